This design comes from an exercise in tuning for small area on the open sky130 flow, not from production work.
RTL that was checked went through simulation tests only; none was proved equivalent to the original.
The runs stand in the order in which they began. Some may have run side by side, so a run need not build on the results above it, and the first need not be the original design.
Not every run is shown, and edits may drop behaviour that the tests do not exercise.
For run 3, only the layout was checked, not whether the RTL still works.
Power figures rest on the tool's default switching activity, not on a simulated workload.

==> flow/design.v <==
`timescale 1ns/1ps
package safe_mode_pkg;
  typedef enum logic [1:0] {
    MODE_INDEP = 2'd0,
    MODE_TMR   = 2'd1,
    MODE_DMR   = 2'd2
  } fabric_mode_e;
  typedef logic [$clog2(3)-1:0] hart_idx_t;
endpackage
`timescale 1ns/1ps
package safe_bus_pkg;
  typedef logic [32-1:0] addr_t;
  typedef logic [32-1:0] data_t;
  typedef enum logic {
    OP_READ  = 1'b0,
    OP_WRITE = 1'b1
  } bus_op_e;
endpackage
`timescale 1ns/1ps
module safe_mode_fsm (
  input  logic                    clk_i,
  input  logic                    rst_ni,
  input  logic [1:0]            mode_req_i,
  input  logic [1:0]               master_req_i,
  input  logic [3-1:0] sleep_i,
  output logic [1:0]            mode_o,
  output logic [1:0]               master_o
);
  safe_mode_pkg::fabric_mode_e state_q;
  safe_mode_pkg::fabric_mode_e state_d;
  safe_mode_pkg::hart_idx_t    master_q;
  safe_mode_pkg::hart_idx_t    master_d;
  logic         all_sleep;
  assign all_sleep = &sleep_i;
  always_comb begin
    state_d  = state_q;
    master_d = master_q;
    if (all_sleep) begin
      case (mode_req_i)
        safe_mode_pkg::MODE_INDEP: state_d = safe_mode_pkg::MODE_INDEP;
        safe_mode_pkg::MODE_TMR:   state_d = safe_mode_pkg::MODE_TMR;
        safe_mode_pkg::MODE_DMR:   state_d = safe_mode_pkg::MODE_DMR;
        default:    state_d = state_q;
      endcase
      if (master_req_i < safe_mode_pkg::hart_idx_t'(3)) begin
        master_d = master_req_i;
      end
    end
  end
  always_ff @(posedge clk_i or negedge rst_ni) begin
    if (!rst_ni) begin
      state_q  <= safe_mode_pkg::MODE_INDEP;
      master_q <= '0;
    end else begin
      state_q  <= state_d;
      master_q <= master_d;
    end
  end
  assign mode_o   = state_q;
  assign master_o = master_q;
endmodule
`timescale 1ns/1ps
module lockstep_fill_counter (
  input  logic         clk_i,
  input  logic         rst_ni,
  input  logic [1:0] mode_i,
  output logic         fill_done_o
);
  localparam int unsigned FILL_CNT = 2;
  localparam int unsigned CNT_W    = $clog2(FILL_CNT + 1);
  logic [CNT_W-1:0] cnt_q;
  always_ff @(posedge clk_i or negedge rst_ni) begin
    if (!rst_ni) begin
      cnt_q <= '0;
    end else if (mode_i != safe_mode_pkg::MODE_DMR) begin
      cnt_q <= '0;
    end else if (cnt_q != CNT_W'(FILL_CNT)) begin
      cnt_q <= cnt_q + 1'b1;
    end
  end
  assign fill_done_o = (cnt_q == CNT_W'(FILL_CNT));
endmodule
`timescale 1ns/1ps
module lockstep_delay_line (
  input  logic    clk_i,
  input  logic    rst_ni,
  input  logic    shift_i,
  input  logic    lead_req_i,
  input  logic lead_op_i,
  input  logic [32-1:0]   lead_addr_i,
  input  logic [32-1:0]   lead_wdata_i,
  input  logic    lead_gnt_i,
  input  logic    lead_rvalid_i,
  input  logic [32-1:0]   lead_rdata_i,
  output logic    dly_req_o,
  output logic dly_op_o,
  output logic [32-1:0]   dly_addr_o,
  output logic [32-1:0]   dly_wdata_o,
  output logic    dly_gnt_o,
  output logic    dly_rvalid_o,
  output logic [32-1:0]   dly_rdata_o
);
  localparam int unsigned DEPTH = 2;
  logic  [DEPTH-1:0] req_q;
  logic  [DEPTH-1:0] op_q;
  safe_bus_pkg::addr_t [DEPTH-1:0] addr_q;
  safe_bus_pkg::data_t [DEPTH-1:0] wdata_q;
  logic  [DEPTH-1:0] gnt_q;
  logic  [DEPTH-1:0] rvalid_q;
  safe_bus_pkg::data_t [DEPTH-1:0] rdata_q;
  always_ff @(posedge clk_i or negedge rst_ni) begin
    if (!rst_ni) begin
      req_q    <= '0;
      op_q     <= '0;
      addr_q   <= '0;
      wdata_q  <= '0;
      gnt_q    <= '0;
      rvalid_q <= '0;
      rdata_q  <= '0;
    end else if (shift_i) begin
      req_q[0]    <= lead_req_i;
      op_q[0]     <= lead_op_i;
      addr_q[0]   <= lead_addr_i;
      wdata_q[0]  <= lead_wdata_i;
      gnt_q[0]    <= lead_gnt_i;
      rvalid_q[0] <= lead_rvalid_i;
      rdata_q[0]  <= lead_rdata_i;
      for (int i = 1; i < DEPTH; i++) begin
        req_q[i]    <= req_q[i-1];
        op_q[i]     <= op_q[i-1];
        addr_q[i]   <= addr_q[i-1];
        wdata_q[i]  <= wdata_q[i-1];
        gnt_q[i]    <= gnt_q[i-1];
        rvalid_q[i] <= rvalid_q[i-1];
        rdata_q[i]  <= rdata_q[i-1];
      end
    end
  end
  assign dly_req_o    = req_q[DEPTH-1];
  assign dly_op_o     = safe_bus_pkg::bus_op_e'(op_q[DEPTH-1]);
  assign dly_addr_o   = addr_q[DEPTH-1];
  assign dly_wdata_o  = wdata_q[DEPTH-1];
  assign dly_gnt_o    = gnt_q[DEPTH-1];
  assign dly_rvalid_o = rvalid_q[DEPTH-1];
  assign dly_rdata_o  = rdata_q[DEPTH-1];
endmodule
`timescale 1ns/1ps
module redundancy_checker (
  input  logic [1:0]                     mode_i,
  input  logic                             fill_done_i,
  input  logic    [3-1:0]       core_req_i,
  input  logic [3-1:0]       core_op_i,
  input  logic [3-1:0][32-1:0]       core_addr_i,
  input  logic [3-1:0][32-1:0]       core_wdata_i,
  input  logic [1:0]                        partner_i,
  input  logic                             dly_req_i,
  input  logic                          dly_op_i,
  input  logic [32-1:0]                            dly_addr_i,
  input  logic [32-1:0]                            dly_wdata_i,
  output logic                             vote_req_o,
  output logic                          vote_op_o,
  output logic [32-1:0]                            vote_addr_o,
  output logic [32-1:0]                            vote_wdata_o,
  output logic                             tmr_error_o,
  output logic                             dmr_error_o
);
  localparam int unsigned REQ_W = 2 + 32 + 32;
  logic [3-1:0][REQ_W-1:0] req_word;
  logic [REQ_W-1:0]                   dly_word;
  logic                               tmr_mismatch;
  logic                               dmr_mismatch;
  for (genvar i = 0; i < 3; i++) begin : gen_word
    assign req_word[i] = {core_req_i[i], core_op_i[i], core_addr_i[i], core_wdata_i[i]};
  end
  assign dly_word = {dly_req_i, dly_op_i, dly_addr_i, dly_wdata_i};
  assign vote_req_o   = (core_req_i[0] & core_req_i[1]) | (core_req_i[0] & core_req_i[2])
                      | (core_req_i[1] & core_req_i[2]);
  assign vote_op_o    = safe_bus_pkg::bus_op_e'((core_op_i[0] & core_op_i[1]) | (core_op_i[0] & core_op_i[2])
                      | (core_op_i[1] & core_op_i[2]));
  assign vote_addr_o  = (core_addr_i[0] & core_addr_i[1]) | (core_addr_i[0] & core_addr_i[2])
                      | (core_addr_i[1] & core_addr_i[2]);
  assign vote_wdata_o = (core_wdata_i[0] & core_wdata_i[1]) | (core_wdata_i[0] & core_wdata_i[2])
                      | (core_wdata_i[1] & core_wdata_i[2]);
  assign tmr_mismatch = (req_word[0] != req_word[1]) || (req_word[1] != req_word[2]);
  assign tmr_error_o  = (mode_i == safe_mode_pkg::MODE_TMR) && tmr_mismatch;
  assign dmr_mismatch = (req_word[partner_i] != dly_word);
  assign dmr_error_o  = (mode_i == safe_mode_pkg::MODE_DMR) && fill_done_i && dmr_mismatch;
endmodule
`timescale 1ns/1ps
module hart_bus_router (
  input  logic                         clk_i,
  input  logic                         rst_ni,
  input  logic [1:0]                 mode_i,
  input  logic [1:0]                    master_i,
  input  logic    [3-1:0]   core_req_i,
  input  logic [3-1:0]   core_op_i,
  input  logic [3-1:0][32-1:0]   core_addr_i,
  input  logic [3-1:0][32-1:0]   core_wdata_i,
  output logic    [3-1:0]   core_gnt_o,
  output logic    [3-1:0]   core_rvalid_o,
  output logic [3-1:0][32-1:0]   core_rdata_o,
  output logic    [3-1:0]   mem_req_o,
  output logic [3-1:0]   mem_op_o,
  output logic [3-1:0][32-1:0]   mem_addr_o,
  output logic [3-1:0][32-1:0]   mem_wdata_o,
  input  logic    [3-1:0]   mem_gnt_i,
  input  logic    [3-1:0]   mem_rvalid_i,
  input  logic [3-1:0][32-1:0]   mem_rdata_i,
  input  logic                         vote_req_i,
  input  logic                      vote_op_i,
  input  logic [32-1:0]                        vote_addr_i,
  input  logic [32-1:0]                        vote_wdata_i,
  input  logic                         dly_gnt_i,
  input  logic                         dly_rvalid_i,
  input  logic [32-1:0]                        dly_rdata_i,
  output logic [1:0]                    partner_o
);
  safe_mode_pkg::hart_idx_t partner;
  safe_mode_pkg::hart_idx_t parked;
  logic      park_rvalid_q;
  assign partner = (master_i == safe_mode_pkg::hart_idx_t'(3 - 1)) ? '0
                                                               : master_i + safe_mode_pkg::hart_idx_t'(1);
  assign parked  = (master_i == '0) ? safe_mode_pkg::hart_idx_t'(3 - 1)
                                    : master_i - safe_mode_pkg::hart_idx_t'(1);
  assign partner_o = partner;
  always_ff @(posedge clk_i or negedge rst_ni) begin
    if (!rst_ni) begin
      park_rvalid_q <= 1'b0;
    end else begin
      park_rvalid_q <= (mode_i == safe_mode_pkg::MODE_DMR) && core_req_i[parked];
    end
  end
  always_comb begin
    for (int i = 0; i < 3; i++) begin
      mem_req_o[i]     = 1'b0;
      mem_op_o[i]      = safe_bus_pkg::OP_READ;
      mem_addr_o[i]    = '0;
      mem_wdata_o[i]   = '0;
      core_gnt_o[i]    = mem_gnt_i[i];
      core_rvalid_o[i] = mem_rvalid_i[i];
      core_rdata_o[i]  = mem_rdata_i[i];
    end
    case (mode_i)
      safe_mode_pkg::MODE_TMR: begin
        mem_req_o[master_i]   = vote_req_i;
        mem_op_o[master_i]    = vote_op_i;
        mem_addr_o[master_i]  = vote_addr_i;
        mem_wdata_o[master_i] = vote_wdata_i;
        for (int i = 0; i < 3; i++) begin
          core_gnt_o[i]    = mem_gnt_i[master_i];
          core_rvalid_o[i] = mem_rvalid_i[master_i];
          core_rdata_o[i]  = mem_rdata_i[master_i];
        end
      end
      safe_mode_pkg::MODE_DMR: begin
        mem_req_o[master_i]   = core_req_i[master_i];
        mem_op_o[master_i]    = core_op_i[master_i];
        mem_addr_o[master_i]  = core_addr_i[master_i];
        mem_wdata_o[master_i] = core_wdata_i[master_i];
        core_gnt_o[partner]    = dly_gnt_i;
        core_rvalid_o[partner] = dly_rvalid_i;
        core_rdata_o[partner]  = dly_rdata_i;
        core_gnt_o[parked]     = core_req_i[parked];
        core_rvalid_o[parked]  = park_rvalid_q;
        core_rdata_o[parked]   = 32'h1050_0073;
      end
      default: begin
        for (int i = 0; i < 3; i++) begin
          mem_req_o[i]   = core_req_i[i];
          mem_op_o[i]    = core_op_i[i];
          mem_addr_o[i]  = core_addr_i[i];
          mem_wdata_o[i] = core_wdata_i[i];
        end
      end
    endcase
  end
endmodule
`timescale 1ns/1ps
module safe_bus_fabric (
  input  logic         clk_i,
  input  logic         rst_ni,
  input  logic [2:0]   core_req_i,
  input  logic [2:0]   core_op_i,
  input  logic [95:0]  core_addr_i,
  input  logic [95:0]  core_wdata_i,
  output logic [2:0]   core_gnt_o,
  output logic [2:0]   core_rvalid_o,
  output logic [95:0]  core_rdata_o,
  output logic [2:0]   mem_req_o,
  output logic [2:0]   mem_op_o,
  output logic [95:0]  mem_addr_o,
  output logic [95:0]  mem_wdata_o,
  input  logic [2:0]   mem_gnt_i,
  input  logic [2:0]   mem_rvalid_i,
  input  logic [95:0]  mem_rdata_i,
  input  logic [1:0]   mode_req_i,
  input  logic [1:0]   master_req_i,
  input  logic [2:0]   sleep_i,
  output logic [1:0]   mode_o,
  output logic [1:0]   master_o,
  output logic         tmr_error_o,
  output logic         dmr_error_o
);
  safe_bus_pkg::bus_op_e [3-1:0] core_op_s;
  safe_bus_pkg::addr_t   [3-1:0] core_addr_s;
  safe_bus_pkg::data_t   [3-1:0] core_wdata_s;
  safe_bus_pkg::data_t   [3-1:0] core_rdata_s;
  safe_bus_pkg::bus_op_e [3-1:0] mem_op_s;
  safe_bus_pkg::addr_t   [3-1:0] mem_addr_s;
  safe_bus_pkg::data_t   [3-1:0] mem_wdata_s;
  safe_bus_pkg::data_t   [3-1:0] mem_rdata_s;
  safe_mode_pkg::fabric_mode_e               mode_req_s;
  safe_mode_pkg::hart_idx_t                  master_req_s;
  assign core_op_s    = core_op_i;
  assign core_addr_s  = core_addr_i;
  assign core_wdata_s = core_wdata_i;
  assign mem_rdata_s  = mem_rdata_i;
  assign mode_req_s   = safe_mode_pkg::fabric_mode_e'(mode_req_i);
  assign master_req_s = master_req_i;
  assign core_rdata_o = core_rdata_s;
  assign mem_op_o     = mem_op_s;
  assign mem_addr_o   = mem_addr_s;
  assign mem_wdata_o  = mem_wdata_s;
  safe_mode_pkg::fabric_mode_e mode_s;
  safe_mode_pkg::hart_idx_t    master_s;
  safe_mode_pkg::hart_idx_t    partner_s;
  logic         fill_done_s;
  logic         vote_req_s;
  safe_bus_pkg::bus_op_e      vote_op_s;
  safe_bus_pkg::addr_t        vote_addr_s;
  safe_bus_pkg::data_t        vote_wdata_s;
  logic         dly_req_s;
  safe_bus_pkg::bus_op_e      dly_op_s;
  safe_bus_pkg::addr_t        dly_addr_s;
  safe_bus_pkg::data_t        dly_wdata_s;
  logic         dly_gnt_s;
  logic         dly_rvalid_s;
  safe_bus_pkg::data_t        dly_rdata_s;
  safe_mode_fsm u_fsm (
    .clk_i        (clk_i),
    .rst_ni       (rst_ni),
    .mode_req_i   (mode_req_s),
    .master_req_i (master_req_s),
    .sleep_i      (sleep_i),
    .mode_o   (mode_s),
    .master_o (master_s)
  );
  lockstep_fill_counter u_fill (
    .clk_i        (clk_i),
    .rst_ni       (rst_ni),
    .mode_i      (mode_s),
    .fill_done_o (fill_done_s)
  );
  lockstep_delay_line u_delay (
    .clk_i        (clk_i),
    .rst_ni       (rst_ni),
    .shift_i       (mode_s == safe_mode_pkg::MODE_DMR),
    .lead_req_i    (core_req_i[master_s]),
    .lead_op_i     (core_op_s[master_s]),
    .lead_addr_i   (core_addr_s[master_s]),
    .lead_wdata_i  (core_wdata_s[master_s]),
    .lead_gnt_i    (mem_gnt_i[master_s]),
    .lead_rvalid_i (mem_rvalid_i[master_s]),
    .lead_rdata_i  (mem_rdata_s[master_s]),
    .dly_req_o     (dly_req_s),
    .dly_op_o      (dly_op_s),
    .dly_addr_o    (dly_addr_s),
    .dly_wdata_o   (dly_wdata_s),
    .dly_gnt_o     (dly_gnt_s),
    .dly_rvalid_o  (dly_rvalid_s),
    .dly_rdata_o   (dly_rdata_s)
  );
  redundancy_checker u_check (
    .mode_i       (mode_s),
    .fill_done_i  (fill_done_s),
    .core_req_i   (core_req_i),
    .core_op_i    (core_op_s),
    .core_addr_i  (core_addr_s),
    .core_wdata_i (core_wdata_s),
    .partner_i    (partner_s),
    .dly_req_i    (dly_req_s),
    .dly_op_i     (dly_op_s),
    .dly_addr_i   (dly_addr_s),
    .dly_wdata_i  (dly_wdata_s),
    .vote_req_o   (vote_req_s),
    .vote_op_o    (vote_op_s),
    .vote_addr_o  (vote_addr_s),
    .vote_wdata_o (vote_wdata_s),
    .tmr_error_o  (tmr_error_o),
    .dmr_error_o  (dmr_error_o)
  );
  hart_bus_router u_router (
    .clk_i        (clk_i),
    .rst_ni       (rst_ni),
    .mode_i        (mode_s),
    .master_i      (master_s),
    .core_req_i   (core_req_i),
    .core_op_i    (core_op_s),
    .core_addr_i  (core_addr_s),
    .core_wdata_i (core_wdata_s),
    .core_gnt_o   (core_gnt_o),
    .core_rvalid_o (core_rvalid_o),
    .core_rdata_o (core_rdata_s),
    .mem_req_o    (mem_req_o),
    .mem_op_o     (mem_op_s),
    .mem_addr_o   (mem_addr_s),
    .mem_wdata_o  (mem_wdata_s),
    .mem_gnt_i    (mem_gnt_i),
    .mem_rvalid_i (mem_rvalid_i),
    .mem_rdata_i  (mem_rdata_s),
    .vote_req_i    (vote_req_s),
    .vote_op_i     (vote_op_s),
    .vote_addr_i   (vote_addr_s),
    .vote_wdata_i  (vote_wdata_s),
    .dly_gnt_i     (dly_gnt_s),
    .dly_rvalid_i  (dly_rvalid_s),
    .dly_rdata_i   (dly_rdata_s),
    .partner_o     (partner_s)
  );
  assign mode_o   = mode_s;
  assign master_o = master_s;
endmodule
==> flow/run.sh <==
#!/bin/bash
# synth_recipe.tcl (not shown) runs the flow's synth.tcl, then flattens the netlist and writes it again
# the make line also repeats each setting of config.mk as NAME=value (left out here)
make -C /OpenROAD-flow-scripts/flow DESIGN_CONFIG=/design/flow/config.mk WORK_HOME=/design/flow/orfs CLKGATE_MAP_FILE= SYNTH_SCRIPT=/design/flow/synth_recipe.tcl finish
==> flow/config.mk <==
export PLATFORM = sky130hd
export DESIGN_NAME = safe_bus_fabric
export DESIGN_NICKNAME = safe_bus_fabric
export VERILOG_FILES = /design/flow/design.v
export SDC_FILE = /design/flow/constraint.sdc
export NUM_CORES = 4
export LEC_CHECK = 0
export CAP_MARGIN = 20
export CORE_MARGIN = 2
export CORE_UTILIZATION = 40
export SLEW_MARGIN = 20
==> flow/constraint.sdc <==
create_clock -name core_clock -period 6.0 [get_ports {clk_i}]
set_input_delay 1.2000 -clock core_clock [delete_from_list [all_inputs] [get_ports {clk_i}]]
set_output_delay 1.2000 -clock core_clock [all_outputs]
set_load 0.01 [all_outputs]
==> reports/metrics.yaml, run 1 <==
synth:
  synth-edff-count: 0
  syn_nets: 2792
  synth_comb_area_leader: "multiplexers"
  synth_top_area_share_pct: 26.5
  synthSimpleGateAreaFrac_pct: 13.7
  synth_seq_cells: 207
  mappedNetlistArea_um2: 19600
  synth.area.mux_share_pct: 22.5
  yosysWarnings: 4
  yosysMostFrequentCell: "nand2_1"
  synthTopCellsByArea: "dfrtp_1 (26%), mux2_2 (13%), o21ai_0 (11%)"
  postSynthCellCount: 2343
  synth-async-reset-ratio_pct: 100
  synthFlopType: "dfrtp_1"
  synth-xor-area-share_pct: 2.91
  synth_commonest_cells: "nand2_1 (440), o21ai_0 (430), mux2_2 (232), dfrtp_1 (207), mux2i_1 (176)"
  synth.distinct_cells: 51
  yosysTopAreaCell: "dfrtp_1"
  ys_seq_area_share_pct: 26.5
  synth_compound_area_share_pct: 21.1
  synthAdderAreaFrac_pct: 8.96
  syn_avg_cell_area_um2: 8.35
setup_path:
  critPathCaptureType: "primary output"
  r2r-start: "u_fsm.master_q[0]"
  cp-startpoint: "u_fsm.master_q[0]"
  start_kind: "flip-flop"
  worst-path-buf-inv: 3
  r2r_cells: 4
  critPathTopFamily: "buffers and inverters"
  rrSetupSlack_ns: 3.39
  max_stage_delay_ns: 0.55
  path_cells: "inv_1, ha_4, buf_4, mux2i_1, o21ai_0, xor2_1, nor4_1, nand4_1, nor4_1, a41oi_1, clkdlybuf4s50_1"
  path_depth: 11
  crit_fanout: 17
  crit_required_ns: 4.80
  crit_path_end: "dmr_error_o"
  cp.arrival_ns: 4.56
  reg2reg_to: "u_delay.addr_q[17]"
  critical-path-slowest-cell: "clkdlybuf4s50_1"
  path_common_cell: "nor4_1"
  worstSetupPathType: "reg2out"
clocking:
  cts-htree-levels: 1
  cts_sinks: 207
  cts_buffer_depth: 3
  holdBufCountCts: 0
  clkTransAtPathRegs_ns: 0.06
  cts_buffers: 26
  cts_tree: "done"
  clk-insertion-delay-late_ns: 0.54
  cts-root-buf: "clkbuf_16"
pwr:
  vdd_drop_max_mv: 0.282
  cellPowerDensity_nw_per_um2: 381
  p_leak_nw: 11.4
  finalPower_w: 0.0104
timing:
  maxSlewHeadroom_pct: 22.3
  worstMarginPinSlew_ns: 1.17
  setup_tns_ns: 0
  skew_ns: 0.0120
  rsz0062_at_grt: "false"
  hold_viol_final: 0
  period_minus_slack_ns: 5.76
  min_period_over_period_pct: 96.0
  finalMaxSlewViolations: 0
  final-setup-viol-count: 0
  fmax_ghz: 0.174
  fin_ws_ns: 0.240
die:
  io_pins: 615
  die_w_um: 225
  fp.coreArea_um2: 48600
  die_area_um2: 50700
  start_util_pct: 40.2
  die_h_um: 225
  row_count: 81
run_status:
  outcome: "timing/DRC/antenna clean"
placement:
  port_buffers: 614
  dp_slack_ns: 0.340
  gp_congestion: 0.998
  dp_hpwl_mm: 67.7
job:
  drv_cap: 0
global_routing:
  antenna_found_initial: 15
  track_usage_pct: 34.8
  grt_pass1_wl_mm: 134
  grt_pass1_vias: 20500
  gr-total-overflow: 0
  grt_start_max_net_pins: 219
finish:
  area_growth_pct: 39.7
  num-fill-cells: 4513
  drive_gt1_share_pct: 12.4
  final_nets: 3307
drt:
  ant_nets: 0
  drc_errors: 0
  drtIter0Drc: 1651
  routedWlPerCell_um: 26.0
  viasPerCell: 5.97
  dr.pass1.iters: 6
  vias: 21000
  wirelength_mm: 91.3
min_path:
  hp-class: "reg2reg"
[per-stage QoR]
stage                     utilization, %  cell area, um2  cells  hold slack, ns
after CTS                           56.0           27300   3497           0.475
final                               56.2           27300   3510           0.474
after floorplan                        -           19600   2343           0.446
after global routing                56.2           27300   3509           0.491
after detailed placement            54.1           26300   3451           0.463
after global placement              54.1           26300   3451           0.457
[cells by family after synthesis]
| group | Yosys count |
|---|---|
| AO/OA/AOI/OAI | 715 |
| AND/OR/NAND/NOR | 610 |
| multiplexers | 409 |
| flip-flops | 207 |
| buffers and inverters | 197 |
| adder cells (fa/ha/maj) | 140 |
| XOR/XNOR | 65 |
[area by class of cell]
type	instances	area, um2	area share, %
Clock buffer	32	724	2.65
Clock inverter	14	223	0.815
Antenna cell	12	30.0	0.110
Timing Repair Buffer	672	6720	24.6
Sequential cell	207	5190	19.0
Multi-Input combinational cell	1939	13600	49.8
Tap cell	622	778	2.85
Inverter	12	45.0	0.165
[power by group]
part	internal, W	switching [W]
logic	0.00288	0.00326
registers	0.00206	0.000459
clock network	0.00111	0.000640
total	0.00605	0.00436
[registers in the layout, summed over array words and instances (netlist names)]
register and cells:
u_delay.wdata_q 64, u_router.park_rvalid_q 1, u_delay.gnt_q 2, u_delay.req_q 2, u_delay.rdata_q 64, u_fsm.state_q 2
u_delay.rvalid_q 2, u_fsm.master_q 2, u_delay.op_q 2, u_delay.addr_q 64, u_fill.cnt_q 2
[per-layer routing]
metal | wire (um) | global-route usage, %
met3 | 6790 | 6.25
met4 | 3620 | 14.8
met2 | 43800 | 58.5
met1 | 37100 | 43.7
met5 | 39 | 0
[worst min-delay path by stage]
stage | slack [ns] | depth (start not counted) | from | end
floorplan | 0.45 | 1 | u_delay.op_q[0] | u_delay.op_q[0]
global placement | 0.46 | 1 | u_delay.req_q[0] | u_delay.req_q[0]
detailed placement | 0.46 | 1 | u_delay.req_q[0] | u_delay.req_q[0]
CTS | 0.48 | 1 | u_delay.req_q[0] | u_delay.req_q[0]
global route | 0.49 | 1 | u_delay.req_q[0] | u_delay.req_q[0]
finish | 0.47 | 1 | u_delay.req_q[0] | u_delay.req_q[0]
[timing repair]
action                     CTS  global route
pin swaps                    0             1
gates resized for setup      1             2
setup buffers                0             1
setup endpoints to repair    1             1
[layout by cell type (no fill, tap or decap), types with 27 or more instances in the layout]
| cell | count |
|---|---|
| buf_4 | 48 |
| a21oi_1 | 100 |
| dfrtp_1 | 205 |
| nand2_1 | 440 |
| mux2_2 | 232 |
| mux2i_1 | 176 |
| xor2_1 | 49 |
| and2_1 | 29 |
| a22oi_1 | 64 |
| a211o_1 | 66 |
| clkbuf_16 | 27 |
| clkdlybuf4s50_1 | 613 |
| o21ai_0 | 430 |
| nor4_1 | 43 |
| ha_1 | 135 |
==> run 2: changes to the inputs <==
==> flow/design.v (replaced) <==
`timescale 1ns/1ps
package safe_mode_pkg;
  typedef enum logic [1:0] {
    MODE_INDEP = 2'd0,
    MODE_TMR   = 2'd1,
    MODE_DMR   = 2'd2
  } fabric_mode_e;
  typedef logic [$clog2(3)-1:0] hart_idx_t;
endpackage
`timescale 1ns/1ps
package safe_bus_pkg;
  typedef logic [32-1:0] addr_t;
  typedef logic [32-1:0] data_t;
  typedef enum logic {
    OP_READ  = 1'b0,
    OP_WRITE = 1'b1
  } bus_op_e;
endpackage
`timescale 1ns/1ps
module safe_bus_fabric (
  input  logic         clk_i,
  input  logic         rst_ni,
  input  logic [2:0]   core_req_i,
  input  logic [2:0]   core_op_i,
  input  logic [95:0]  core_addr_i,
  input  logic [95:0]  core_wdata_i,
  output logic [2:0]   core_gnt_o,
  output logic [2:0]   core_rvalid_o,
  output logic [95:0]  core_rdata_o,
  output logic [2:0]   mem_req_o,
  output logic [2:0]   mem_op_o,
  output logic [95:0]  mem_addr_o,
  output logic [95:0]  mem_wdata_o,
  input  logic [2:0]   mem_gnt_i,
  input  logic [2:0]   mem_rvalid_i,
  input  logic [95:0]  mem_rdata_i,
  input  logic [1:0]   mode_req_i,
  input  logic [1:0]   master_req_i,
  input  logic [2:0]   sleep_i,
  output logic [1:0]   mode_o,
  output logic [1:0]   master_o,
  output logic         tmr_error_o,
  output logic         dmr_error_o
);
  localparam logic [31:0] WFI_INSN = 32'h1050_0073;
  logic [1:0]  mode_q;      
  logic [1:0]  master_q;    
  logic        dmr1_q;      
  logic        fill_q;      
  logic        park_q;      
  logic        v0_q, v1_q;  
  logic [65:0] s0_req_q, s1_req_q;
  logic [33:0] s0_rsp_q, s1_rsp_q;
  logic tmr, dmr, indep;
  logic [2:0] m, p, k;   
  assign tmr   = mode_q[0];
  assign dmr   = mode_q[1];
  assign indep = ~mode_q[0] & ~mode_q[1];
  assign m = {master_q[1], master_q[0], ~master_q[1] & ~master_q[0]};
  assign p = {m[1], m[0], m[2]};
  assign k = {m[0], m[2], m[1]};
  logic [65:0] word [3];
  logic [65:0] maj;
  logic [65:0] mem_word [3];
  for (genvar i = 0; i < 3; i++) begin : gen_word
    assign word[i] = {core_req_i[i], core_op_i[i], core_addr_i[32*i +: 32], core_wdata_i[32*i +: 32]};
  end
  assign maj = (word[0] & word[1]) | (word[0] & word[2]) | (word[1] & word[2]);
  for (genvar i = 0; i < 3; i++) begin : gen_mem
    logic sel_own, sel_vote;
    assign sel_own  = indep | (dmr & m[i]);
    assign sel_vote = tmr & m[i];
    assign mem_word[i] = ({66{sel_own}} & word[i]) | ({66{sel_vote}} & maj);
    assign mem_req_o[i]           = mem_word[i][65];
    assign mem_op_o[i]            = mem_word[i][64];
    assign mem_addr_o[32*i +: 32]  = mem_word[i][63:32];
    assign mem_wdata_o[32*i +: 32] = mem_word[i][31:0];
  end
  logic [33:0] rsp [3];
  logic [33:0] rsp_m;
  logic [33:0] s1_rsp;
  for (genvar i = 0; i < 3; i++) begin : gen_rsp
    assign rsp[i] = {mem_gnt_i[i], mem_rvalid_i[i], mem_rdata_i[32*i +: 32]};
  end
  assign rsp_m = ({34{m[0]}} & rsp[0]) | ({34{m[1]}} & rsp[1]) | ({34{m[2]}} & rsp[2]);
  for (genvar i = 0; i < 3; i++) begin : gen_core
    logic        sel_own, sel_dly, sel_park;
    logic [33:0] park, out;
    assign sel_own  = indep | (dmr & m[i]);
    assign sel_dly  = dmr & p[i] & v1_q;
    assign sel_park = dmr & k[i];
    assign park = {core_req_i[i], park_q, WFI_INSN};
    assign out  = ({34{sel_own}} & rsp[i]) | ({34{tmr}} & rsp_m)
                | ({34{sel_dly}} & s1_rsp_q) | ({34{sel_park}} & park);
    assign core_gnt_o[i]            = out[33];
    assign core_rvalid_o[i]         = out[32];
    assign core_rdata_o[32*i +: 32] = out[31:0];
  end
  logic [65:0] word_p;
  logic        tmr_mismatch, dmr_mismatch;
  assign tmr_mismatch = (word[0] != word[1]) || (word[1] != word[2]);
  assign tmr_error_o  = tmr & tmr_mismatch;
  assign word_p = ({66{p[0]}} & word[0]) | ({66{p[1]}} & word[1]) | ({66{p[2]}} & word[2]);
  assign dmr_mismatch = (word_p != s1_req_q);
  assign dmr_error_o  = dmr & fill_q & dmr_mismatch;
  assign mode_o   = mode_q;
  assign master_o = master_q;
  always_ff @(posedge clk_i or negedge rst_ni) begin
    if (!rst_ni) begin
      mode_q   <= 2'd0;
      master_q <= 2'd0;
      dmr1_q   <= 1'b0;
      fill_q   <= 1'b0;
      park_q   <= 1'b0;
      v0_q     <= 1'b0;
      v1_q     <= 1'b0;
    end else begin
      if (&sleep_i) begin
        if (mode_req_i != 2'd3)   mode_q   <= mode_req_i;
        if (master_req_i != 2'd3) master_q <= master_req_i;
      end
      dmr1_q <= dmr;
      fill_q <= dmr & dmr1_q;
      park_q <= dmr & |(k & core_req_i);
      if (dmr) begin
        v0_q <= 1'b1;
        v1_q <= v0_q;
      end
    end
  end
  always_ff @(posedge clk_i) begin
    s0_req_q <= mem_word[0] | mem_word[1] | mem_word[2];
    s1_req_q <= s0_req_q;
  end
  always_ff @(posedge clk_i) begin
    if (dmr) begin
      s0_rsp_q <= rsp_m;
      s1_rsp_q <= s0_rsp_q;
    end
  end
endmodule
==> reports/metrics.yaml, run 2 <==
clocking:
  clkTransAtPathRegs_ns: 0.06  # about the same
  cts-htree-levels: 1  # unchanged
  cts_sinks: 209  # was 207
  cts_resized: 0  # was 1
  cts-root-buf: "clkbuf_16"  # unchanged
  cts_tree: "done"  # unchanged
  post_cts_buffers: 0  # unchanged
  cts_buffer_depth: 3  # unchanged
  clk-insertion-delay-late_ns: 0.53  # was 0.54 ns
  cts_buffers: 25  # was 26
  holdBufCountCts: 0  # unchanged
timing:
  worstMarginPinSlew_ns: 1.13  # was 1.17 ns
  finalMaxSlewViolations: 0  # unchanged
  setup_tns_ns: 0  # unchanged
  period_minus_slack_ns: 5.62  # was 5.76 ns
  final-setup-viol-count: 0  # unchanged
  min_period_over_period_pct: 93.6  # was 96.0%
  hold_viol_final: 0  # unchanged
  skew_ns: 0.0141  # was 0.0120 ns
  fin_ws_ns: 0.381  # was 0.240 ns
  maxSlewHeadroom_pct: 24.4  # was 22.3%
  rsz0062_at_grt: "false"  # unchanged
  fmax_ghz: 0.178  # was 0.174 GHz
pwr:
  vdd_drop_max_mv: 0.218  # was 0.282 mV
  p_clk_share_pct: 20.1  # was 16.8%
  p_sw_share_pct: 40.2  # was 41.9%
  p_leak_nw: 8.52  # was 11.4 nW
  p_int_w: 0.00467  # was 0.00605 W
  combPwrFrac_pct: 52.0  # was 59.0%
  cellPowerDensity_nw_per_um2: 365  # was 381 nW/um2
  finalPower_w: 0.00780  # was 0.0104 W
  power.switching_w: 0.00314  # was 0.00436 W
  seqPwrFrac_pct: 27.9  # was 24.2%
placement:
  port_buffers: 614  # unchanged
  dp_hpwl_mm: 54.9  # was 67.7 mm
  dp_slack_ns: 0.412  # was 0.340 ns
  gp_congestion: 0.953  # was 0.998
  place_inst: 2661  # was 3,451
die:
  die_area_um2: 36400  # was 50,700 um2
  io_pins: 615  # unchanged
  die_w_um: 191  # was 225 um
  start_util_pct: 40.5  # was 40.2%
  fp.coreArea_um2: 34500  # was 48,600 um2
  row_count: 68  # was 81
  die_h_um: 191  # was 225 um
finish:
  reg_top3: "s0_req_q: 66 flops, s1_req_q: 66 flops"  # was u_delay.addr_q: 64 flops, u_delay.rdata_q: 64 flops, u_delay.wdata_q: 64 flops
  final_util_pct: 62.1  # was 56.2%
  final_cell_mix: "clkdlybuf4s50_1 (614), nand2_1 (397), o21ai_0 (198)"  # was clkdlybuf4s50_1 (613), nand2_1 (440), o21ai_0 (430)
  final_common_cell: "clkdlybuf4s50_1"  # unchanged
  drive_gt1_share_pct: 4.93  # was 12.4%
  final_nets: 2674  # was 3,307
  fin_cells: 2715  # was 3,510
  area_growth_pct: 53.4  # was 39.7%
global_routing:
  antenna_found_initial: 10  # was 15
  grt_pass1_vias: 15800  # was 20,500
  grt_start_max_net_pins: 78  # was 219
  grt_pass1_wl_mm: 105  # was 134 mm
  track_usage_pct: 38.4  # was 34.8%
  gr-total-overflow: 0  # unchanged
setup_path:
  critPathCaptureType: "primary output"  # unchanged
  crit_fanout: 4  # was 17
  worstSetupPathType: "in2out"  # was reg2out
  crit_required_ns: 4.80  # about the same
  start_kind: "input pin"  # was flip-flop
  cp.arrival_ns: 4.42  # was 4.56 ns
synth:
  ys_seq_area_share_pct: 35.2  # was 26.5%
  synth_seq_cells: 209  # was 207
  syn_avg_cell_area_um2: 8.33  # was 8.35 um2
  yosysWarnings: 4  # unchanged
  synthFlopType: "dfxtp_1"  # was dfrtp_1
  synth.distinct_cells: 39  # was 51
  synthTopCellsByArea: "dfxtp_1 (19%), edfxtp_1 (15%), ha_1 (12%)"  # was dfrtp_1 (26%), mux2_2 (13%), o21ai_0 (11%)
  yosysMostFrequentCell: "nand2_1"  # unchanged
  synth_top_area_share_pct: 19.0  # was 26.5%
  synth-edff-count: 68  # was 0
  mappedNetlistArea_um2: 13900  # was 19,600 um2
  yosysTopAreaCell: "dfxtp_1"  # was dfrtp_1
  postSynthCellCount: 1673  # was 2,343
  synth-async-reset-ratio_pct: 4.31  # was 100%
  syn_nets: 2114  # was 2,792
  synth_commonest_cells: "nand2_1 (400), o21ai_0 (198), a22oi_1 (154), dfxtp_1 (132), ha_1 (132)"  # was nand2_1 (440), o21ai_0 (430), mux2_2 (232), dfrtp_1 (207), mux2i_1 (176)
drt:
  vias: 16800  # was 21,000
  viasPerCell: 6.18  # was 5.97
  routedWlPerCell_um: 27.0  # was 26.0 um
  drtIter0Drc: 1878  # was 1,651
  ant_nets: 0  # unchanged
  dr.pass1.iters: 8  # was 6
  wirelength_mm: 73.4  # was 91.3 mm
  drc_errors: 0  # unchanged
job:
  drv_cap: 0  # unchanged
min_path:
  hp-class: "reg2reg"  # unchanged
run_status:
  outcome: "timing/DRC/antenna clean"  # unchanged
## run 2: power groups by stage
stage / registers [W] / clock network, W / logic, W
2_1_floorplan: 0.00208 / 0 / 0.00179
3_3_place_gp: 0.00218 / 0 / 0.00397
3_5_place_dp: 0.00219 / 0 / 0.00396
4_1_cts: 0.00217 / 0.00158 / 0.00400
5_1_grt: 0.00221 / 0.00164 / 0.00426
6_report: 0.00218 / 0.00157 / 0.00405
## run 2: layout make-up
type                            instances  area [um2]
Tap cell                              455         569
Clock inverter                         17         179
Inverter                                1        3.75
Sequential cell                       209        4920
Antenna cell                            9        22.5
Clock buffer                           28         667
Multi-Input combinational cell       1350        8570
Timing Repair Buffer                  646        6450
Fill cell                            2987       13100
## run 2: final timing paths
path | startpoint | end | slack [ns] | depth (start not counted)
hold / removal | s0_req_q[38] | s1_req_q[38] | 0.32 | 0
max in group asynchronous | rst_ni | master_q[1] | 4.69 | 1
hold reg to reg | s0_req_q[38] | s1_req_q[38] | 0.32 | 0
setup / recovery | core_wdata_i[70] | tmr_error_o | 0.38 | 7
min in group asynchronous | rst_ni | dmr1_q | 0.98 | 1
setup reg to reg | master_q[1] | s0_req_q[6] | 2.63 | 7
## run 2: worst max-delay path, stage by stage
cell	delay [ns]
clkdlybuf4s50_1	0.57
ha_1	0.27
nor4_1	0.67
nand4_1	0.29
or4_1	0.54
o31a_1	0.36
clkdlybuf4s50_1	0.52
## run 2: cell families after synthesis
| kind of cell | Yosys count | share of synthesized area (%) |
|---|---|---|
| AO/OA/AOI/OAI | 537 | 24.7 |
| XOR/XNOR | 28 | 1.76 |
| adder cells (fa/ha/maj) | 132 | 11.8 |
| buffers and inverters | 114 | 3.63 |
| flip-flops | 209 | 35.2 |
| multiplexers | 2 | 0.153 |
| AND/OR/NAND/NOR | 651 | 22.7 |
## run 2: layer usage
layer / track usage (%) / share of wire, % / vias to the layer above
li1: - / - / 7457
met1: 48.1 / 38 / 7976
met2: 64.7 / 47 / 1161
met3: 7.58 / 10 / 186
met4: 15.4 / 4.2 / 4
met5: 0 / 0.034 / -
## run 2: metrics by stage
stage	hold slack [ns]	cell area, um2
2_1_floorplan	0.310	13900
3_3_place_gp	0.310	20500
3_5_place_dp	0.312	20500
4_1_cts	0.323	21400
5_1_grt	0.322	21400
6_report	0.322	21400
==> run 3: changes to the inputs <==
--- a/flow/design.v
+++ b/flow/design.v
@@ -100,3 +100,3 @@
   logic        tmr_mismatch, dmr_mismatch;
-  assign tmr_mismatch = (word[0] != word[1]) || (word[1] != word[2]);
+  assign tmr_mismatch = |((word[0] | word[1] | word[2]) & ~(word[0] & word[1] & word[2]));
   assign tmr_error_o  = tmr & tmr_mismatch;
==> flow/flow/run.sh (new file) <==
#!/bin/bash
# Standard ORFS layout, but the port buffers use the plain smallest buffer
# (buffer_ports otherwise picks the weakest-drive buffer, a large delay cell).
set -euo pipefail
export BUFFER_PORTS_ARGS="-buffer_cell sky130_fd_sc_hd__buf_1"
bash standard.sh > standard.log 2>&1
==> flow/standard.sh (new file) <==
#!/bin/bash
# synth_recipe.tcl (not shown) runs the flow's synth.tcl, then flattens the netlist and writes it again
# the make line also repeats each setting of config.mk as NAME=value (left out here)
make -C /OpenROAD-flow-scripts/flow DESIGN_CONFIG=/design/flow/config.mk WORK_HOME=/design/flow/orfs CLKGATE_MAP_FILE= SYNTH_SCRIPT=/design/flow/synth_recipe.tcl "${@:-finish}"
removed: flow/run.sh
==> reports/metrics.yaml, run 3 <==
run_status:
  outcome: "timing/DRC/antenna clean"  # unchanged
setup_path:
  cp-startpoint: "master_q[1]"  # was core_wdata_i[70]
  worstSetupPathType: "reg2out"  # was in2out
  r2r_cells: 5  # was 7
  r2r-start: "master_q[0]"  # was master_q[1]
  crit_path_end: "core_gnt_o[1]"  # was tmr_error_o
  start_kind: "flip-flop"  # was input pin
  crit_required_ns: 4.80  # about the same
  critPathCaptureType: "primary output"  # unchanged
  crit_fanout: 69  # was 4
  rrSetupSlack_ns: 2.62  # was 2.63 ns
  cp.arrival_ns: 4.02  # was 4.42 ns
  reg2reg_to: "s0_req_q[49]"  # was s0_req_q[6]
placement:
  port_buffers: 614  # unchanged
  gp_congestion: 0.941  # was 0.953
  dp_hpwl_mm: 47.2  # was 54.9 mm
timing:
  fmax_ghz: 0.192  # was 0.178 GHz
  finalMaxSlewViolations: 0  # unchanged
  rsz0062_at_grt: "false"  # unchanged
  final-setup-viol-count: 0  # unchanged
  skew_ns: 0.0118  # was 0.0141 ns
  hold_viol_final: 0  # unchanged
  period_minus_slack_ns: 5.22  # was 5.62 ns
  worstMarginPinSlew_ns: 1.15  # was 1.13 ns
  min_period_over_period_pct: 87.0  # was 93.6%
  maxSlewHeadroom_pct: 23.5  # was 24.4%
  setup_tns_ns: 0  # unchanged
global_routing:
  track_usage_pct: 34.4  # was 38.4%
  met3_usage_pct: 6.26  # was 7.58%
  met1_usage_pct: 43.4  # was 48.1%
  grt_util_met2_pct: 58.9  # was 64.7%
  antenna_found_initial: 4  # was 10
  gr-total-overflow: 0  # unchanged
  grt_start_max_net_pins: 77  # was 78
  grt_pass1_vias: 14300  # was 15,800
  grt-busiest-layer: "met2"  # unchanged
  grt_pass1_wl_mm: 89.9  # was 105 mm
finish:
  final_cell_mix: "buf_1 (614), a22o_1 (226), nand2_1 (211)"  # was clkdlybuf4s50_1 (614), nand2_1 (397), o21ai_0 (198)
  area_growth_pct: 25.8  # was 53.4%
  drive_gt1_share_pct: 4.40  # was 4.93%
  final_nets: 2339  # was 2,674
  reg_top3: "s0_req_q: 66 flops, s1_req_q: 66 flops"  # unchanged
  final_util_pct: 51.0  # was 62.1%
  final_common_cell: "buf_1"  # was clkdlybuf4s50_1
  num-fill-cells: 3293  # was 2,987
clocking:
  cts-root-buf: "clkbuf_16"  # unchanged
  cts_tree: "done"  # unchanged
  holdBufCountCts: 0  # unchanged
  clkTransAtPathRegs_ns: 0.07  # was 0.06 ns
  cts_resized: 0  # unchanged
  cts_sinks: 209  # unchanged
  cts_buffers: 23  # was 25
  clk-insertion-delay-late_ns: 0.51  # was 0.53 ns
  cts_buffer_depth: 3  # unchanged
  post_cts_buffers: 0  # unchanged
  cts-htree-levels: 1  # unchanged
die:
  io_pins: 615  # unchanged
  die_h_um: 186  # was 191 um
  die_area_um2: 34400  # was 36,400 um2
  start_util_pct: 40.5  # about the same
  die_w_um: 186  # was 191 um
  row_count: 66  # was 68
  fp.coreArea_um2: 32500  # was 34,500 um2
pwr:
  power.switching_w: 0.00286  # was 0.00314 W
  p_leak_nw: 6.29  # was 8.52 nW
  cellPowerDensity_nw_per_um2: 404  # was 365 nW/um2
  combPwrFrac_pct: 45.8  # was 52.0%
  p_sw_share_pct: 42.7  # was 40.2%
  seqPwrFrac_pct: 32.9  # was 27.9%
  p_clk_share_pct: 21.3  # was 20.1%
  vdd_drop_max_mv: 0.201  # was 0.218 mV
  p_int_w: 0.00384  # was 0.00467 W
  finalPower_w: 0.00670  # was 0.00780 W
synth:
  syn_nets: 1794  # was 2,114
  syn_avg_cell_area_um2: 8.88  # was 8.33 um2
  yosysMostFrequentCell: "a22o_1"  # was nand2_1
  mappedNetlistArea_um2: 13200  # was 13,900 um2
  synthFlopType: "dfxtp_1"  # unchanged
  postSynthCellCount: 1485  # was 1,673
  synth.distinct_cells: 41  # was 39
  synth_commonest_cells: "a22o_1 (226), nand2_1 (211), a22oi_1 (155), dfxtp_1 (132), and3_1 (80)"  # was nand2_1 (400), o21ai_0 (198), a22oi_1 (154), dfxtp_1 (132), ha_1 (132)
  yosysTopAreaCell: "dfxtp_1"  # unchanged
  ys_seq_area_share_pct: 37.2  # was 35.2%
  synth-async-reset-ratio_pct: 4.31  # unchanged
  synth-edff-count: 68  # unchanged
  synth_top_area_share_pct: 20.0  # was 19.0%
  yosysWarnings: 4  # unchanged
  synth_seq_cells: 209  # unchanged
  synthTopCellsByArea: "dfxtp_1 (20%), edfxtp_1 (15%), a22o_1 (15%)"  # was dfxtp_1 (19%), edfxtp_1 (15%), ha_1 (12%)
drt:
  drc_errors: 0  # unchanged
  vias: 15700  # was 16,800
  viasPerCell: 6.30  # was 6.18
  ant_nets: 0  # unchanged
  drtIter0Drc: 1436  # was 1,878
  routedWlPerCell_um: 25.5  # was 27.0 um
  dr.pass1.iters: 7  # was 8
  wirelength_mm: 63.6  # was 73.4 mm
job:
  drv_cap: 0  # unchanged
min_path:
  hp-class: "reg2reg"  # unchanged
run 3: cell type report:
type | count | area, um2 | share of cell area [%]
multi-input cells | 1162 | 7820 | 47.1
flip-flops and latches | 209 | 4920 | 29.7
repair buffers | 633 | 2520 | 15.2
clock buffers | 35 | 724 | 4.37
well taps | 442 | 553 | 3.33
clock inverters | 6 | 38.8 | 0.234
diodes | 6 | 15.0 | 0.0905
inverters | 1 | 3.75 | 0.0226
run 3: critical path, stage by stage, from the launching register on:
cell      delay [ns]
dfrtp_4         0.77
nor2_4          0.54
buf_12          0.37
and3_1          0.98
buf_4           0.36
a222oi_1        0.11
nand2_1         0.12
buf_1           0.21
run 3: power groups by stage:
stage	Clock [W]	Sequential [W]	Combinational, W
after CTS	0.00145	0.00220	0.00303
final	0.00143	0.00221	0.00307
after floorplan	0	0.00209	0.00188
after global placement	0	0.00221	0.00300
after detailed placement	0	0.00222	0.00301
after global routing	0.00150	0.00225	0.00327
run 3: layer usage:
| layer | part of all wire [%] | up-vias |
|---|---|---|
| met5 | 0 | - |
| met4 | 3.7 | 0 |
| met3 | 9.4 | 129 |
| met2 | 48 | 1004 |
| met1 | 39 | 7589 |
| li1 | - | 6995 |
run 3: per-stage QoR:
stage               setup slack [ns]  cell area [um2]  hold WS (ns)  cells
global route                   0.671            16600         0.325   2492
floorplan                       1.33            13200         0.310   1485
CTS                            0.807            16600         0.321   2488
finish                         0.781            16600         0.318   2494
global placement                1.34            15800         0.310   2446
detailed placement              1.33            15800         0.312   2447
run 3: worst min path at each step:
stage | startpoint | end | slack [ns] | cells after the start
floorplan | s0_req_q[0] | s1_req_q[0] | 0.31 | 0
global placement | s0_req_q[37] | s1_req_q[37] | 0.31 | 0
detailed placement | s0_req_q[20] | s1_req_q[20] | 0.31 | 0
CTS | s0_req_q[29] | s1_req_q[29] | 0.32 | 0
global route | s0_req_q[5] | s1_req_q[5] | 0.32 | 0
finish | s0_req_q[29] | s1_req_q[29] | 0.32 | 0
run 3: logic make-up after synthesis:
logic type	Yosys count	share of synthesized area, %
AO/OA/AOI/OAI	513	29.9
XOR/XNOR	28	1.86
adder cells (fa/ha/maj)	60	4.55
buffers and inverters	114	3.85
flip-flops	209	37.2
multiplexers	2	0.161
AND/OR/NAND/NOR	559	22.4
==> run 4: changes to the inputs <==
--- a/flow/design.v
+++ b/flow/design.v
@@ -18,2 +18,70 @@
 endpackage
+`timescale 1ns/1ps
+module tmr_checker (
+  input  logic [65:0] w0_i,
+  input  logic [65:0] w1_i,
+  input  logic [65:0] w2_i,
+  output logic        mismatch_o
+);
+  assign mismatch_o = |((w0_i | w1_i | w2_i) & ~(w0_i & w1_i & w2_i));
+endmodule
+module dmr_checker (
+  input  logic [2:0]  sel_i,
+  input  logic [65:0] w0_i,
+  input  logic [65:0] w1_i,
+  input  logic [65:0] w2_i,
+  input  logic [65:0] dly_i,
+  output logic        mismatch_o
+);
+  logic [65:0] wp;
+  assign wp = ({66{sel_i[0]}} & w0_i) | ({66{sel_i[1]}} & w1_i) | ({66{sel_i[2]}} & w2_i);
+  assign mismatch_o = (wp != dly_i);
+endmodule
+`timescale 1ns/1ps
+module mem_router (
+  input  logic [65:0] w0_i,
+  input  logic [65:0] w1_i,
+  input  logic [65:0] w2_i,
+  input  logic [2:0]  sel_own_i,
+  input  logic [2:0]  sel_vote_i,
+  output logic [65:0] m0_o,
+  output logic [65:0] m1_o,
+  output logic [65:0] m2_o
+);
+  logic [65:0] maj;
+  assign maj  = (w0_i & w1_i) | (w0_i & w2_i) | (w1_i & w2_i);
+  assign m0_o = ({66{sel_own_i[0]}} & w0_i) | ({66{sel_vote_i[0]}} & maj);
+  assign m1_o = ({66{sel_own_i[1]}} & w1_i) | ({66{sel_vote_i[1]}} & maj);
+  assign m2_o = ({66{sel_own_i[2]}} & w2_i) | ({66{sel_vote_i[2]}} & maj);
+endmodule
+module core_router (
+  input  logic [33:0] r0_i,
+  input  logic [33:0] r1_i,
+  input  logic [33:0] r2_i,
+  input  logic [33:0] dly_i,
+  input  logic [2:0]  m_i,
+  input  logic        tmr_i,
+  input  logic [2:0]  sel_own_i,
+  input  logic [2:0]  sel_dly_i,
+  input  logic [2:0]  sel_park_i,
+  input  logic [2:0]  park_gnt_i,
+  input  logic        park_rvalid_i,
+  output logic [33:0] rm_o,
+  output logic [33:0] c0_o,
+  output logic [33:0] c1_o,
+  output logic [33:0] c2_o
+);
+  localparam logic [31:0] WFI_INSN = 32'h1050_0073;
+  logic [33:0] park [3];
+  assign rm_o = ({34{m_i[0]}} & r0_i) | ({34{m_i[1]}} & r1_i) | ({34{m_i[2]}} & r2_i);
+  for (genvar i = 0; i < 3; i++) begin : gen_park
+    assign park[i] = {park_gnt_i[i], park_rvalid_i, WFI_INSN};
+  end
+  assign c0_o = ({34{sel_own_i[0]}} & r0_i) | ({34{tmr_i}} & rm_o)
+              | ({34{sel_dly_i[0]}} & dly_i) | ({34{sel_park_i[0]}} & park[0]);
+  assign c1_o = ({34{sel_own_i[1]}} & r1_i) | ({34{tmr_i}} & rm_o)
+              | ({34{sel_dly_i[1]}} & dly_i) | ({34{sel_park_i[1]}} & park[1]);
+  assign c2_o = ({34{sel_own_i[2]}} & r2_i) | ({34{tmr_i}} & rm_o)
+              | ({34{sel_dly_i[2]}} & dly_i) | ({34{sel_park_i[2]}} & park[2]);
+endmodule
 `timescale 1ns/1ps
@@ -44,3 +112,2 @@
 );
-  localparam logic [31:0] WFI_INSN = 32'h1050_0073;
   logic [1:0]  mode_q;      
@@ -55,2 +122,3 @@
   logic [2:0] m, p, k;   
+  logic [2:0] sel_own, sel_vote, sel_dly, sel_park;
   assign tmr   = mode_q[0];
@@ -61,5 +129,9 @@
   assign k = {m[0], m[2], m[1]};
+  assign sel_own  = {3{indep}} | ({3{dmr}} & m);
+  assign sel_vote = {3{tmr}} & m;
+  assign sel_dly  = {3{dmr & v1_q}} & p;
+  assign sel_park = {3{dmr}} & k;
   logic [65:0] word [3];
-  logic [65:0] maj;
   logic [65:0] mem_word [3];
+  logic [65:0] mem_any;
   for (genvar i = 0; i < 3; i++) begin : gen_word
@@ -67,10 +139,11 @@
   end
-  assign maj = (word[0] & word[1]) | (word[0] & word[2]) | (word[1] & word[2]);
+  mem_router u_mem (
+    .w0_i (word[0]), .w1_i (word[1]), .w2_i (word[2]),
+    .sel_own_i (sel_own), .sel_vote_i (sel_vote),
+    .m0_o (mem_word[0]), .m1_o (mem_word[1]), .m2_o (mem_word[2])
+  );
+  assign mem_any = mem_word[0] | mem_word[1] | mem_word[2];
   for (genvar i = 0; i < 3; i++) begin : gen_mem
-    logic sel_own, sel_vote;
-    assign sel_own  = indep | (dmr & m[i]);
-    assign sel_vote = tmr & m[i];
-    assign mem_word[i] = ({66{sel_own}} & word[i]) | ({66{sel_vote}} & maj);
-    assign mem_req_o[i]           = mem_word[i][65];
-    assign mem_op_o[i]            = mem_word[i][64];
+    assign mem_req_o[i]            = mem_word[i][65];
+    assign mem_op_o[i]             = mem_word[i][64];
     assign mem_addr_o[32*i +: 32]  = mem_word[i][63:32];
@@ -80,3 +153,3 @@
   logic [33:0] rsp_m;
-  logic [33:0] s1_rsp;
+  logic [33:0] core_word [3];
   for (genvar i = 0; i < 3; i++) begin : gen_rsp
@@ -84,25 +157,21 @@
   end
-  assign rsp_m = ({34{m[0]}} & rsp[0]) | ({34{m[1]}} & rsp[1]) | ({34{m[2]}} & rsp[2]);
+  core_router u_core (
+    .r0_i (rsp[0]), .r1_i (rsp[1]), .r2_i (rsp[2]), .dly_i (s1_rsp_q),
+    .m_i (m), .tmr_i (tmr), .sel_own_i (sel_own), .sel_dly_i (sel_dly),
+    .sel_park_i (sel_park), .park_gnt_i (core_req_i), .park_rvalid_i (park_q),
+    .rm_o (rsp_m), .c0_o (core_word[0]), .c1_o (core_word[1]), .c2_o (core_word[2])
+  );
   for (genvar i = 0; i < 3; i++) begin : gen_core
-    logic        sel_own, sel_dly, sel_park;
-    logic [33:0] park, out;
-    assign sel_own  = indep | (dmr & m[i]);
-    assign sel_dly  = dmr & p[i] & v1_q;
-    assign sel_park = dmr & k[i];
-    assign park = {core_req_i[i], park_q, WFI_INSN};
-    assign out  = ({34{sel_own}} & rsp[i]) | ({34{tmr}} & rsp_m)
-                | ({34{sel_dly}} & s1_rsp_q) | ({34{sel_park}} & park);
-    assign core_gnt_o[i]            = out[33];
-    assign core_rvalid_o[i]         = out[32];
-    assign core_rdata_o[32*i +: 32] = out[31:0];
-  end
-  logic [65:0] word_p;
-  logic        tmr_mismatch, dmr_mismatch;
-  assign tmr_mismatch = |((word[0] | word[1] | word[2]) & ~(word[0] & word[1] & word[2]));
-  assign tmr_error_o  = tmr & tmr_mismatch;
-  assign word_p = ({66{p[0]}} & word[0]) | ({66{p[1]}} & word[1]) | ({66{p[2]}} & word[2]);
-  assign dmr_mismatch = (word_p != s1_req_q);
-  assign dmr_error_o  = dmr & fill_q & dmr_mismatch;
-  assign mode_o   = mode_q;
-  assign master_o = master_q;
+    assign core_gnt_o[i]            = core_word[i][33];
+    assign core_rvalid_o[i]         = core_word[i][32];
+    assign core_rdata_o[32*i +: 32] = core_word[i][31:0];
+  end
+  logic tmr_mismatch, dmr_mismatch;
+  tmr_checker u_tmr (.w0_i(word[0]), .w1_i(word[1]), .w2_i(word[2]), .mismatch_o(tmr_mismatch));
+  dmr_checker u_dmr (.sel_i(p), .w0_i(word[0]), .w1_i(word[1]), .w2_i(word[2]), .dly_i(s1_req_q),
+                     .mismatch_o(dmr_mismatch));
+  assign tmr_error_o = tmr & tmr_mismatch;
+  assign dmr_error_o = dmr & fill_q & dmr_mismatch;
+  assign mode_o      = mode_q;
+  assign master_o    = master_q;
   always_ff @(posedge clk_i or negedge rst_ni) begin
@@ -131,3 +200,3 @@
   always_ff @(posedge clk_i) begin
-    s0_req_q <= mem_word[0] | mem_word[1] | mem_word[2];
+    s0_req_q <= mem_any;
     s1_req_q <= s0_req_q;
--- a/flow/config.mk
+++ b/flow/config.mk
@@ -11 +11,2 @@
 export SLEW_MARGIN = 20
+export SYNTH_HIERARCHICAL = 1
==> reports/metrics.yaml, run 4 <==
setup_path:
  cp.arrival_ns: 3.96  # was 4.02 ns
  critical-path-slowest-cell: "nor4_1"  # was and3_1
  crit_required_ns: 4.80  # about the same
  worstSetupPathType: "reg2out"  # unchanged
  max_stage_delay_ns: 0.68  # was 0.98 ns
  crit_fanout: 35  # was 69
  start_kind: "flip-flop"  # unchanged
  path_cells: "nor2_4, buf_12, a222oi_1, xnor2_1, nor4_1, nand4_1, nor4_2, nand3_1, and3_1, buf_1"  # was nor2_4, buf_12, and3_1, buf_4, a222oi_1, nand2_1, buf_1
  critPathCaptureType: "primary output"  # unchanged
clocking:
  holdBufCountCts: 0  # unchanged
  cts_buffer_depth: 3  # unchanged
  clk-insertion-delay-late_ns: 0.52  # was 0.51 ns
  cts-htree-levels: 1  # unchanged
  cts-root-buf: "clkbuf_16"  # unchanged
  cts_tree: "done"  # unchanged
  clkTransAtPathRegs_ns: 0.06  # was 0.07 ns
  cts_resized: 0  # unchanged
  cts_buffers: 24  # was 23
  cts_sinks: 209  # unchanged
  post_cts_buffers: 0  # unchanged
timing:
  hold_viol_final: 0  # unchanged
  fmax_ghz: 0.194  # was 0.192 GHz
  skew_ns: 0.0139  # was 0.0118 ns
  final-setup-viol-count: 0  # unchanged
  period_minus_slack_ns: 5.16  # was 5.22 ns
  rsz0062_at_grt: "false"  # unchanged
  worstMarginPinSlew_ns: 1.10  # was 1.15 ns
  maxSlewHeadroom_pct: 26.7  # was 23.5%
  min_period_over_period_pct: 85.9  # was 87.0%
  finalMaxSlewViolations: 0  # unchanged
  fin_ws_ns: 0.844  # was 0.781 ns
  setup_tns_ns: 0  # unchanged
finish:
  final_cell_mix: "buf_1 (614), a22o_1 (198), dfxtp_1 (132)"  # was buf_1 (614), a22o_1 (226), nand2_1 (211)
  drive_gt1_share_pct: 7.41  # was 4.40%
  area_growth_pct: 23.6  # was 25.8%
  num-fill-cells: 3149  # was 3,293
  reg_top3: "s0_req_q: 66 flops, s1_req_q: 66 flops"  # unchanged
  final_util_pct: 49.8  # was 51.0%
  final_nets: 2141  # was 2,339
  final_common_cell: "buf_1"  # unchanged
placement:
  dp_hpwl_mm: 44.6  # was 47.2 mm
  port_buffers: 614  # unchanged
  gp_congestion: 0.901  # was 0.941
  dp_slack_ns: 1.17  # was 1.33 ns
synth:
  mappedNetlistArea_um2: 13000  # was 13,200 um2
  postSynthCellCount: 1293  # was 1,485
  synth-async-reset-ratio_pct: 4.31  # unchanged
  synthTopCellsByArea: "dfxtp_1 (20%), edfxtp_1 (16%), a22o_1 (13%)"  # was dfxtp_1 (20%), edfxtp_1 (15%), a22o_1 (15%)
  syn_nets: 1602  # was 1,794
  synthFlopType: "dfxtp_1"  # unchanged
  synth_commonest_cells: "a22o_1 (198), dfxtp_1 (132), a222oi_1 (106), o21ai_1 (87), or3_1 (76)"  # was a22o_1 (226), nand2_1 (211), a22oi_1 (155), dfxtp_1 (132), and3_1 (80)
  synth_seq_cells: 209  # unchanged
  yosysTopAreaCell: "dfxtp_1"  # unchanged
  yosysWarnings: 15  # was 4
  yosysMostFrequentCell: "a22o_1"  # unchanged
  synth-edff-count: 68  # unchanged
  synth.distinct_cells: 44  # was 41
  synth_top_area_share_pct: 20.3  # was 20.0%
  syn_avg_cell_area_um2: 10.1  # was 8.88 um2
  ys_seq_area_share_pct: 37.7  # was 37.2%
global_routing:
  gr-total-overflow: 0  # unchanged
  antenna_found_initial: 5  # was 4
  grt_pass1_wl_mm: 85.8  # was 89.9 mm
  grt_pass1_vias: 13200  # was 14,300
  track_usage_pct: 33.3  # was 34.4%
  grt_start_max_net_pins: 108  # was 77
drt:
  wirelength_mm: 60.5  # was 63.6 mm
  dr.pass1.iters: 10  # was 7
  vias: 14800  # was 15,700
  viasPerCell: 6.47  # was 6.30
  drc_errors: 0  # unchanged
  ant_nets: 0  # unchanged
  drtIter0Drc: 1899  # was 1,436
  routedWlPerCell_um: 26.3  # was 25.5 um
pwr:
  finalPower_w: 0.00654  # was 0.00670 W
  cellPowerDensity_nw_per_um2: 407  # was 404 nW/um2
  p_leak_nw: 5.58  # was 6.29 nW
  vdd_drop_max_mv: 0.246  # was 0.201 mV
run_status:
  outcome: "timing/DRC/antenna clean"  # unchanged
die:
  start_util_pct: 40.3  # was 40.5%
  fp.coreArea_um2: 32300  # was 32,500 um2
  die_area_um2: 34000  # was 34,400 um2
  row_count: 66  # unchanged
  die_h_um: 184  # was 186 um
  die_w_um: 184  # was 186 um
  io_pins: 615  # unchanged
min_path:
  hp-class: "reg2reg"  # unchanged
job:
  drv_cap: 0  # unchanged
[run 4: changes by cell type in the layout (fill, tap and decap cells not counted), moves of 18 or more]
cell	delta
xnor2_1	+36
or3b_2	-18
a222oi_1	+102
maj3_1	-60
a22oi_1	-82
maj3_2	+66
nand3_1	-22
nand2_1	-211
o21ai_1	+87
inv_1	+36
and3_1	-21
a21oi_1	-64
or3b_1	-19
a22o_1	-28
[run 4: layout make-up]
type,instances,area (um2),area share [%]
Antenna cell,4,10.0,0.0623
Clock buffer,38,716,4.45
Multi-Input combinational cell,928,7240,45.0
Sequential cell,209,4920,30.6
Timing Repair Buffer,631,2470,15.4
Tap cell,442,553,3.44
Clock inverter,6,28.8,0.179
Inverter,38,143,0.887
[run 4: metal layers]
| layer | vias to the layer above | share of wire, % | GRT usage, % |
|---|---|---|---|
| met2 | 1028 | 48 | 55.6 |
| met1 | 7124 | 38 | 42.0 |
| met5 | - | 0.046 | 0 |
| met3 | 157 | 9.9 | 6.32 |
| met4 | 4 | 4.6 | 14.1 |
| li1 | 6534 | - | - |
[run 4: kinds of logic (layout without fill, tap and decap cells)]
group,Yosys count,after routing,synth area share (%)
fa+ha+maj,66,66,5.71
simple gates,251,251,11.5
compound gates,544,544,33.5
flops,209,209,37.7
other cells,0,4,0
buf+inv,156,713,6.99
mux,1,1,0.0866
xor+xnor,66,66,4.44
[run 4: worst paths after layout]
check                              from  slack [ns]  cells past startpoint            to
max in group asynchronous        rst_ni        5.03                      1   master_q[0]
hold / removal             s0_req_q[11]        0.32                      0  s1_req_q[11]
hold reg to reg            s0_req_q[11]        0.32                      0  s1_req_q[11]
min in group asynchronous        rst_ni        0.61                      1     mode_q[0]
setup / recovery            master_q[1]        0.84                     10   dmr_error_o
setup reg to reg            master_q[0]        3.09                      6  s0_req_q[30]
[run 4: per-module statistics from Yosys, one instance, submodules excluded]
module / copies in the design / flip-flops and latches
core_router: 1 / 0
dmr_checker: 1 / 0
mem_router: 1 / 0
safe_bus_fabric: 1 / 209
tmr_checker: 1 / 0
[run 4: through the flow]
step	cell area, um2	std cells	hold WS, ns
2_1_floorplan	13000	1293	0.310
3_3_place_gp	15300	2248	0.310
3_5_place_dp	15300	2248	0.312
4_1_cts	16100	2292	0.323
5_1_grt	16100	2295	0.324
6_report	16100	2296	0.322
[run 4: report_power, final]
group,switching (W),internal [W],total (W)
Combinational,0.00202,0.00106,0.00308
Sequential,0.000168,0.00190,0.00207
Clock,0.000576,0.000815,0.00139
Total,0.00276,0.00378,0.00654
[run 4: worst max-delay path: cells and delay by family, from the launching register on]
| family | cells | cell delay [ns] |
|---|---|---|
| xor+xnor | 1 | 0.20 |
| compound gates | 1 | 0.16 |
| flops | 1 | 0.50 |
| buf+inv | 2 | 0.45 |
| simple gates | 6 | 2.08 |
==> run 5: changes to the inputs <==
==> flow/flow/run.sh (replaced) <==
#!/bin/bash
# Standard ORFS layout with two changes that only affect buffering:
#  * the port buffers use the plain smallest buffer (buffer_ports otherwise
#    picks the weakest-drive buffer, a large delay cell);
#  * clock tree synthesis uses small clock buffers and no dummy loads.
set -euo pipefail
export BUFFER_PORTS_ARGS="-buffer_cell sky130_fd_sc_hd__buf_1"
export CTS_ARGS="-sink_clustering_enable -repair_clock_nets -dont_use_dummy_load -buf_list {sky130_fd_sc_hd__clkbuf_4 sky130_fd_sc_hd__clkbuf_8}"
bash standard.sh > standard.log 2>&1
==> reports/metrics.yaml, run 5 <==
finish:
  area_growth_pct: 21.8  # was 23.6%
  num-fill-cells: 3179  # was 3,149
  final_area_um2: 15800  # was 16,100 um2
  fin_cells: 2290  # was 2,296
  final_common_cell: "buf_1"  # unchanged
  multi_input_area_um2: 7240  # unchanged
  final_cell_mix: "buf_1 (614), a22o_1 (198), dfxtp_1 (132)"  # unchanged
  reg_top3: "s0_req_q: 66 flops, s1_req_q: 66 flops"  # unchanged
  drive_gt1_share_pct: 7.65  # was 7.41%
  final_nets: 2154  # was 2,141
  seq_area_um2: 4920  # unchanged
  final_util_pct: 49.1  # was 49.8%
placement:
  place_inst: 2248  # unchanged
  dp_hpwl_mm: 44.6  # unchanged
  placed_area_um2: 15300  # unchanged
  gp_congestion: 0.901  # unchanged
  port_buffers: 614  # unchanged
timing:
  skew_ns: 0.0437  # was 0.0139 ns
  final-setup-viol-count: 0  # unchanged
  maxSlewHeadroom_pct: 27.7  # was 26.7%
  hold_viol_final: 0  # unchanged
  period_minus_slack_ns: 5.18  # was 5.16 ns
  fmax_ghz: 0.193  # was 0.194 GHz
  min_period_over_period_pct: 86.4  # was 85.9%
  rsz0062_at_grt: "false"  # unchanged
  finalMaxSlewViolations: 0  # unchanged
  setup_tns_ns: 0  # unchanged
  worstMarginPinSlew_ns: 1.08  # was 1.10 ns
setup_path:
  critPathTopFamily: "simple AND/OR/NAND/NOR gates"  # unchanged
  critPathCaptureType: "primary output"  # unchanged
  critical-path-slowest-cell: "nor4_1"  # unchanged
  path_cells: "nor2_4, buf_12, a222oi_1, xnor2_1, nor4_1, nand4_1, nor4_2, nand3_1, and3_1, buf_1"  # unchanged
  cp.arrival_ns: 3.98  # was 3.96 ns
  r2r_cells: 6  # unchanged
  worstSetupPathType: "reg2out"  # unchanged
  crit_fanout: 35  # unchanged
  max_stage_delay_ns: 0.71  # was 0.68 ns
  start_kind: "flip-flop"  # unchanged
  worst-path-buf-inv: 2  # unchanged
  path_depth: 10  # unchanged
  crit_required_ns: 4.80  # about the same
clocking:
  clkTransAtPathRegs_ns: 0.06  # about the same
  cts_buffer_depth: 3  # unchanged
  post_cts_buffers: 0  # unchanged
  cts-root-buf: "clkbuf_8"  # was clkbuf_16
  clk-insertion-delay-late_ns: 0.52  # about the same
  cts_buffers: 37  # was 24
  holdBufCountCts: 0  # unchanged
  cts_sinks: 209  # unchanged
  cts_tree: "done"  # unchanged
  cts_resized: 0  # unchanged
  cts-htree-levels: 2  # was 1
synth:
  syn_nets: 1602  # unchanged
  ys_seq_area_share_pct: 37.7  # unchanged
  synthFlopType: "dfxtp_1"  # unchanged
  synth.distinct_cells: 44  # unchanged
  mappedNetlistArea_um2: 13000  # unchanged
  synth_top_area_share_pct: 20.3  # unchanged
  syn_avg_cell_area_um2: 10.1  # unchanged
  yosysMostFrequentCell: "a22o_1"  # unchanged
  synthTopCellsByArea: "dfxtp_1 (20%), edfxtp_1 (16%), a22o_1 (13%)"  # unchanged
  synth-edff-count: 68  # unchanged
  synth_seq_cells: 209  # unchanged
  synth_commonest_cells: "a22o_1 (198), dfxtp_1 (132), a222oi_1 (106), o21ai_1 (87), or3_1 (76)"  # unchanged
  yosysTopAreaCell: "dfxtp_1"  # unchanged
  postSynthCellCount: 1293  # unchanged
  yosysWarnings: 15  # unchanged
  synth-async-reset-ratio_pct: 4.31  # unchanged
pwr:
  p_leak_nw: 5.47  # was 5.58 nW
  p_int_w: 0.00351  # was 0.00378 W
  power.switching_w: 0.00270  # was 0.00276 W
  cellPowerDensity_nw_per_um2: 392  # was 407 nW/um2
  combPwrFrac_pct: 49.6  # was 47.1%
  seqPwrFrac_pct: 33.4  # was 31.7%
  vdd_drop_max_mv: 0.156  # was 0.246 mV
  p_sw_share_pct: 43.5  # was 42.2%
  p_clk_share_pct: 17.1  # was 21.3%
die:
  fp.coreArea_um2: 32300  # unchanged
  row_count: 66  # unchanged
  die_area_um2: 34000  # unchanged
  die_w_um: 184  # unchanged
  start_util_pct: 40.3  # unchanged
  die_h_um: 184  # unchanged
  io_pins: 615  # unchanged
global_routing:
  antenna_found_initial: 6  # was 5
  track_usage_pct: 33.5  # was 33.3%
  grt_start_max_net_pins: 108  # unchanged
  gr-total-overflow: 0  # unchanged
  grt_pass1_vias: 13300  # was 13,200
  grt_pass1_wl_mm: 86.0  # was 85.8 mm
job:
  drv_cap: 0  # unchanged
run_status:
  outcome: "timing/DRC/antenna clean"  # unchanged
drt:
  drtIter0Drc: 1999  # was 1,899
  routedWlPerCell_um: 26.5  # was 26.3 um
  drc_errors: 0  # unchanged
  ant_nets: 0  # unchanged
  dr.pass1.iters: 10  # unchanged
  wirelength_mm: 60.6  # was 60.5 mm
  vias: 14900  # was 14,800
  viasPerCell: 6.51  # was 6.47
min_path:
  hp-class: "reg2reg"  # unchanged
  min_path_cells: 0  # unchanged
## run 5: cell counts after synthesis
No cell type changed its count.
## run 5: per-module statistics from Yosys (local to each module, per instance)
module	flops+latches	times used	cells	cell area [um2]
tmr_checker	0	1	175	1050
mem_router	0	1	306	2820
core_router	0	1	323	2060
safe_bus_fabric	209	1	313	5580
dmr_checker	0	1	176	1500
## run 5: power by group through the flow
stage          logic [W]  registers [W]  clock network (W)
2_1_floorplan    0.00194        0.00207                  0
3_3_place_gp     0.00303        0.00209                  0
3_5_place_dp     0.00303        0.00209                  0
4_1_cts          0.00304        0.00207            0.00109
5_1_grt          0.00326        0.00211            0.00116
6_report         0.00308        0.00207            0.00106
## run 5: metrics by stage
step	hold WS [ns]	worst slack [ns]	total power (W)
6_report	0.308	0.816	0.00622
5_1_grt	0.324	0.768	0.00653
3_5_place_dp	0.312	1.17	0.00512
3_3_place_gp	0.310	1.20	0.00511
2_1_floorplan	0.310	1.57	0.00401
4_1_cts	0.312	0.841	0.00620
## run 5: cell type report
class | count | area share [%]
flip-flops and latches | 209 | 31.1
multi-input cells | 928 | 45.7
clock buffers | 37 | 3.21
repair buffers | 631 | 15.6
inverters | 38 | 0.900
diodes | 5 | 0.0790
well taps | 442 | 3.49
## run 5: kinds of logic after synthesis
group	count (synthesis)	synth area share, %
adder cells (fa/ha/maj)	66	5.71
XOR/XNOR	66	4.44
buffers and inverters	156	6.99
flip-flops	209	37.7
AO/OA/AOI/OAI	544	33.5
multiplexers	1	0.0866
AND/OR/NAND/NOR	251	11.5
## run 5: per-layer routing
layer	global-route usage (%)	up-vias	part of all wire, %
met1	41.7	7173	38
met4	14.4	4	4.6
met5	0	-	0.045
met3	7.13	170	9.9
met2	55.8	1021	48
li1	-	6534	-
## run 5: final timing paths
path | end | slack, ns | start
worst max-delay path | dmr_error_o | 0.82 | master_q[1]
worst min-delay path | s1_req_q[41] | 0.31 | s0_req_q[41]
worst max register to register | s0_req_q[30] | 3.10 | master_q[0]
worst min register to register | s1_req_q[41] | 0.31 | s0_req_q[41]
max in group asynchronous | master_q[0] | 5.00 | rst_ni
min in group asynchronous | v1_q | 0.63 | rst_ni
==> run 6: changes to the inputs <==
==> flow/flow/run.sh (replaced) <==
#!/bin/bash
# ORFS layout with three changes:
#  * synthesis is the standard one (synth_recipe.tcl, same passes and register names), but
#    ABC maps with an area-oriented script (flow/abc_area_map.script) instead of the speed
#    script; the standard flow's scripts are copied and only that file is swapped;
#  * the port buffers use the plain smallest buffer (buffer_ports otherwise picks the
#    weakest-drive buffer, a large delay cell);
#  * clock tree synthesis uses mid-size clock buffers on clusters of about 14
#    flip-flops, and no dummy loads.
# Each step's full output stays in orfs/logs; make's own output goes to *.log here.
set -euo pipefail
here=$(pwd)
rm -rf "$here/scripts_abc"
cp -r "$FLOW_HOME/scripts" "$here/scripts_abc"
cp "$here/flow/abc_area_map.script" "$here/scripts_abc/abc_speed.script"
SCRIPTS_DIR="$here/scripts_abc" bash standard.sh synth > synth.log 2>&1
export BUFFER_PORTS_ARGS="-buffer_cell sky130_fd_sc_hd__buf_1"
export CTS_ARGS="-sink_clustering_enable -repair_clock_nets -dont_use_dummy_load -sink_clustering_size 14 -sink_clustering_max_diameter 70 -buf_list {sky130_fd_sc_hd__clkbuf_8}"
bash standard.sh > layout.log 2>&1
==> flow/flow/abc_area_map.script (new file) <==
strash
dch -f
amap
topo
==> reports/metrics.yaml, run 6 <==
drt:
  drc_errors: 0  # unchanged
  top_layer_used: "met5"  # unchanged
  met3WireLength_mm: 5.84  # was 6.01 mm
  vias: 15800  # was 14,900
  met2WireLength_mm: 28.0  # was 28.8 mm
  met1_length_mm: 22.8  # was 23.0 mm
  ant_nets: 0  # unchanged
  wirelength_mm: 59.5  # was 60.6 mm
  routedWlPerCell_um: 24.2  # was 26.5 um
  viasPerCell: 6.43  # was 6.51
  dr.pass1.iters: 14  # was 10
  drtIter0Drc: 2724  # was 1,999
synth:
  yosysMostFrequentCell: "nand2_1"  # was a22o_1
  synth-edff-count: 68  # unchanged
  synthTopCellsByArea: "dfxtp_1 (22%), edfxtp_1 (17%), a222oi_1 (14%)"  # was dfxtp_1 (20%), edfxtp_1 (16%), a22o_1 (13%)
  synth_top_area_share_pct: 22.1  # was 20.3%
  syn_avg_cell_area_um2: 8.49  # was 10.1 um2
  synth_commonest_cells: "nand2_1 (268), o21ai_0 (264), a222oi_1 (170), dfxtp_1 (132), a221o_1 (72)"  # was a22o_1 (198), dfxtp_1 (132), a222oi_1 (106), o21ai_1 (87), or3_1 (76)
  yosysWarnings: 15  # unchanged
  syn_nets: 1718  # was 1,602
  synth.distinct_cells: 25  # was 44
  synth_seq_cells: 209  # unchanged
  yosysTopAreaCell: "dfxtp_1"  # unchanged
  postSynthCellCount: 1409  # was 1,293
  synthFlopType: "dfxtp_1"  # unchanged
  synth-async-reset-ratio_pct: 4.31  # unchanged
  ys_seq_area_share_pct: 41.0  # was 37.7%
  mappedNetlistArea_um2: 12000  # was 13,000 um2
clocking:
  clkTransAtPathRegs_ns: 0.09  # was 0.06 ns
  post_cts_buffers: 0  # unchanged
  cts_tree: "done"  # unchanged
  cts-root-buf: "clkbuf_8"  # unchanged
  cts_buffers: 20  # was 37
  cts-htree-levels: 1  # was 2
  clk-insertion-delay-late_ns: 0.53  # was 0.52 ns
  holdBufCountCts: 0  # unchanged
  cts_resized: 0  # unchanged
  cts_sinks: 209  # unchanged
  cts_buffer_depth: 3  # unchanged
pwr:
  finalPower_w: 0.00556  # was 0.00622 W
  p_leak_nw: 5.02  # was 5.47 nW
  cellPowerDensity_nw_per_um2: 364  # was 392 nW/um2
  vdd_drop_max_mv: 0.185  # was 0.156 mV
die:
  row_count: 63  # was 66
  start_util_pct: 40.5  # was 40.3%
  die_h_um: 177  # was 184 um
  io_pins: 615  # unchanged
  die_w_um: 177  # was 184 um
  fp.coreArea_um2: 29600  # was 32,300 um2
  die_area_um2: 31300  # was 34,000 um2
setup_path:
  start_kind: "flip-flop"  # unchanged
  worstSetupPathType: "reg2out"  # unchanged
  crit_fanout: 60  # was 35
  r2r_cells: 7  # was 6
  r2r-start: "master_q[1]"  # was master_q[0]
  rrSetupSlack_ns: 2.59  # was 3.10 ns
  cp-startpoint: "master_q[0]"  # was master_q[1]
  cp.arrival_ns: 3.93  # was 3.98 ns
  crit_required_ns: 4.80  # about the same
  critPathCaptureType: "primary output"  # unchanged
timing:
  period_minus_slack_ns: 5.13  # was 5.18 ns
  hold_slack_ns: 0.300  # was 0.308 ns
  final-setup-viol-count: 0  # unchanged
  fmax_ghz: 0.195  # was 0.193 GHz
  rsz0062_at_grt: "false"  # unchanged
  worstMarginPinSlew_ns: 0.855  # was 1.08 ns
  skew_ns: 0.0391  # was 0.0437 ns
  finalMaxSlewViolations: 0  # unchanged
  maxSlewHeadroom_pct: 43.0  # was 27.7%
  hold_viol_final: 0  # unchanged
  min_period_over_period_pct: 85.4  # was 86.4%
global_routing:
  antenna_found_initial: 6  # unchanged
  gr-total-overflow: 0  # unchanged
  grt_pass1_vias: 14000  # was 13,300
  grt_start_max_net_pins: 67  # was 108
  track_usage_pct: 35.7  # was 33.5%
  grt_pass1_wl_mm: 86.0  # about the same
run_status:
  outcome: "timing/DRC/antenna clean"  # unchanged
min_path:
  hp-class: "reg2reg"  # unchanged
  min_path_cells: 0  # unchanged
  holdCritStartpoint: "s0_req_q[65]"  # was s0_req_q[41]
finish:
  area_growth_pct: 27.8  # was 21.8%
  final_common_cell: "buf_1"  # unchanged
  multi_input_area_um2: 6860  # was 7240 um2
  num-fill-cells: 2989  # was 3,179
  final_cell_mix: "buf_1 (614), nand2_1 (268), o21ai_0 (264)"  # was buf_1 (614), a22o_1 (198), dfxtp_1 (132)
  drive_gt1_share_pct: 2.67  # was 7.65%
  seq_area_um2: 4920  # unchanged
  final_util_pct: 51.7  # was 49.1%
  reg_top3: "s0_req_q: 66 flops, s1_req_q: 66 flops"  # unchanged
  final_nets: 2372  # was 2,154
job:
  drv_cap: 0  # unchanged
placement:
  gp_congestion: 0.954  # was 0.901
  dp_hpwl_mm: 43.9  # was 44.6 mm
  port_buffers: 614  # unchanged
[run 6: cell count changes after synthesis, moves of 72 or more]
cell / previous run / this run
nand2_1: 0 / 268
a221o_1: 0 / 72
a22oi_1: 73 / 0
o21ai_1: 87 / 0
a22o_1: 198 / 0
o21ai_0: 15 / 264
[run 6: final cells by class]
cell class | count | area share, %
multi-input combinational | 1137 | 44.9
timing repair buffer | 636 | 16.4
tap | 390 | 3.19
clock buffer | 20 | 1.80
sequential | 209 | 32.2
antenna | 6 | 0.0982
inverter | 59 | 1.45
[run 6: final timing paths]
path | to
hold / removal | s1_req_q[65]
setup reg to reg | s0_req_q[35]
max in group asynchronous | master_q[1]
min in group asynchronous | master_q[0]
hold reg to reg | s1_req_q[65]
setup / recovery | dmr_error_o
[run 6: modules after synthesis (local to each module, per instance)]
module / flip-flops and latches / area (um2) / cells
tmr_checker: 0 / 882 / 155
mem_router: 0 / 2410 / 465
dmr_checker: 0 / 1380 / 221
safe_bus_fabric: 209 / 5540 / 318
core_router: 0 / 1760 / 250
[run 6: routing by layer]
| metal | up-vias | global-route usage, % |
|---|---|---|
| met1 | 7304 | 45.6 |
| met2 | 1110 | 59.7 |
| met3 | 179 | 5.99 |
| met5 | - | 0 |
| met4 | 2 | 14.6 |
| li1 | 7205 | - |
[run 6: kinds of logic (layout without fill, tap and decap cells)]
family	after synthesis	in the layout	synth area share (%)
compound gates	637	637	38.2
buf+inv	63	715	2.10
flops	209	209	41.0
other cells	0	6	0
simple gates	500	500	18.7
[run 6: critical path, stage by stage, from the launching register on]
cell and delay [ns]:
dfrtp_4 0.84, buf_4 0.73, a222oi_1 0.19, nand2_1 0.12, o21ai_0 0.13, nor4_1 0.43, nand4_1 0.22, nor2_1 0.24
nand3_1 0.11, and3_1 0.19, buf_1 0.16
[run 6: power by group]
part	internal (W)	switching (W)	total (W)
Sequential	0.00188	0.000204	0.00209
Combinational	0.000841	0.00188	0.00272
Clock	0.000298	0.000452	0.000750
Total	0.00302	0.00254	0.00556
[run 6: per-stage QoR]
| stage | TNS (ns) | worst slack, ns | std cells | cell area [um2] |
|---|---|---|---|---|
| finish | 0 | 0.875 | 2457 | 15300 |
| global route | 0 | 0.581 | 2456 | 15300 |
| CTS | 0 | 0.833 | 2451 | 15300 |
| detailed placement | 0 | 1.40 | 2431 | 15000 |
| global placement | 0 | 1.31 | 2431 | 15000 |
| floorplan | -2.64 | -0.101 | 1409 | 12000 |
==> run 7: changes to the inputs <==
--- a/flow/design.v
+++ b/flow/design.v
@@ -32,3 +32,3 @@
   input  logic [65:0] w2_i,
-  input  logic [65:0] dly_i,
+  input  logic [65:0] dly_n_i,
   output logic        mismatch_o
@@ -37,3 +37,3 @@
   assign wp = ({66{sel_i[0]}} & w0_i) | ({66{sel_i[1]}} & w1_i) | ({66{sel_i[2]}} & w2_i);
-  assign mismatch_o = (wp != dly_i);
+  assign mismatch_o = (wp != ~dly_n_i);
 endmodule
@@ -60,3 +60,3 @@
   input  logic [33:0] r2_i,
-  input  logic [33:0] dly_i,
+  input  logic [33:0] dly_n_i,
   input  logic [2:0]  m_i,
@@ -68,3 +68,3 @@
   input  logic        park_rvalid_i,
-  output logic [33:0] rm_o,
+  output logic [33:0] rm_n_o,
   output logic [33:0] c0_o,
@@ -75,3 +75,7 @@
   logic [33:0] park [3];
-  assign rm_o = ({34{m_i[0]}} & r0_i) | ({34{m_i[1]}} & r1_i) | ({34{m_i[2]}} & r2_i);
+  logic [33:0] rm, t, dly;
+  assign rm     = ({34{m_i[0]}} & r0_i) | ({34{m_i[1]}} & r1_i) | ({34{m_i[2]}} & r2_i);
+  assign rm_n_o = ~rm;
+  assign dly    = ~dly_n_i;
+  assign t      = {34{tmr_i}} & rm;
   for (genvar i = 0; i < 3; i++) begin : gen_park
@@ -79,8 +83,5 @@
   end
-  assign c0_o = ({34{sel_own_i[0]}} & r0_i) | ({34{tmr_i}} & rm_o)
-              | ({34{sel_dly_i[0]}} & dly_i) | ({34{sel_park_i[0]}} & park[0]);
-  assign c1_o = ({34{sel_own_i[1]}} & r1_i) | ({34{tmr_i}} & rm_o)
-              | ({34{sel_dly_i[1]}} & dly_i) | ({34{sel_park_i[1]}} & park[1]);
-  assign c2_o = ({34{sel_own_i[2]}} & r2_i) | ({34{tmr_i}} & rm_o)
-              | ({34{sel_dly_i[2]}} & dly_i) | ({34{sel_park_i[2]}} & park[2]);
+  assign c0_o = ({34{sel_own_i[0]}} & r0_i) | t | ({34{sel_dly_i[0]}} & dly) | ({34{sel_park_i[0]}} & park[0]);
+  assign c1_o = ({34{sel_own_i[1]}} & r1_i) | t | ({34{sel_dly_i[1]}} & dly) | ({34{sel_park_i[1]}} & park[1]);
+  assign c2_o = ({34{sel_own_i[2]}} & r2_i) | t | ({34{sel_dly_i[2]}} & dly) | ({34{sel_park_i[2]}} & park[2]);
 endmodule
@@ -118,4 +119,4 @@
   logic        v0_q, v1_q;  
-  logic [65:0] s0_req_q, s1_req_q;
-  logic [33:0] s0_rsp_q, s1_rsp_q;
+  logic [65:0] s0_req_q, s1_req_q;    
+  logic [33:0] s0_rsp_q, s1_rsp_q;    
   logic tmr, dmr, indep;
@@ -135,3 +136,3 @@
   logic [65:0] mem_word [3];
-  logic [65:0] mem_any;
+  logic [65:0] mem_none;
   for (genvar i = 0; i < 3; i++) begin : gen_word
@@ -144,3 +145,3 @@
   );
-  assign mem_any = mem_word[0] | mem_word[1] | mem_word[2];
+  assign mem_none = ~(mem_word[0] | mem_word[1] | mem_word[2]);
   for (genvar i = 0; i < 3; i++) begin : gen_mem
@@ -152,3 +153,3 @@
   logic [33:0] rsp [3];
-  logic [33:0] rsp_m;
+  logic [33:0] rsp_m_n;
   logic [33:0] core_word [3];
@@ -158,6 +159,6 @@
   core_router u_core (
-    .r0_i (rsp[0]), .r1_i (rsp[1]), .r2_i (rsp[2]), .dly_i (s1_rsp_q),
+    .r0_i (rsp[0]), .r1_i (rsp[1]), .r2_i (rsp[2]), .dly_n_i (s1_rsp_q),
     .m_i (m), .tmr_i (tmr), .sel_own_i (sel_own), .sel_dly_i (sel_dly),
     .sel_park_i (sel_park), .park_gnt_i (core_req_i), .park_rvalid_i (park_q),
-    .rm_o (rsp_m), .c0_o (core_word[0]), .c1_o (core_word[1]), .c2_o (core_word[2])
+    .rm_n_o (rsp_m_n), .c0_o (core_word[0]), .c1_o (core_word[1]), .c2_o (core_word[2])
   );
@@ -170,3 +171,3 @@
   tmr_checker u_tmr (.w0_i(word[0]), .w1_i(word[1]), .w2_i(word[2]), .mismatch_o(tmr_mismatch));
-  dmr_checker u_dmr (.sel_i(p), .w0_i(word[0]), .w1_i(word[1]), .w2_i(word[2]), .dly_i(s1_req_q),
+  dmr_checker u_dmr (.sel_i(p), .w0_i(word[0]), .w1_i(word[1]), .w2_i(word[2]), .dly_n_i(s1_req_q),
                      .mismatch_o(dmr_mismatch));
@@ -200,3 +201,3 @@
   always_ff @(posedge clk_i) begin
-    s0_req_q <= mem_any;
+    s0_req_q <= mem_none;
     s1_req_q <= s0_req_q;
@@ -205,3 +206,3 @@
     if (dmr) begin
-      s0_rsp_q <= rsp_m;
+      s0_rsp_q <= rsp_m_n;
       s1_rsp_q <= s0_rsp_q;
==> reports/metrics.yaml, run 7 <==
setup_path:
  cp.arrival_ns: 4.71  # was 3.93 ns
  reg2reg_to: "s0_req_q[9]"  # was s0_req_q[35]
  r2r-start: "master_q[0]"  # was master_q[1]
  rrSetupSlack_ns: 2.48  # was 2.59 ns
  critPathCaptureType: "primary output"  # unchanged
  crit_fanout: 3  # was 60
  max_stage_delay_ns: 0.62  # was 0.84 ns
  crit_required_ns: 4.80  # about the same
  r2r_cells: 9  # was 7
  path_common_cell: "or4_4"
  path_cells: "buf_6, buf_4, a222oi_1, a21oi_1, or4_1, or4_4, or4_4, or4_4, or4_4, and3_1, buf_4"  # was buf_4, a222oi_1, nand2_1, o21ai_0, nor4_1, nand4_1, nor2_1, nand3_1, and3_1, buf_1
  worstSetupPathType: "reg2out"  # unchanged
  critical-path-slowest-cell: "a222oi_1"  # was dfrtp_4
  start_kind: "flip-flop"  # unchanged
timing:
  setup_tns_ns: 0  # unchanged
  hold_viol_final: 0  # unchanged
  hold_slack_ns: 0.306  # was 0.300 ns
  final-setup-viol-count: 0  # unchanged
  period_minus_slack_ns: 5.91  # was 5.13 ns
  finalMaxSlewViolations: 0  # unchanged
  fmax_ghz: 0.169  # was 0.195 GHz
  min_period_over_period_pct: 98.6  # was 85.4%
  rsz0062_at_grt: "false"  # unchanged
  maxSlewHeadroom_pct: 35.9  # was 43.0%
  skew_ns: 0.0364  # was 0.0391 ns
  worstMarginPinSlew_ns: 0.961  # was 0.855 ns
synth:
  syn_avg_cell_area_um2: 8.25  # was 8.49 um2
  mappedNetlistArea_um2: 11800  # was 12,000 um2
  synth_seq_cells: 209  # unchanged
  postSynthCellCount: 1428  # was 1,409
  synth.distinct_cells: 24  # was 25
  synth_top_area_share_pct: 22.4  # was 22.1%
  yosysWarnings: 15  # unchanged
  synthTopCellsByArea: "dfxtp_1 (22%), edfxtp_1 (17%), a222oi_1 (14%)"  # unchanged
  yosysTopAreaCell: "dfxtp_1"  # unchanged
  yosysMostFrequentCell: "o21ai_0"  # was nand2_1
  ys_seq_area_share_pct: 41.7  # was 41.0%
  synthFlopType: "dfxtp_1"  # unchanged
  synth_commonest_cells: "o21ai_0 (274), nand2_1 (209), a222oi_1 (167), a21oi_1 (148)"  # was nand2_1 (268), o21ai_0 (264), a222oi_1 (170), dfxtp_1 (132), a221o_1 (72)
  synth-edff-count: 68  # unchanged
  synth-async-reset-ratio_pct: 4.31  # unchanged
  syn_nets: 1737  # was 1,718
placement:
  dp_hpwl_mm: 44.9  # was 43.9 mm
  port_buffers: 614  # unchanged
  gp_congestion: 0.977  # was 0.954
  place_inst: 2470  # was 2,431
drt:
  top_layer_used: "met5"  # unchanged
  wirelength_mm: 61.7  # was 59.5 mm
  ant_nets: 0  # unchanged
  met2WireLength_mm: 29.2  # was 28.0 mm
  met3WireLength_mm: 6.75  # was 5.84 mm
  drc_errors: 0  # unchanged
  vias: 16000  # was 15,800
  met1_length_mm: 22.5  # was 22.8 mm
  drtIter0Drc: 2948  # was 2,724
  routedWlPerCell_um: 24.5  # was 24.2 um
  dr.pass1.iters: 17  # was 14
  viasPerCell: 6.36  # was 6.43
die:
  die_w_um: 176  # was 177 um
  die_h_um: 176  # was 177 um
  io_pins: 615  # unchanged
  start_util_pct: 40.8  # was 40.5%
  row_count: 62  # was 63
  die_area_um2: 30800  # was 31,300 um2
  fp.coreArea_um2: 28900  # was 29,600 um2
clocking:
  cts_sinks: 209  # unchanged
  clk-insertion-delay-late_ns: 0.52  # was 0.53 ns
  cts-htree-levels: 1  # unchanged
  cts_tree: "done"  # unchanged
  clkTransAtPathRegs_ns: 0.09  # about the same
  cts-root-buf: "clkbuf_8"  # unchanged
  cts_buffers: 20  # unchanged
  cts_buffer_depth: 3  # unchanged
finish:
  reg_top3: "s0_req_q: 66 flops, s1_req_q: 66 flops"  # unchanged
  drive_gt1_share_pct: 4.58  # was 2.67%
  seq_area_um2: 4920  # unchanged
  final_nets: 2430  # was 2,372
  multi_input_area_um2: 6810  # was 6860 um2
  area_growth_pct: 32.2  # was 27.8%
  final_common_cell: "buf_1"  # unchanged
  num-fill-cells: 2890  # was 2,989
  final_cell_mix: "buf_1 (613), o21ai_0 (274), nand2_1 (209)"  # was buf_1 (614), nand2_1 (268), o21ai_0 (264)
  final_util_pct: 54.0  # was 51.7%
  fin_cells: 2520  # was 2,457
pwr:
  p_int_w: 0.00305  # was 0.00302 W
  vdd_drop_max_mv: 0.147  # was 0.185 mV
  finalPower_w: 0.00564  # was 0.00556 W
  p_leak_nw: 5.15  # was 5.02 nW
  p_clk_share_pct: 13.5  # about the same
  power.switching_w: 0.00259  # was 0.00254 W
  p_sw_share_pct: 45.9  # was 45.6%
  seqPwrFrac_pct: 36.5  # was 37.6%
  combPwrFrac_pct: 50.0  # was 49.0%
  cellPowerDensity_nw_per_um2: 362  # was 364 nW/um2
job:
  drv_cap: 0  # unchanged
run_status:
  outcome: "timing/DRC/antenna clean"  # unchanged
min_path:
  hold-path-endpoint: "s1_req_q[63]"  # was s1_req_q[65]
  holdCritStartpoint: "s0_req_q[63]"  # was s0_req_q[65]
  min_path_cells: 0  # unchanged
  hp-class: "reg2reg"  # unchanged
global_routing:
  grt_pass1_vias: 13900  # was 14,000
  antenna_found_initial: 17  # was 6
  gr-total-overflow: 0  # unchanged
  track_usage_pct: 37.0  # was 35.7%
  grt_pass1_wl_mm: 87.0  # was 86.0 mm
  grt_start_max_net_pins: 74  # was 67
-- run 7: cell type report --
class	count	share of cell area, %
diodes	17	0.273
clock buffers	20	1.77
inverters	26	0.627
multi-input cells	1189	43.7
flip-flops and latches	209	31.6
well taps	384	3.09
repair buffers	675	18.9
-- run 7: critical path: cells and delay by family (launching register included) --
| kind | cells | cell delay (ns) |
|---|---|---|
| AND/OR/NAND/NOR | 6 | 2.41 |
| AO/OA/AOI/OAI | 2 | 0.84 |
| flip-flops | 1 | 0.51 |
| buffers and inverters | 3 | 0.45 |
-- run 7: kinds of logic after synthesis --
kind of cell / after synthesis / share of synthesized area [%]
AND/OR/NAND/NOR: 480 / 17.9
XOR/XNOR: 16 / 1.19
buffers and inverters: 30 / 1.08
flip-flops: 209 / 41.7
AO/OA/AOI/OAI: 693 / 38.1
-- run 7: Yosys stat by module (local to each module, per instance) --
| module | area (um2) | times used |
|---|---|---|
| dmr_checker | 1420 | 1 |
| tmr_checker | 882 | 1 |
| safe_bus_fabric | 5450 | 1 |
| mem_router | 2410 | 1 |
| core_router | 1610 | 1 |
-- run 7: worst max path at each step --
stage | start | to | slack [ns] | cells past startpoint
5_1_grt | master_q[1] | dmr_error_o | 0.009 | 12
3_3_place_gp | core_addr_i[50] | dmr_error_o | 0.002 | 10
6_report | master_q[1] | dmr_error_o | 0.09 | 11
3_5_place_dp | core_addr_i[50] | dmr_error_o | -0.04 | 10
2_1_floorplan | master_q[0] | dmr_error_o | 0.01 | 9
4_1_cts | core_addr_i[50] | dmr_error_o | -0.01 | 10
-- run 7: power by group through the flow --
| stage | combinational (W) | sequential, W | clock (W) |
|---|---|---|---|
| detailed placement | 0.00270 | 0.00209 | 0 |
| floorplan | 0.00140 | 0.00210 | 0 |
| global route | 0.00302 | 0.00210 | 0.000825 |
| finish | 0.00282 | 0.00206 | 0.000763 |
| CTS | 0.00272 | 0.00206 | 0.000786 |
| global placement | 0.00268 | 0.00208 | 0 |
-- run 7: layer usage --
layer,vias to the layer above,GRT usage [%]
met3,173,6.80
met5,-,0
met1,7337,46.0
met4,4,17.5
li1,7317,-
met2,1191,62.0
-- run 7: what timing repair did --
action	CTS	global route
setup buffers	2	10
hold buffers	0	0
cloned	0	1
pin swaps	3	11
setup endpoints to repair	1	1
resized for setup	3	10
-- run 7: stage by stage --
step,area [um2],setup WS [ns]
finish,15600,0.0857
global route,15600,0.00925
CTS,15400,-0.0141
detailed placement,15100,-0.0432
global placement,15000,0.00203
floorplan,11800,0.0113
==> run 8: changes to the inputs <==
--- a/flow/config.mk
+++ b/flow/config.mk
@@ -8,2 +8,4 @@
 export CAP_MARGIN = 20
+export CELL_PAD_IN_SITES_DETAIL_PLACEMENT = 1
+export CELL_PAD_IN_SITES_GLOBAL_PLACEMENT = 1
 export CORE_MARGIN = 2
==> reports/metrics.yaml, run 8 <==
setup_path:
  cp.arrival_ns: 4.77  # was 4.71 ns
  critical-path-slowest-cell: "a222oi_1"  # unchanged
  max_stage_delay_ns: 0.62  # about the same
  crit_required_ns: 4.80  # about the same
  worstSetupPathType: "reg2out"  # unchanged
  start_kind: "flip-flop"  # unchanged
  critPathCaptureType: "primary output"  # unchanged
  path_common_cell: "or4_1"  # was or4_4
  rrSetupSlack_ns: 2.62  # was 2.48 ns
  crit_fanout: 8  # was 3
  path_cells: "nor2_4, buf_12, a222oi_1, a21oi_1, or4_1, or4_4, or4_4, or4_1, or4_1, and3_1, buf_2"  # was buf_6, buf_4, a222oi_1, a21oi_1, or4_1, or4_4, or4_4, or4_4, or4_4, and3_1, buf_4
synth:
  synth_commonest_cells: "o21ai_0 (274), nand2_1 (209), a222oi_1 (167), a21oi_1 (148)"  # unchanged
  synth-async-reset-ratio_pct: 4.31  # unchanged
  synth.distinct_cells: 24  # unchanged
  mappedNetlistArea_um2: 11800  # unchanged
  ys_seq_area_share_pct: 41.7  # unchanged
  syn_nets: 1737  # unchanged
  postSynthCellCount: 1428  # unchanged
  yosysTopAreaCell: "dfxtp_1"  # unchanged
  synthTopCellsByArea: "dfxtp_1 (22%), edfxtp_1 (17%), a222oi_1 (14%)"  # unchanged
  yosysWarnings: 15  # unchanged
  synth_seq_cells: 209  # unchanged
  syn_avg_cell_area_um2: 8.25  # unchanged
  synthFlopType: "dfxtp_1"  # unchanged
  yosysMostFrequentCell: "o21ai_0"  # unchanged
  synth-edff-count: 68  # unchanged
  synth_top_area_share_pct: 22.4  # unchanged
clocking:
  cts_sinks: 209  # unchanged
  cts_buffer_depth: 3  # unchanged
  cts_tree: "done"  # unchanged
  clkTransAtPathRegs_ns: 0.09  # about the same
  cts-htree-levels: 1  # unchanged
  cts-root-buf: "clkbuf_8"  # unchanged
  clk-insertion-delay-late_ns: 0.55  # was 0.52 ns
  cts_buffers: 19  # was 20
  holdBufCountCts: 0  # unchanged
die:
  die_area_um2: 30800  # unchanged
  fp.coreArea_um2: 28900  # unchanged
  die_h_um: 176  # unchanged
  row_count: 62  # unchanged
  io_pins: 615  # unchanged
  die_w_um: 176  # unchanged
  start_util_pct: 40.8  # unchanged
finish:
  reg_top3: "s0_req_q: 66 flops, s1_req_q: 66 flops"  # unchanged
  drive_gt1_share_pct: 4.44  # was 4.58%
  final_util_pct: 53.8  # was 54.0%
  final_common_cell: "buf_1"  # unchanged
  final_cell_mix: "buf_1 (612), o21ai_0 (274), nand2_1 (209)"  # was buf_1 (613), o21ai_0 (274), nand2_1 (209)
  area_growth_pct: 31.8  # was 32.2%
  num-fill-cells: 3882  # was 2,890
  final_nets: 2428  # was 2,430
  final_area_um2: 15500  # was 15,600 um2
pwr:
  p_leak_nw: 5.14  # was 5.15 nW
  p_clk_share_pct: 13.5  # about the same
  combPwrFrac_pct: 49.9  # was 50.0%
  seqPwrFrac_pct: 36.5  # about the same
  p_sw_share_pct: 46.8  # was 45.9%
  vdd_drop_max_mv: 0.171  # was 0.147 mV
  p_int_w: 0.00302  # was 0.00305 W
  cellPowerDensity_nw_per_um2: 366  # was 362 nW/um2
  power.switching_w: 0.00266  # was 0.00259 W
placement:
  placed_area_um2: 15000  # was 15,100 um2
  port_buffers: 614  # unchanged
  gp_congestion: 0.952  # was 0.977
  dp_slack_ns: -0.0140  # was -0.0432 ns
  dp_hpwl_mm: 47.5  # was 44.9 mm
drt:
  drc_errors: 0  # unchanged
  wirelength_mm: 65.3  # was 61.7 mm
  dr.pass1.iters: 13  # was 17
  ant_nets: 0  # unchanged
  routedWlPerCell_um: 25.9  # was 24.5 um
  drtIter0Drc: 2300  # was 2,948
  viasPerCell: 6.47  # was 6.36
  vias: 16300  # was 16,000
timing:
  worstMarginPinSlew_ns: 1.12  # was 0.961 ns
  min_period_over_period_pct: 99.6  # was 98.6%
  hold_viol_final: 0  # unchanged
  fin_ws_ns: 0.0268  # was 0.0857 ns
  rsz0062_at_grt: "true"  # was false
  finalMaxSlewViolations: 0  # unchanged
  skew_ns: 0.0388  # was 0.0364 ns
  fmax_ghz: 0.167  # was 0.169 GHz
  period_minus_slack_ns: 5.97  # was 5.91 ns
  final-setup-viol-count: 0  # unchanged
  maxSlewHeadroom_pct: 25.1  # was 35.9%
  setup_tns_ns: 0  # unchanged
  hold_slack_ns: 0.292  # was 0.306 ns
global_routing:
  gr-total-overflow: 0  # unchanged
  grt_start_max_net_pins: 72  # was 74
  antenna_found_initial: 9  # was 17
  grt_pass1_vias: 15600  # was 13,900
  track_usage_pct: 39.4  # was 37.0%
  grt_pass1_wl_mm: 94.3  # was 87.0 mm
job:
  drv_cap: 0  # unchanged
run_status:
  outcome: "timing/DRC/antenna clean"  # unchanged
min_path:
  hp-class: "reg2reg"  # unchanged
run 8: per-stage QoR:
stage          power (W)  instances
3_3_place_gp     0.00473       2468
3_5_place_dp     0.00481       2468
5_1_grt          0.00597       2511
4_1_cts          0.00558       2492
6_report         0.00568       2519
2_1_floorplan    0.00351       1428
run 8: logic make-up after synthesis:
family	count (synthesis)	share of synthesized area, %
and+or+nand+nor	480	17.9
DFF	209	41.7
AOI/OAI and AO/OA	693	38.1
buffers and inverters	30	1.08
xor gates and xnor gates	16	1.19
run 8: critical path, delay by kind of cell (launching register included):
| family | cells | cell delay [ns] |
|---|---|---|
| simple gates | 7 | 2.58 |
| compound gates | 2 | 0.82 |
| flops | 1 | 0.50 |
| buf+inv | 2 | 0.30 |
run 8: Yosys stat by module (local to each module, per instance):
module,times used,flip-flops and latches,area [um2],cells
tmr_checker,1,0,882,155
safe_bus_fabric,1,209,5450,318
mem_router,1,0,2410,465
dmr_checker,1,0,1420,207
core_router,1,0,1610,283
run 8: final timing paths:
check                            start           end  cells after the start
max reg2reg                master_q[0]  s0_req_q[36]                      9
max                        master_q[1]   dmr_error_o                     11
min reg2reg                s0_req_q[4]   s1_req_q[4]                      0
min in group asynchronous       rst_ni     mode_q[0]                      1
min                        s0_req_q[4]   s1_req_q[4]                      0
max in group asynchronous       rst_ni   master_q[0]                      1
run 8: what timing repair did:
| action | 4_1_cts | 5_1_grt |
|---|---|---|
| gates cloned | 0 | 3 |
| setup buffers | 5 | 6 |
| pin swaps | 1 | 8 |
| setup endpoints to repair | 1 | 1 |
| gates resized for setup | 0 | 10 |
run 8: final cells by class:
| type | count | area (um2) | area share, % |
|---|---|---|---|
| Clock buffer | 19 | 262 | 1.69 |
| Multi-Input combinational cell | 1189 | 6800 | 43.8 |
| Tap cell | 384 | 480 | 3.10 |
| Timing Repair Buffer | 674 | 2910 | 18.8 |
| Inverter | 26 | 97.6 | 0.629 |
| Antenna cell | 18 | 45.0 | 0.290 |
| Sequential cell | 209 | 4920 | 31.7 |
run 8: power by group through the flow:
stage	Sequential [W]	Clock, W	Combinational [W]
4_1_cts	0.00207	0.000776	0.00274
3_3_place_gp	0.00208	0	0.00265
2_1_floorplan	0.00210	0	0.00140
6_report	0.00208	0.000770	0.00284
5_1_grt	0.00211	0.000826	0.00304
3_5_place_dp	0.00211	0	0.00270
run 8: layer usage:
| layer | vias to the layer above | global-route usage (%) | wire, um |
|---|---|---|---|
| met3 | 201 | 8.48 | 5910 |
| met1 | 7877 | 45.9 | 23600 |
| met2 | 932 | 67.5 | 31900 |
| li1 | 7295 | - | - |
| met4 | 0 | 21.2 | 3890 |
| met5 | - | 0 | 0 |
==> run 9: changes to the inputs <==
--- a/flow/design.v
+++ b/flow/design.v
@@ -23,5 +23,9 @@
   input  logic [65:0] w2_i,
-  output logic        mismatch_o
-);
-  assign mismatch_o = |((w0_i | w1_i | w2_i) & ~(w0_i & w1_i & w2_i));
+  output logic [5:0]  mismatch_o
+);
+  logic [65:0] ne;
+  assign ne = (w0_i | w1_i | w2_i) & ~(w0_i & w1_i & w2_i);
+  for (genvar g = 0; g < 6; g++) begin : gen_grp
+    assign mismatch_o[g] = |ne[11*g +: 11];
+  end
 endmodule
@@ -33,7 +37,10 @@
   input  logic [65:0] dly_n_i,
-  output logic        mismatch_o
-);
-  logic [65:0] wp;
+  output logic [5:0]  mismatch_o
+);
+  logic [65:0] wp, ne;
   assign wp = ({66{sel_i[0]}} & w0_i) | ({66{sel_i[1]}} & w1_i) | ({66{sel_i[2]}} & w2_i);
-  assign mismatch_o = (wp != ~dly_n_i);
+  assign ne = wp ^ ~dly_n_i;
+  for (genvar g = 0; g < 6; g++) begin : gen_grp
+    assign mismatch_o[g] = |ne[11*g +: 11];
+  end
 endmodule
@@ -169,3 +176,3 @@
   end
-  logic tmr_mismatch, dmr_mismatch;
+  logic [5:0] tmr_mismatch, dmr_mismatch;
   tmr_checker u_tmr (.w0_i(word[0]), .w1_i(word[1]), .w2_i(word[2]), .mismatch_o(tmr_mismatch));
@@ -173,4 +180,4 @@
                      .mismatch_o(dmr_mismatch));
-  assign tmr_error_o = tmr & tmr_mismatch;
-  assign dmr_error_o = dmr & fill_q & dmr_mismatch;
+  assign tmr_error_o = tmr & |tmr_mismatch;
+  assign dmr_error_o = dmr & fill_q & |dmr_mismatch;
   assign mode_o      = mode_q;
==> reports/metrics.yaml, run 9 <==
run_status:
  outcome: "timing/DRC/antenna clean"  # unchanged
setup_path:
  crit_fanout: 41  # was 8
  worstSetupPathType: "reg2out"  # unchanged
  start_kind: "flip-flop"  # unchanged
  cp.arrival_ns: 4.52  # was 4.77 ns
  critPathCaptureType: "primary output"  # unchanged
  rrSetupSlack_ns: 2.16  # was 2.62 ns
  crit_required_ns: 4.80  # about the same
drt:
  drtIter0Drc: 2276  # was 2,300
  drc_errors: 0  # unchanged
  viasPerCell: 6.47  # about the same
  dr.pass1.iters: 11  # was 13
  routedWlPerCell_um: 24.8  # was 25.9 um
  vias: 16100  # was 16,300
  ant_nets: 0  # unchanged
  wirelength_mm: 61.9  # was 65.3 mm
timing:
  maxSlewHeadroom_pct: 21.3  # was 25.1%
  final-setup-viol-count: 0  # unchanged
  hold_slack_ns: 0.329  # was 0.292 ns
  hold_viol_final: 0  # unchanged
  rsz0062_at_grt: "false"  # was true
  fmax_ghz: 0.175  # was 0.167 GHz
  finalMaxSlewViolations: 0  # unchanged
  fin_ws_ns: 0.282  # was 0.0268 ns
  skew_ns: 0.0157  # was 0.0388 ns
  min_period_over_period_pct: 95.3  # was 99.6%
  worstMarginPinSlew_ns: 1.18  # was 1.12 ns
  period_minus_slack_ns: 5.72  # was 5.97 ns
pwr:
  cellPowerDensity_nw_per_um2: 367  # was 366 nW/um2
  vdd_drop_max_mv: 0.172  # was 0.171 mV
  finalPower_w: 0.00555  # was 0.00568 W
  p_leak_nw: 4.88  # was 5.14 nW
synth:
  synth_seq_cells: 209  # unchanged
  postSynthCellCount: 1447  # was 1,428
  synth-edff-count: 68  # unchanged
  synth.distinct_cells: 26  # was 24
  syn_avg_cell_area_um2: 8.18  # was 8.25 um2
  yosysTopAreaCell: "dfxtp_1"  # unchanged
  synth_commonest_cells: "o21ai_0 (280), nand2_1 (215), a222oi_1 (167), a21oi_1 (141), nor3_1 (138)"  # was o21ai_0 (274), nand2_1 (209), a222oi_1 (167), a21oi_1 (148)
  synthFlopType: "dfxtp_1"  # unchanged
  synthTopCellsByArea: "dfxtp_1 (22%), edfxtp_1 (17%), a222oi_1 (14%)"  # unchanged
  syn_nets: 1756  # was 1,737
  synth_top_area_share_pct: 22.3  # was 22.4%
  ys_seq_area_share_pct: 41.5  # was 41.7%
  synth-async-reset-ratio_pct: 4.31  # unchanged
  mappedNetlistArea_um2: 11800  # about the same
  yosysMostFrequentCell: "o21ai_0"  # unchanged
  yosysWarnings: 15  # unchanged
finish:
  final_nets: 2410  # was 2,428
  reg_top3: "s0_req_q: 66 flops, s1_req_q: 66 flops"  # unchanged
  drive_gt1_share_pct: 2.53  # was 4.44%
  final_common_cell: "buf_1"  # unchanged
  area_growth_pct: 28.0  # was 31.8%
  final_cell_mix: "buf_1 (614), o21ai_0 (280), nand2_1 (215)"  # was buf_1 (612), o21ai_0 (274), nand2_1 (209)
  final_util_pct: 52.3  # was 53.8%
  final_area_um2: 15100  # was 15,500 um2
clocking:
  cts-htree-levels: 1  # unchanged
  cts_buffer_depth: 3  # unchanged
  cts_resized: 0  # unchanged
  cts_tree: "done"  # unchanged
  cts_sinks: 209  # unchanged
  cts_buffers: 18  # was 19
  clkTransAtPathRegs_ns: 0.09  # about the same
  post_cts_buffers: 0  # was 5
  holdBufCountCts: 0  # unchanged
  cts-root-buf: "clkbuf_8"  # unchanged
  clk-insertion-delay-late_ns: 0.51  # was 0.55 ns
global_routing:
  grt_pass1_wl_mm: 92.1  # was 94.3 mm
  antenna_found_initial: 13  # was 9
  track_usage_pct: 38.1  # was 39.4%
  grt_pass1_vias: 15200  # was 15,600
  gr-total-overflow: 0  # unchanged
  grt_start_max_net_pins: 59  # was 72
die:
  die_w_um: 176  # about the same
  row_count: 62  # unchanged
  fp.coreArea_um2: 28900  # about the same
  die_h_um: 176  # about the same
  start_util_pct: 40.9  # was 40.8%
  io_pins: 615  # unchanged
  die_area_um2: 31000  # was 30,800 um2
placement:
  port_buffers: 614  # unchanged
  placed_area_um2: 14900  # was 15,000 um2
  gp_congestion: 0.910  # was 0.952
  dp_hpwl_mm: 46.5  # was 47.5 mm
  dp_slack_ns: 0.528  # was -0.0140 ns
min_path:
  hp-class: "reg2reg"  # unchanged
job:
  drv_cap: 0  # unchanged
-- run 9: cell types whose count changed after synthesis, moves of 7 or more --
cell,delta
clkinv_1,+18
xor2_1,-9
a21oi_1,-7
nor2_1,-7
-- run 9: kinds of logic (layout without fill, tap and decap cells) --
family	count (synthesis)	in the layout	synth area share [%]
compound gates	704	704	38.7
simple gates	479	479	17.6
other cells	0	12	0
flops	209	209	41.5
xor+xnor	7	7	0.518
buf+inv	48	700	1.65
-- run 9: per-module statistics from Yosys, one instance, submodules excluded --
| module | times used | cell area (um2) |
|---|---|---|
| core_router | 1 | 1610 |
| dmr_checker | 1 | 1460 |
| mem_router | 1 | 2410 |
| safe_bus_fabric | 1 | 5470 |
| tmr_checker | 1 | 878 |
-- run 9: routing by layer --
| metal | global-route usage, % | part of all wire (%) | vias up | wire length (um) |
|---|---|---|---|---|
| li1 | - | - | 7271 | - |
| met1 | 47.2 | 37 | 7720 | 22900 |
| met2 | 62.6 | 47 | 971 | 29400 |
| met3 | 9.24 | 10 | 172 | 6400 |
| met4 | 17.8 | 5.2 | 8 | 3230 |
| met5 | 0 | 0.078 | - | 48 |
-- run 9: worst max-delay path: stages, from the launching register on --
cell and delay [ns]:
dfrtp_4 0.58, nor2_4 0.52, buf_4 0.59, a222oi_1 0.26, a22o_1 0.25, or4_1 0.54
or4_1 0.43, or4_1 0.46, nor2_1 0.13, a21oi_1 0.07, buf_1 0.17
-- run 9: metrics by stage --
step,cells,TNS [ns]
global route,2491,0
CTS,2483,0
global placement,2465,0
finish,2495,0
floorplan,1447,-0.780
detailed placement,2465,0
-- run 9: path summary, 6_finish.rpt --
check,depth (start not counted),endpoint,startpoint
min reg2reg,0,s1_req_q[26],s0_req_q[26]
min,0,s1_req_q[26],s0_req_q[26]
max in group asynchronous,1,master_q[1],rst_ni
max reg2reg,8,s0_req_q[55],master_q[0]
min in group asynchronous,1,park_q,rst_ni
max,10,dmr_error_o,master_q[0]
-- run 9: final cells by class --
type | instances | area [um2]
Antenna cell | 12 | 30.0
Clock buffer | 18 | 248
Fill cell | 3905 | 13800
Inverter | 44 | 166
Multi-Input combinational cell | 1190 | 6770
Sequential cell | 209 | 4920
Tap cell | 384 | 480
Timing Repair Buffer | 638 | 2520
-- run 9: where the power goes --
part           total [W]  internal [W]  leakage, nW  switching [W]
logic            0.00273      0.000784         2.86        0.00194
clock network   0.000729      0.000271        0.129       0.000458
registers        0.00209       0.00190         1.89       0.000193
total            0.00555       0.00296         4.88        0.00259
==> run 10: changes to the inputs <==
--- a/flow/design.v
+++ b/flow/design.v
@@ -36,3 +36,3 @@
   input  logic [65:0] w2_i,
-  input  logic [65:0] dly_n_i,
+  input  logic [65:0] dly_i,
   output logic [5:0]  mismatch_o
@@ -41,3 +41,3 @@
   assign wp = ({66{sel_i[0]}} & w0_i) | ({66{sel_i[1]}} & w1_i) | ({66{sel_i[2]}} & w2_i);
-  assign ne = wp ^ ~dly_n_i;
+  assign ne = wp ^ dly_i;
   for (genvar g = 0; g < 6; g++) begin : gen_grp
@@ -126,3 +126,3 @@
   logic        v0_q, v1_q;  
-  logic [65:0] s0_req_q, s1_req_q;    
+  logic [65:0] s0_req_q, s1_req_q;
   logic [33:0] s0_rsp_q, s1_rsp_q;    
@@ -143,3 +143,3 @@
   logic [65:0] mem_word [3];
-  logic [65:0] mem_none;
+  logic [65:0] mem_any;
   for (genvar i = 0; i < 3; i++) begin : gen_word
@@ -152,3 +152,3 @@
   );
-  assign mem_none = ~(mem_word[0] | mem_word[1] | mem_word[2]);
+  assign mem_any = mem_word[0] | mem_word[1] | mem_word[2];
   for (genvar i = 0; i < 3; i++) begin : gen_mem
@@ -178,3 +178,3 @@
   tmr_checker u_tmr (.w0_i(word[0]), .w1_i(word[1]), .w2_i(word[2]), .mismatch_o(tmr_mismatch));
-  dmr_checker u_dmr (.sel_i(p), .w0_i(word[0]), .w1_i(word[1]), .w2_i(word[2]), .dly_n_i(s1_req_q),
+  dmr_checker u_dmr (.sel_i(p), .w0_i(word[0]), .w1_i(word[1]), .w2_i(word[2]), .dly_i(s1_req_q),
                      .mismatch_o(dmr_mismatch));
@@ -208,3 +208,3 @@
   always_ff @(posedge clk_i) begin
-    s0_req_q <= mem_none;
+    s0_req_q <= mem_any;
     s1_req_q <= s0_req_q;
==> reports/metrics.yaml, run 10 <==
clocking:
  cts_tree: "done"  # unchanged
  cts_buffer_depth: 3  # unchanged
  clk-insertion-delay-late_ns: 0.51  # about the same
  cts-root-buf: "clkbuf_8"  # unchanged
  cts_sinks: 209  # unchanged
  clkTransAtPathRegs_ns: 0.09  # about the same
  post_cts_buffers: 0  # unchanged
  cts_resized: 0  # unchanged
  cts_buffers: 19  # was 18
  cts-htree-levels: 1  # unchanged
  holdBufCountCts: 0  # unchanged
drt:
  drc_errors: 0  # unchanged
  routedWlPerCell_um: 25.1  # was 24.8 um
  wirelength_mm: 62.2  # was 61.9 mm
  drtIter0Drc: 2319  # was 2,276
  ant_nets: 0  # unchanged
  dr.pass1.iters: 15  # was 11
  viasPerCell: 6.55  # was 6.47
  vias: 16200  # was 16,100
timing:
  maxSlewHeadroom_pct: 29.6  # was 21.3%
  fmax_ghz: 0.194  # was 0.175 GHz
  period_minus_slack_ns: 5.16  # was 5.72 ns
  rsz0062_at_grt: "false"  # unchanged
  final-setup-viol-count: 0  # unchanged
  min_period_over_period_pct: 86.0  # was 95.3%
  finalMaxSlewViolations: 0  # unchanged
  skew_ns: 0.0296  # was 0.0157 ns
  hold_slack_ns: 0.321  # was 0.329 ns
  hold_viol_final: 0  # unchanged
  setup_tns_ns: 0  # unchanged
  worstMarginPinSlew_ns: 1.03  # was 1.18 ns
die:
  row_count: 62  # unchanged
  io_pins: 615  # unchanged
  fp.coreArea_um2: 28900  # about the same
  start_util_pct: 40.9  # about the same
  die_h_um: 176  # about the same
  die_w_um: 176  # about the same
  die_area_um2: 30900  # was 31,000 um2
setup_path:
  r2r_cells: 7  # was 8
  worst-path-buf-inv: 1  # was 2
  rrSetupSlack_ns: 2.67  # was 2.16 ns
  crit_required_ns: 4.80  # about the same
  path_depth: 8  # was 10
  r2r-start: "master_q[0]"  # unchanged
  critPathCaptureType: "primary output"  # unchanged
  path_cells: "nor2_4, a222oi_1, o21ai_0, a2111oi_0, nand4_1, nor4_1, a21oi_1, buf_1"  # was nor2_4, buf_4, a222oi_1, a22o_1, or4_1, or4_1, or4_1, nor2_1, a21oi_1, buf_1
  critPathTopFamily: "compound AO/OA/AOI/OAI gates"  # was simple AND/OR/NAND/NOR gates
  cp-startpoint: "master_q[1]"  # was master_q[0]
  reg2reg_to: "s0_req_q[46]"  # was s0_req_q[55]
  start_kind: "flip-flop"  # unchanged
  max_stage_delay_ns: 0.88  # was 0.59 ns
  cp.arrival_ns: 3.96  # was 4.52 ns
  worstSetupPathType: "reg2out"  # unchanged
  crit_path_end: "dmr_error_o"  # unchanged
  critical-path-slowest-cell: "a2111oi_0"  # was buf_4
  crit_fanout: 46  # was 41
finish:
  drive_gt1_share_pct: 2.50  # was 2.53%
  reg_top3: "s0_req_q: 66 flops, s1_req_q: 66 flops"  # unchanged
  final_common_cell: "buf_1"  # unchanged
  area_growth_pct: 28.1  # was 28.0%
  num-fill-cells: 3841  # was 3,905
  multi_input_area_um2: 6830  # was 6770 um2
  seq_area_um2: 4920  # unchanged
  final_cell_mix: "buf_1 (614), o21ai_0 (312), nand2_1 (247)"  # was buf_1 (614), o21ai_0 (280), nand2_1 (215)
  final_nets: 2388  # was 2,410
  final_area_um2: 15100  # about the same
job:
  drv_cap: 0  # unchanged
synth:
  synth_commonest_cells: "o21ai_0 (312), nand2_1 (247), a222oi_1 (167), dfxtp_1 (132), a21oi_1 (108)"  # was o21ai_0 (280), nand2_1 (215), a222oi_1 (167), a21oi_1 (141), nor3_1 (138)
  synth.distinct_cells: 26  # unchanged
  synth-edff-count: 68  # unchanged
  synthTopCellsByArea: "dfxtp_1 (22%), edfxtp_1 (17%), a222oi_1 (14%)"  # unchanged
  yosysWarnings: 15  # unchanged
  mappedNetlistArea_um2: 11800  # about the same
  synth_top_area_share_pct: 22.4  # was 22.3%
  syn_avg_cell_area_um2: 8.27  # was 8.18 um2
  yosysTopAreaCell: "dfxtp_1"  # unchanged
  synth_seq_cells: 209  # unchanged
  synthFlopType: "dfxtp_1"  # unchanged
  yosysMostFrequentCell: "o21ai_0"  # unchanged
  syn_nets: 1734  # was 1,756
  postSynthCellCount: 1425  # was 1,447
  ys_seq_area_share_pct: 41.6  # was 41.5%
  synth-async-reset-ratio_pct: 4.31  # unchanged
pwr:
  p_leak_nw: 4.91  # was 4.88 nW
  vdd_drop_max_mv: 0.208  # was 0.172 mV
  cellPowerDensity_nw_per_um2: 366  # was 367 nW/um2
global_routing:
  grt_pass1_vias: 15000  # was 15,200
  track_usage_pct: 37.6  # was 38.1%
  grt_start_max_net_pins: 70  # was 59
  grt_pass1_wl_mm: 90.9  # was 92.1 mm
  antenna_found_initial: 14  # was 13
  gr-total-overflow: 0  # unchanged
run_status:
  outcome: "timing/DRC/antenna clean"  # unchanged
placement:
  placed_area_um2: 14800  # was 14,900 um2
  gp_congestion: 0.902  # was 0.910
  dp_hpwl_mm: 45.9  # was 46.5 mm
  port_buffers: 614  # unchanged
min_path:
  hp-class: "reg2reg"  # unchanged
==> run 10: worst min-delay path by stage <==
stage / cells after the start / endpoint / start / slack (ns)
final: 0 / s1_req_q[53] / s0_req_q[53] / 0.32
after floorplan: 0 / s1_req_q[0] / s0_req_q[0] / 0.31
after detailed placement: 0 / s1_req_q[5] / s0_req_q[5] / 0.31
after CTS: 0 / s1_req_q[37] / s0_req_q[37] / 0.32
after global placement: 0 / s1_req_q[54] / s0_req_q[54] / 0.31
after global routing: 0 / s1_req_q[34] / s0_req_q[34] / 0.33
==> run 10: layer usage <==
layer | wire length [um] | GRT usage (%) | up-vias
li1 | - | - | 7255
met1 | 24000 | 47.4 | 7837
met2 | 29400 | 62.1 | 947
met3 | 5820 | 7.45 | 186
met4 | 3090 | 17.6 | 0
met5 | 0 | 0 | -
==> run 10: Yosys stat by module, one instance, submodules excluded <==
| module | flops+latches | area, um2 |
|---|---|---|
| safe_bus_fabric | 209 | 5560 |
| dmr_checker | 0 | 1340 |
| core_router | 0 | 1610 |
| mem_router | 0 | 2410 |
| tmr_checker | 0 | 878 |
==> run 10: report_power, final <==
part	switching [W]	internal (W)	total, W
logic	0.00188	0.000781	0.00266
registers	0.000225	0.00190	0.00212
clock network	0.000459	0.000285	0.000744
total	0.00256	0.00297	0.00553
==> run 10: stage by stage <==
stage | total power (W) | cells | setup WS [ns] | utilization, %
after CTS | 0.00548 | 2461 | 0.878 | 52.2
after detailed placement | 0.00474 | 2442 | 1.16 | 51.3
after global placement | 0.00467 | 2442 | 1.14 | 51.3
after floorplan | 0.00349 | 1425 | -0.0509 | -
after global routing | 0.00583 | 2475 | 0.623 | 52.3
final | 0.00553 | 2478 | 0.838 | 52.3
==> run 10: final cells by class <==
cell class	count	share of cell area (%)
Timing Repair Buffer	637	16.6
Sequential cell	209	32.6
Clock buffer	19	1.73
Multi-Input combinational cell	1194	45.2
Antenna cell	17	0.282
Inverter	18	0.447
Tap cell	384	3.18
==> run 10: kinds of logic (layout without fill, tap and decap cells) <==
| kind of cell | after synthesis | count (layout) | share of synthesized area, % |
|---|---|---|---|
| AO/OA/AOI/OAI | 711 | 711 | 39.3 |
| AND/OR/NAND/NOR | 483 | 483 | 18.2 |
| flip-flops | 209 | 209 | 41.6 |
| buffers and inverters | 22 | 674 | 0.828 |
| other | 0 | 17 | 0 |
==> run 11: changes to the inputs <==
--- a/flow/flow/run.sh
+++ b/flow/flow/run.sh
@@ -7,3 +7,3 @@
 #    weakest-drive buffer, a large delay cell);
-#  * clock tree synthesis uses mid-size clock buffers on clusters of about 14
+#  * clock tree synthesis uses mid-size clock buffers on clusters of about 16
 #    flip-flops, and no dummy loads.
@@ -17,3 +17,3 @@
 export BUFFER_PORTS_ARGS="-buffer_cell sky130_fd_sc_hd__buf_1"
-export CTS_ARGS="-sink_clustering_enable -repair_clock_nets -dont_use_dummy_load -sink_clustering_size 14 -sink_clustering_max_diameter 70 -buf_list {sky130_fd_sc_hd__clkbuf_8}"
+export CTS_ARGS="-sink_clustering_enable -repair_clock_nets -dont_use_dummy_load -sink_clustering_size 16 -sink_clustering_max_diameter 80 -buf_list {sky130_fd_sc_hd__clkbuf_8}"
 bash standard.sh > layout.log 2>&1
==> reports/metrics.yaml, run 11 <==
placement:
  dp_hpwl_mm: 45.9  # unchanged
  gp_congestion: 0.902  # unchanged
  placed_area_um2: 14800  # unchanged
  place_inst: 2442  # unchanged
  port_buffers: 614  # unchanged
  dp_slack_ns: 1.16  # unchanged
die:
  die_h_um: 176  # unchanged
  die_w_um: 176  # unchanged
  io_pins: 615  # unchanged
  row_count: 62  # unchanged
  die_area_um2: 30900  # unchanged
  start_util_pct: 40.9  # unchanged
  fp.coreArea_um2: 28900  # unchanged
finish:
  final_area_um2: 15100  # about the same
  num-fill-cells: 3842  # was 3,841
  final_nets: 2386  # was 2,388
  drive_gt1_share_pct: 2.41  # was 2.50%
  final_common_cell: "buf_1"  # unchanged
  fin_cells: 2475  # was 2,478
  multi_input_area_um2: 6830  # unchanged
  seq_area_um2: 4920  # unchanged
  area_growth_pct: 27.9  # was 28.1%
  final_cell_mix: "buf_1 (614), o21ai_0 (312), nand2_1 (247)"  # unchanged
  reg_top3: "s0_req_q: 66 flops, s1_req_q: 66 flops"  # unchanged
synth:
  yosysMostFrequentCell: "o21ai_0"  # unchanged
  synthTopCellsByArea: "dfxtp_1 (22%), edfxtp_1 (17%), a222oi_1 (14%)"  # unchanged
  yosysWarnings: 15  # unchanged
  yosysTopAreaCell: "dfxtp_1"  # unchanged
  synth_top_area_share_pct: 22.4  # unchanged
  syn_nets: 1734  # unchanged
  synth-async-reset-ratio_pct: 4.31  # unchanged
  postSynthCellCount: 1425  # unchanged
  syn_avg_cell_area_um2: 8.27  # unchanged
  ys_seq_area_share_pct: 41.6  # unchanged
  synth.distinct_cells: 26  # unchanged
  synth-edff-count: 68  # unchanged
  synth_commonest_cells: "o21ai_0 (312), nand2_1 (247), a222oi_1 (167), dfxtp_1 (132), a21oi_1 (108)"  # unchanged
  mappedNetlistArea_um2: 11800  # unchanged
  synthFlopType: "dfxtp_1"  # unchanged
  synth_seq_cells: 209  # unchanged
global_routing:
  grt_start_max_net_pins: 70  # unchanged
  antenna_found_initial: 15  # was 14
  gr-total-overflow: 0  # unchanged
  grt_pass1_vias: 15000  # about the same
  track_usage_pct: 37.7  # was 37.6%
  grt_pass1_wl_mm: 91.0  # was 90.9 mm
job:
  drv_cap: 0  # unchanged
timing:
  hold_viol_final: 0  # unchanged
  final-setup-viol-count: 0  # unchanged
  finalMaxSlewViolations: 0  # unchanged
  rsz0062_at_grt: "false"  # unchanged
  fmax_ghz: 0.193  # was 0.194 GHz
  min_period_over_period_pct: 86.3  # was 86.0%
  period_minus_slack_ns: 5.18  # was 5.16 ns
  fin_ws_ns: 0.820  # was 0.838 ns
  worstMarginPinSlew_ns: 1.04  # was 1.03 ns
  maxSlewHeadroom_pct: 29.2  # was 29.6%
  skew_ns: 0.0328  # was 0.0296 ns
clocking:
  holdBufCountCts: 0  # unchanged
  post_cts_buffers: 0  # unchanged
  clkTransAtPathRegs_ns: 0.10  # was 0.09 ns
  cts_resized: 0  # unchanged
  cts-root-buf: "clkbuf_8"  # unchanged
  cts-htree-levels: 1  # unchanged
  cts_buffer_depth: 3  # unchanged
  cts_buffers: 17  # was 19
  cts_tree: "done"  # unchanged
  clk-insertion-delay-late_ns: 0.52  # was 0.51 ns
  cts_sinks: 209  # unchanged
drt:
  viasPerCell: 6.56  # was 6.55
  drtIter0Drc: 2275  # was 2,319
  drc_errors: 0  # unchanged
  vias: 16200  # about the same
  ant_nets: 0  # unchanged
  dr.pass1.iters: 14  # was 15
  wirelength_mm: 62.2  # about the same
  routedWlPerCell_um: 25.1  # about the same
setup_path:
  rrSetupSlack_ns: 2.69  # was 2.67 ns
  max_stage_delay_ns: 0.89  # was 0.88 ns
  worstSetupPathType: "reg2out"  # unchanged
  worst-path-buf-inv: 1  # unchanged
  critPathCaptureType: "primary output"  # unchanged
  start_kind: "flip-flop"  # unchanged
  crit_required_ns: 4.80  # about the same
  crit_fanout: 46  # unchanged
  critical-path-slowest-cell: "a2111oi_0"  # unchanged
  cp.arrival_ns: 3.98  # was 3.96 ns
  critPathTopFamily: "compound AO/OA/AOI/OAI gates"  # unchanged
  path_cells: "nor2_4, a222oi_1, o21ai_0, a2111oi_0, nand4_1, nor4_1, a21oi_1, buf_1"  # unchanged
pwr:
  cellPowerDensity_nw_per_um2: 364  # was 366 nW/um2
  vdd_drop_max_mv: 0.210  # was 0.208 mV
  finalPower_w: 0.00549  # was 0.00553 W
  p_leak_nw: 4.89  # was 4.91 nW
run_status:
  outcome: "timing/DRC/antenna clean"  # unchanged
min_path:
  hp-class: "reg2reg"  # unchanged
## run 11: cell counts after synthesis
Identical to the previous run, type by type.
## run 11: modules after synthesis, one instance, submodules excluded
module,times used,cells
mem_router,1,465
core_router,1,283
safe_bus_fabric,1,323
tmr_checker,1,156
dmr_checker,1,198
## run 11: cell type report
class	count	share of cell area (%)
inverters	18	0.448
flip-flops and latches	209	32.6
repair buffers	637	16.6
well taps	384	3.19
diodes	16	0.266
clock buffers	17	1.55
multi-input cells	1194	45.3
## run 11: logic make-up after synthesis
| logic type | Yosys count | synth area share [%] |
|---|---|---|
| compound gates | 711 | 39.3 |
| buf+inv | 22 | 0.828 |
| flops | 209 | 41.6 |
| simple gates | 483 | 18.2 |
## run 11: where the power goes
group / total [W] / internal (W) / switching (W)
Sequential: 0.00212 / 0.00190 / 0.000225
Combinational: 0.00266 / 0.000781 / 0.00188
Clock: 0.000708 / 0.000257 / 0.000451
Total: 0.00549 / 0.00294 / 0.00255
## run 11: per-stage QoR
stage,hold slack (ns),utilization [%],setup TNS [ns]
2_1_floorplan,0.310,-,-1.63
3_3_place_gp,0.310,51.3,0
3_5_place_dp,0.313,51.3,0
4_1_cts,0.310,52.1,0
5_1_grt,0.308,52.2,0
6_report,0.311,52.2,0
## run 11: final timing paths
path	start	end	cells past startpoint
max	master_q[1]	dmr_error_o	8
min	s0_req_q[3]	s1_req_q[3]	0
max reg2reg	master_q[0]	s0_req_q[25]	7
min reg2reg	s0_req_q[3]	s1_req_q[3]	0
max in group asynchronous	rst_ni	mode_q[1]	1
min in group asynchronous	rst_ni	park_q	1
## run 11: per-layer routing
| layer | track usage, % | routed length, um | vias to the layer above |
|---|---|---|---|
| met5 | 0 | 0 | - |
| met4 | 17.7 | 3080 | 0 |
| met3 | 7.45 | 6320 | 171 |
| met2 | 62.0 | 29200 | 992 |
| met1 | 47.6 | 23600 | 7834 |
| li1 | - | - | 7244 |

## separate check: timing with driven ports
The results above use ideal ports. As a check the final layouts listed here were re-extracted and re-timed, cells and wires unchanged. Step 1: set_driving_cell puts a clkbuf_16 on clk_i and a buf_2 on each other input, an assumption about the parent block. Step 2 adds t to the input delays and takes it off the output delays; t is the mean of the earliest and latest rising clock arrival at the registers after step 1. Input paths then give back, and output paths get back, about the clock's delay inside the block. a / b / c = ideal / step 1 / step 2; a / b = the first two.
| run | t (ns) | slack for setup (ns) | latest minus earliest clock arrival (ns) | slew at the worst register clock pin (ns) | worst data-port slew with drivers (ns) |
|---|---|---|---|---|---|
| run 1 | 0.597 | 0.240 / 0.181 / 0.229 | 0.013 / 0.013 | 0.06 / 0.06 | 0.12 |
| run 2 | 0.579 | 0.381 / 0.345 / 0.345 | 0.015 / 0.016 | 0.06 / 0.06 | 0.12 |
| run 3 | 0.557 | 0.781 / 0.727 / 1.284 | 0.012 / 0.012 | 0.07 / 0.07 | 0.11 |
| run 4 | 0.568 | 0.844 / 0.787 / 1.150 | 0.016 / 0.016 | 0.06 / 0.06 | 0.13 |
| run 5 | 0.546 | 0.816 / 0.767 / 1.094 | 0.055 / 0.054 | 0.06 / 0.06 | 0.13 |
| run 6 | 0.568 | 0.875 / 0.824 / 1.299 | 0.044 / 0.045 | 0.09 / 0.09 | 0.12 |
| run 7 | 0.555 | 0.086 / 0.038 / 0.066 | 0.047 / 0.047 | 0.10 / 0.10 | 0.12 |
| run 8 | 0.588 | 0.027 / -0.031 / 0.013 | 0.045 / 0.046 | 0.10 / 0.10 | 0.15 |
| run 9 | 0.553 | 0.282 / 0.233 / 0.516 | 0.016 / 0.016 | 0.10 / 0.10 | 0.12 |
| run 10 | 0.554 | 0.838 / 0.786 / 1.051 | 0.036 / 0.036 | 0.10 / 0.10 | 0.14 |
| run 11 | 0.555 | 0.820 / 0.769 / 1.048 | 0.038 / 0.038 | 0.11 / 0.11 | 0.13 |
After both steps setup and hold are still met in every run listed. The setup slack of run 2, which loses most, moves by -0.036 ns with the drivers and by -0.036 ns with both steps.
